This design comes from an exercise in tuning for small area on the open sky130 flow, not from production work.
The RTL was checked by simulation tests, not by an equivalence proof against the original design.
The runs stand in the order in which they began. Some may have run side by side, so a run need not build on the results above it, and the first need not be the original design.
Some runs may be left out. An edit can pass the tests and still lose a function that they never use.
Power figures rest on the tool's default switching activity, not on a simulated workload.

===== flow/config.mk =====
export PLATFORM = sky130hd
export DESIGN_NAME = mips16_core
export DESIGN_NICKNAME = mips16_core
export VERILOG_FILES = /design/flow/design.v
export SDC_FILE = /design/flow/constraint.sdc
export NUM_CORES = 4
export LEC_CHECK = 0
export CAP_MARGIN = 20
export CORE_MARGIN = 2
export CORE_UTILIZATION = 50
export CTS_CLUSTER_DIAMETER = 100
export CTS_CLUSTER_SIZE = 30
export GPL_TIMING_DRIVEN = 0
export SLEW_MARGIN = 20
export SYNTH_HIERARCHICAL = 1
export SYNTH_MEMORY_MAX_BITS = 8192

===== flow/run.sh =====
#!/bin/bash
# synth_recipe.tcl (not shown) runs the flow's synth.tcl, then flattens the netlist and writes it again
# the make line also repeats each setting of config.mk as NAME=value (left out here)
make -C /OpenROAD-flow-scripts/flow DESIGN_CONFIG=/design/flow/config.mk WORK_HOME=/design/flow/orfs CLKGATE_MAP_FILE= SYNTH_SCRIPT=/design/flow/synth_recipe.tcl finish

===== flow/constraint.sdc =====
create_clock -name core_clock -period 5.0 [get_ports {clk}]
set_input_delay 1.0000 -clock core_clock [delete_from_list [all_inputs] [get_ports {clk}]]
set_output_delay 1.0000 -clock core_clock [all_outputs]
set_load 0.01 [all_outputs]

===== flow/design.v =====
package mips16_pkg;
    localparam logic [2:0] OP_RTYPE   = 3'b000;
    localparam logic [2:0] OP_ADDI    = 3'b001;
    localparam logic [2:0] F3_ADD  = 3'd1;
    localparam logic [2:0] F3_SUB  = 3'd2;
    localparam logic [2:0] F3_AND  = 3'd3;
    localparam logic [2:0] F3_OR   = 3'd4;
    localparam logic [2:0] F3_SLT  = 3'd5;
    localparam logic [2:0] F3_SLL1 = 3'd6;
    localparam logic [2:0] F3_SRL1 = 3'd7;
    function automatic logic [13:0] encode(input logic [15:0] w);
        logic is_addi;
        logic is_r;
        is_addi = (w[15:13] == OP_ADDI);
        is_r    = (w[15:13] == OP_RTYPE) && !w[3];
        encode  = {is_addi, w[12:3], w[2:0] & {3{is_addi | is_r}}};
    endfunction
endpackage
module mips16_regfile (
    input  logic        clk,
    input  logic        reset,
    input  logic [2:0]  raddr_a,
    input  logic [2:0]  raddr_b,
    output logic [15:0] rdata_a,
    output logic [15:0] rdata_b,
    input  logic        we,
    input  logic [2:0]  waddr,
    input  logic [15:0] wdata
);
    logic [7:1][15:0] regs;
    logic [7:1]       valid;
    logic [7:1]       wsel;
    for (genvar i = 1; i < 8; i++) begin : g_wsel
        assign wsel[i] = (waddr == 3'(i));
    end
    always_ff @(posedge clk or negedge reset) begin
        if (!reset) begin
            valid <= '0;
        end else if (we) begin
            valid <= valid | wsel;
        end
    end
    for (genvar i = 1; i < 8; i++) begin : g_reg
        always_ff @(posedge clk) begin
            if (we && wsel[i]) regs[i] <= wdata;
        end
    end
    mips16_rdport u_rd_a (.raddr(raddr_a), .regs(regs), .valid(valid), .wsel(wsel),
                          .wdata(wdata), .rdata(rdata_a));
    mips16_rdport u_rd_b (.raddr(raddr_b), .regs(regs), .valid(valid), .wsel(wsel),
                          .wdata(wdata), .rdata(rdata_b));
endmodule
module mips16_rdport (
    input  logic [2:0]        raddr,
    input  logic [7:1][15:0]  regs,
    input  logic [7:1]        valid,
    input  logic [7:1]        wsel,
    input  logic [15:0]       wdata,
    output logic [15:0]       rdata
);
    logic [7:0] sel;    
    for (genvar i = 1; i < 8; i++) begin : g_sel
        assign sel[i] = (raddr == 3'(i)) && valid[i] && !wsel[i];
    end
    assign sel[0] = (raddr != 3'd0) && (|((wsel) & {
        raddr == 3'd7, raddr == 3'd6, raddr == 3'd5, raddr == 3'd4,
        raddr == 3'd3, raddr == 3'd2, raddr == 3'd1}));
    for (genvar b = 0; b < 16; b++) begin : g_bit
        logic [2:0] n;
        mips16_aoi3 u_a (.s(sel[2:0]), .d({regs[2][b], regs[1][b], wdata[b]}), .y(n[0]));
        mips16_aoi3 u_b (.s(sel[5:3]), .d({regs[5][b], regs[4][b], regs[3][b]}), .y(n[1]));
        mips16_aoi3 u_c (.s({1'b0, sel[7:6]}), .d({1'b0, regs[7][b], regs[6][b]}), .y(n[2]));
        assign rdata[b] = ~&n;
    end
endmodule
module mips16_core (
    input  logic        clk,
    input  logic        reset,
    input  logic [15:0] din,
    input  logic        wen,
    input  logic        pc_reset,
    input  logic        rd_en,
    output logic [15:0] dout
);
    logic [255:0][13:0] imem;
    logic [7:0]   pc;
    logic [7:0]   ptr;
    logic         ifid_addi;
    logic [2:0]   ifid_f3;
    logic [12:3]  ifid_mid;
    logic [2:0]   idex_dest, exmem_dest, memwb_dest;
    logic [15:0]  idex_data, exmem_data, memwb_data;
    logic         advance;
    logic         wb_we;
    logic [13:0]  wr_word;
    logic [255:0] rsel;
    logic [13:0]  rword;
    logic         fetch_ok;
    assign advance = rd_en && !wen;
    assign wb_we   = advance && !pc_reset && (memwb_dest != 3'd0);
    assign wr_word = mips16_pkg::encode(din);
    for (genvar i = 0; i < 256; i++) begin : g_imem
        always_ff @(posedge clk) begin
            if (wen && ptr == 8'(i)) imem[i] <= wr_word;
        end
    end
    always_comb begin
        for (int i = 0; i < 256; i++) rsel[i] = (pc == 8'(i));
    end
    logic [85:0][13:0] grp_n;
    for (genvar g = 0; g < 85; g++) begin : g_rgrp
        for (genvar b = 0; b < 14; b++) begin : g_bit
            mips16_aoi3 u_aoi (
                .s ({rsel[3*g+2], rsel[3*g+1], rsel[3*g]}),
                .d ({imem[3*g+2][b], imem[3*g+1][b], imem[3*g][b]}),
                .y (grp_n[g][b])
            );
        end
    end
    assign grp_n[85] = ~(imem[255] & {14{rsel[255]}});
    always_comb begin
        rword = '0;
        for (int g = 0; g < 86; g++) rword = rword | ~grp_n[g];
    end
    assign fetch_ok = (pc < ptr);
    logic [2:0]  rs, rt, rd, f3;
    logic        is_addi;
    logic [15:0] ra, rb, op_b, sum, alu_res;
    logic [2:0]  dest;
    logic        sub;
    assign is_addi = ifid_addi;
    assign rs      = ifid_mid[12:10];
    assign rt      = ifid_mid[9:7];
    assign rd      = ifid_mid[6:4];
    assign f3      = ifid_f3;
    mips16_regfile u_regfile (
        .clk     (clk),
        .reset   (reset),
        .raddr_a (rs),
        .raddr_b (rt),
        .rdata_a (ra),
        .rdata_b (rb),
        .we      (wb_we),
        .waddr   (memwb_dest),
        .wdata   (memwb_data)
    );
    always_comb begin
        if (is_addi)              dest = rt;
        else if (f3 != 3'd0)      dest = rd;
        else                      dest = 3'd0;
    end
    assign sub  = !is_addi && (f3 == mips16_pkg::F3_SUB || f3 == mips16_pkg::F3_SLT);
    assign op_b = is_addi ? {{9{ifid_mid[6]}}, ifid_mid[6:3], ifid_f3} : rb;
    assign sum  = ra + (sub ? ~op_b : op_b) + {15'd0, sub};
    always_comb begin
        if (is_addi) begin
            alu_res = sum;
        end else begin
            case (f3)
                mips16_pkg::F3_AND:  alu_res = ra & rb;
                mips16_pkg::F3_OR:   alu_res = ra | rb;
                mips16_pkg::F3_SLT:  alu_res = {15'd0, (ra[15] ^ rb[15]) ? ra[15] : sum[15]};
                mips16_pkg::F3_SLL1: alu_res = {rb[14:0], 1'b0};
                mips16_pkg::F3_SRL1: alu_res = {1'b0, rb[15:1]};
                default:             alu_res = sum;
            endcase
        end
    end
    always_ff @(posedge clk or negedge reset) begin
        if (!reset) begin
            pc         <= '0;
            ptr        <= '0;
            ifid_addi  <= 1'b0;
            ifid_f3    <= '0;
            idex_dest  <= '0;
            exmem_dest <= '0;
            memwb_dest <= '0;
            dout       <= '0;
        end else begin
            if (wen) begin
                ptr <= ptr + 8'd1;
            end
            if (pc_reset) begin
                pc         <= '0;
                ifid_addi  <= 1'b0;
                ifid_f3    <= '0;
                idex_dest  <= '0;
                exmem_dest <= '0;
                memwb_dest <= '0;
            end else if (advance) begin
                pc         <= pc + 8'd1;
                ifid_addi  <= fetch_ok && rword[13];
                ifid_f3    <= fetch_ok ? rword[2:0] : 3'd0;
                idex_dest  <= dest;
                exmem_dest <= idex_dest;
                memwb_dest <= exmem_dest;
            end
            if (wb_we) begin
                dout <= memwb_data;
            end
        end
    end
    always_ff @(posedge clk) begin
        if (advance) begin
            ifid_mid   <= rword[12:3];
            idex_data  <= alu_res;
            exmem_data <= idex_data;
            memwb_data <= exmem_data;
        end
    end
endmodule
module mips16_aoi3 (
    input  logic [2:0] s,
    input  logic [2:0] d,
    output logic       y
);
    assign y = ~|(s & d);
endmodule

==> results of run 1 <==
routing by layer:
layer / track usage, % / vias up / share of wire (%)
met1: 40.7 / 39937 / 38
li1: - / 31345 / -
met3: 5.96 / 520 / 12
met5: 0.450 / - / 0.12
met4: 9.82 / 13 / 3.7
met2: 42.9 / 5080 / 46
where the power goes:
| part | switching (mW) | internal (mW) |
|---|---|---|
| registers | 0.130 | 35.3 |
| clock network | 9.28 | 5.91 |
| logic | 2.14 | 0.640 |
modules after synthesis (local to each module, per instance):
module          times used  flip-flops and latches
mips16_aoi3           1286                       0
mips16_regfile           1                     119
mips16_core              1                    3687
mips16_rdport            2                       0
synthesized netlist by cell type, drive strengths merged, types with 8 or more instances:
| cell | number | area, um^2 |
|---|---|---|
| nand2b | 11 | 68.8 |
| dfrtp | 52 | 1300 |
| nor4b | 8 | 82.6 |
| nand3 | 86 | 435 |
| a21oi | 45 | 229 |
| xnor2 | 24 | 210 |
| a222oi | 1286 | 12900 |
| clkbuf | 90 | 338 |
| inv | 23 | 86.3 |
| xor2 | 12 | 105 |
| edfxtp | 3754 | 113000 |
| buf | 13 | 87.6 |
| nor4 | 66 | 413 |
| a21o | 9 | 67.6 |
| nor2b | 9 | 56.3 |
| mux2 | 21 | 240 |
| mux2i | 11 | 110 |
| nand4 | 304 | 1900 |
| nor2 | 565 | 2120 |
| nor3 | 37 | 190 |
| o21ai | 60 | 308 |
| nand2 | 139 | 524 |
| ha | 31 | 388 |
| o21bai | 8 | 60.1 |
| or4 | 10 | 75.1 |
state kept, by name, indices dropped and copies added, names as in the netlist, 3 cells and up:
register	flops
imem	3584
u_regfile.regs	112
dout	16
exmem_data	16
idex_data	16
memwb_data	16
ifid_mid	10
pc	8
ptr	8
u_regfile.valid	7
exmem_dest	3
idex_dest	3
ifid_f3	3
memwb_dest	3
path summary, 6_finish.rpt:
check,from,end,slack (ps),depth (start not counted)
setup / recovery,pc[1],ifid_f3[0],-160,13
setup reg to reg,pc[1],ifid_f3[0],-160,13
hold reg to reg,idex_data[2],exmem_data[2],410,0
max in group asynchronous,reset,pc[3],3950,3
min in group asynchronous,reset,dout[1],510,2
hold / removal,idex_data[2],exmem_data[2],410,0
stage by stage:
step | hold slack (ps) | power, mW | std cells | setup WS, ps
2_1_floorplan | 400 | 37.1 | 6826 | -191
3_3_place_gp | 400 | 38.8 | 10432 | -9230
3_5_place_dp | 405 | 38.8 | 10582 | -1550
4_1_cts | 411 | 53.5 | 10773 | -141
5_1_grt | 421 | 54.7 | 10812 | -46.9
6_report | 408 | 53.4 | 10817 | -157
cells in the final DEF (no fill, tap or decap), types with 23 or more instances in the layout:
cell and count:
edfxtp_1 3754, a222oi_1 1286, nor2_2 378, nand4_1 304, nor2_1 186, clkbuf_16 160, nand2_1 119, buf_4 73
nand3_1 69, conb_1 64, buf_16 52, clkbuf_1 49, dfrtp_1 47, o21ai_0 46, a21oi_1 43, buf_6 41
nor4_2 31, ha_1 29, clkbuf_2 28, clkdlybuf4s50_1 25, buf_8 24, xnor2_1 23
final cells by class:
cell class / instances / area (um^2)
antenna: 6 / 15.0
buffer: 94 / 503
clock buffer: 174 / 4060
clock inverter: 15 / 196
fill: 20258 / 120000
inverter: 23 / 98.8
multi-input combinational: 2894 / 23300
sequential: 3806 / 114000
tap: 3570 / 4470
timing repair buffer: 235 / 3420
worst reg2reg max path, stage by stage (launching register included):
cell and delay, ps:
dfrtp_1 490, inv_1 120, ha_1 350, nand2_4 380, clkbuf_4 420, buf_12 230, nor2_1 180, buf_4 220
a222oi_1 610, nand4_1 450, nor4_2 520, nand4_1 370, nor4_4 520, o21ai_0 150
timing repair:
item | 4_1_cts | 5_1_grt
hold buffers | 1 | 0
pin swaps | 40 | 50
setup buffers | 5 | 23
gates resized for setup | 109 | 63
endpoints found under the hold margin | 13 | 0
endpoints found under the setup margin | 25 | 17
cell families after synthesis:
| kind of cell | synth area share [%] |
|---|---|
| DFF | 84.0 |
| AOI/OAI and AO/OA | 10.3 |
| and+or+nand+nor | 4.50 |
| buffers and inverters | 0.377 |
| xor gates and xnor gates | 0.232 |
| adders and majority gates | 0.301 |
| muxes | 0.258 |
| other | 0.00553 |
==> flow_summary.yaml, run 1 <==
timing:
  finalSetupViolCount: 9
  finalCriticalPeriod_ps: 5160
  setup-tns-final_ps: -740
  clock_skew_ps: 93.3
  hold_viol: 0
  period_share_pct: 103
  rsz0062_at_grt: "true"
  fmax_ghz: 0.194
  relSlewSlack_pct: 17.4
  fin_ws_ps: -157
  drv_slew: 0
  worst_slew_pin_slew_ps: 1240
clocking:
  htreeDepth: 4
  ctsRootBufferMaster: "clkbuf_16"
  clock-sinks: 3806
  worstSkewPairLatency_ps: 910
  clkTransAtPathRegs_ps: 120
  cts_max_path_buffers: 4
  cts_buffers: 156
  cts_tree: "built"
detailed_routing:
  dr.pass1.iters: 13
  first_iter_violations: 17218
  vias: 76895
  via_per_inst: 7.11
  ant_nets: 0
  wl_per_cell_um: 37.0
  drt_wl_total_um: 400000
  drc: 0
global_routing:
  grt_pass1_vias: 72015
  grt_overflow: 0
  grt.total_usage_pct: 28.2
  grt_pass1_wl_um: 552000
  antenna_found_initial: 14
  grt_max_degree: 114
die:
  rows: 191
  die_h_um: 525
  die_x_um: 525
  num_io_pins: 37
  die_area_um2: 276000
  start_util_pct: 50.2
  core_um2: 270000
setup_path:
  cpLargestDelayFamily: "simple AND/OR/NAND/NOR gates"
  start_kind: "flip-flop"
  path_cells: "inv_1 -> ha_1 -> nand2_4 -> clkbuf_4 -> buf_12 -> nor2_1 -> buf_4 -> a222oi_1 -> nand4_1 -> nor4_2 -> nand4_1 -> nor4_4 -> o21ai_0"
  crit_path_max_incr_delay_ps: 600
  critPathSlowestCell: "a222oi_1"
  critPathArrivalTime_ps: 5890
  crit_type: "flip-flop to flip-flop"
  critPathMaxFanout: 11
  crit_path_frequent_cell: "nand4_1"
  worst_setup_path_end_kind: "flip-flop"
  worstPathRequired_ps: 5740
  critPathBufInv: 4
pwr:
  p_leak_nw: 44.9
  peakVddDrop_mv: 0.275
  pwr_density_cell_nw_per_um2: 356
placed_design:
  dp_hpwl_um: 268000
  port_buffers: 36
  dpl_cell_area_um2: 145000
  place_congestion: 0.901
synth:
  syn_inst: 6764
  syn_area_um2: 136000
  syn_avg_cell_area_um2: 20.1
  seq_area_frac_synth_pct: 84.0
  synth_edf_count: 3754
  synth-async-reset-ratio_pct: 1.37
  ys_seq_elements: 3806
  synthFlopType: "edfxtp_1"
  synth_warnings: 8
  ys_types: 75
hold_path:
  min_path_type: "flip-flop to flip-flop"
cells_and_area:
  final_util_pct: 55.5
  fin_area_um2: 150000
  area_growth_pct: 10.6
  drive_above_1_share_pct: 13.6
  nNetsFinal: 7263
run_status:
  status: "finished with violations"
  failed_checks: "setup timing"
job:
  cap_violations: 0
==> run 2: changes to the inputs <==
--- a/flow/design.v
+++ b/flow/design.v
@@ -104,8 +104,10 @@
             if (wen && ptr == 8'(i)) imem[i] <= wr_word;
         end
     end
-    always_comb begin
-        for (int i = 0; i < 256; i++) rsel[i] = (pc == 8'(i));
+    logic [15:0] pc_hi_1c;
+    logic [15:0] pc_lo_1c;
+    always_comb begin
+        for (int i = 0; i < 256; i++) rsel[i] = !(pc_hi_1c[i / 16] || pc_lo_1c[i % 16]);
     end
     logic [85:0][13:0] grp_n;
     for (genvar g = 0; g < 85; g++) begin : g_rgrp
@@ -169,6 +171,8 @@
     always_ff @(posedge clk or negedge reset) begin
         if (!reset) begin
             pc         <= '0;
+            pc_hi_1c   <= ~16'd1;
+            pc_lo_1c   <= ~16'd1;
             ptr        <= '0;
             ifid_addi  <= 1'b0;
             ifid_f3    <= '0;
@@ -182,6 +186,8 @@
             end
             if (pc_reset) begin
                 pc         <= '0;
+                pc_hi_1c   <= ~16'd1;
+                pc_lo_1c   <= ~16'd1;
                 ifid_addi  <= 1'b0;
                 ifid_f3    <= '0;
                 idex_dest  <= '0;
@@ -189,6 +195,8 @@
                 memwb_dest <= '0;
             end else if (advance) begin
                 pc         <= pc + 8'd1;
+                pc_lo_1c   <= {pc_lo_1c[14:0], pc_lo_1c[15]};
+                if (!pc_lo_1c[15]) pc_hi_1c <= {pc_hi_1c[14:0], pc_hi_1c[15]};
                 ifid_addi  <= fetch_ok && rword[13];
                 ifid_f3    <= fetch_ok ? rword[2:0] : 3'd0;
                 idex_dest  <= dest;
==> run 2 against run 1 <==
Against the previous run: the layout still fails its checks (setup timing); hold slack gained 0.99 ps; register-to-register slack lost 20 ps; global-route usage grew 0.30 points; maximum frequency shrank 0.39%; sequential power grew 1%; die area grew 0.89%; clock-buffer cell count grew 28; critical path type unchanged; critical endpoint is now ifid_f3[0]; highest routed layer unchanged.
==> flow_summary.yaml, run 2 <==
run_status:
  status: "finished with violations"
  failed_checks: "setup timing"
synth:
  netlist_top_cells_count: "edfxtp_1 (3,754), a222oi_1 (1,286), nor2_1 (567)"
  syn_inst: 6872
  synth_warnings: 8
  synth.most_common_cell: "edfxtp_1"
  synth_edf_count: 3754
  synthFlopType: "edfxtp_1"
  ys_seq_elements: 3838
  seq_area_frac_synth_pct: 83.9
  syn_avg_cell_area_um2: 19.9
  synth_top_cell_by_area: "edfxtp_1"
  syn_area_um2: 137000
  synth.area.top_cells: "edfxtp_1 (82%), a222oi_1 (9.4%), nor2_1 (1.6%)"
  synth.top_cell.area_share_pct: 82.3
  synth-async-reset-ratio_pct: 2.19
  ys_types: 69
cells_and_area:
  largest_reg_flops: 3584
  largest_registers: "imem: 3584 flops, u_regfile.regs: 112 flops"
  drive_above_1_share_pct: 12.9
  final_cell_mix: "edfxtp_1 (3,754), a222oi_1 (1,286), nor2_2 (368)"
  nNetsFinal: 7344
  final_cells: 10952
  regMostFlops: "imem"
  area_growth_pct: 10.2
  final_common_cell: "edfxtp_1"
  final_util_pct: 55.2
pwr:
  pwr_density_cell_nw_per_um2: 368
  swShare_pct: 23.0
  p_total_mw: 55.6
  power.switching_mw: 12.8
  pwr-share-comb_pct: 7.5
  p_leak_nw: 45.1
  power.share.clock_pct: 27.9
  p_int_mw: 42.8
  peakVddDrop_mv: 0.241
  seqPwrFrac_pct: 64.5
setup_path:
  start_kind: "flip-flop"
  r2r_setup_slack_ps: -180
  worst_setup_path_end_kind: "flip-flop"
  critPathMaxFanout: 10
  worstPathRequired_ps: 5730
  crit_type: "flip-flop to flip-flop"
  regToRegStartpoint: "pc_lo_1c[8]"
  reg2regPathDepth: 11
  timing.rr.end: "ifid_f3[0]"
  critPathArrivalTime_ps: 5910
placed_design:
  port_buffers: 35
  place_congestion: 0.886
  place_inst: 10711
  dp_hpwl_um: 268000
clocking:
  ctsRootBufferMaster: "clkbuf_16"
  cts_buffers: 156
  cts_tree: "built"
  htreeDepth: 4
  worstSkewPairLatency_ps: 900
  clkTransAtPathRegs_ps: 110
  clock-sinks: 3838
  cts_max_path_buffers: 4
detailed_routing:
  via_per_inst: 7.09
  vias: 77610
  drc: 0
  first_iter_violations: 17156
  wl_per_cell_um: 37.1
  ant_nets: 0
  drt_wl_total_um: 406000
  dr.pass1.iters: 10
hold_path:
  hold_depth: 0
  min_path_type: "flip-flop to flip-flop"
  min_from: "idex_data[4]"
  hold_path_end: "exmem_data[4]"
global_routing:
  grt_pass1_vias: 72716
  grt_overflow: 0
  antenna_found_initial: 12
  grt_pass1_wl_um: 561000
  grt.total_usage_pct: 28.5
  grt_max_degree: 115
die:
  die_x_um: 527
  start_util_pct: 50.1
  num_io_pins: 37
  rows: 192
  core_um2: 273000
  die_h_um: 527
  die_area_um2: 278000
job:
  cap_violations: 0
timing:
  worst_slew_pin_slew_ps: 1350
  relSlewSlack_pct: 10.1
  finalCriticalPeriod_ps: 5180
  fmax_ghz: 0.193
  drv_slew: 0
  clock_skew_ps: 62.9
  finalSetupViolCount: 10
  setup-tns-final_ps: -909
  hold_viol: 0
  period_share_pct: 104
  fin_ws_ps: -177
[run 2: cell types whose count changed in the layout (fill, tap and decap cells not counted), sizes merged, moves of 6 or more]
cell    before  now
clkbuf     251  301
dfstp        0   30
nand3b       1   17
a211o        4   16
a211oi       6   18
and4         1   11
nor2b        9   19
diode        6   15
a21oi       45   53
clkinv      10    3
nand4      304  298
or4         10    4
[run 2: modules after synthesis, one instance, submodules excluded]
| module | cells | flops+latches |
|---|---|---|
| mips16_core | 5355 | 3719 |
| mips16_rdport | 42 | 0 |
| mips16_aoi3 | 1 | 0 |
| mips16_regfile | 147 | 119 |
[run 2: layout make-up]
type                            count  area [um^2]
Inverter                           22         95.1
Tap cell                         3589         4490
Sequential cell                  3838       115000
Clock inverter                     10          136
Multi-Input combinational cell   2931        23200
Antenna cell                       15         37.5
Fill cell                       20588       122000
Buffer                            124          586
Clock buffer                      202         4260
Timing Repair Buffer              221         3230
[run 2: stage by stage]
step | area (um^2) | hold slack [ps] | setup WS [ps]
2_1_floorplan | 137000 | 400 | -191
3_3_place_gp | 142000 | 402 | -9410
3_5_place_dp | 146000 | 405 | -1260
4_1_cts | 150000 | 412 | 4.11
5_1_grt | 151000 | 417 | -19.0
6_report | 151000 | 409 | -177
[run 2: worst max-delay path by stage]
stage	from	end	slack, ps	cells past startpoint
after floorplan	din[13]	imem[1007]	-190	2
after global placement	din[3]	imem[112]	-9410	3
after detailed placement	pc_hi_1c[6]	ifid_f3[0]	-1260	9
after CTS	pc_lo_1c[14]	ifid_mid[12]	4	8
after global routing	memwb_dest[2]	idex_data[12]	-20	19
final	pc_lo_1c[8]	ifid_f3[0]	-180	11
[run 2: worst max-delay path: stages (launching register included)]
cell and delay, ps:
dfstp_4 850, buf_2 510, buf_16 240, nor2_1 170, buf_4 260, a222oi_1 1050, nand4_1 330, nor4_2 320
buf_4 210, nand4_1 420, nor3_4 450, o21ai_0 140
[run 2: power groups by stage]
stage,sequential (mW),combinational (mW),clock [mW]
finish,35.9,4.18,15.5
global route,35.9,4.30,16.7
CTS,35.9,4.07,15.6
detailed placement,36.5,4.07,0
global placement,36.9,3.58,0
floorplan,36.5,1.59,0
[run 2: kinds of logic (layout without fill, tap and decap cells)]
logic type / after synthesis / in the layout / share of synthesized area, %
AOI/OAI and AO/OA: 1490 / 1490 / 10.4
xor gates and xnor gates: 36 / 36 / 0.230
adders and majority gates: 29 / 29 / 0.270
buffers and inverters: 165 / 579 / 0.470
DFF: 3838 / 3838 / 83.9
muxes: 25 / 25 / 0.200
other: 2 / 79 / 0.00548
and+or+nand+nor: 1287 / 1287 / 4.58
[run 2: timing repair]
| action | CTS | global route |
|---|---|---|
| setup buffers | 3 | 10 |
| setup endpoints to repair | 25 | 17 |
| hold buffers | 1 | 0 |
| pin swaps | 16 | 16 |
| endpoints found under the hold margin | 14 | 0 |
| gates resized for setup | 62 | 24 |
[run 2: metal layers]
layer,vias to the layer above,wire length [um],GRT usage (%)
met1,40487,157000,41.5
met2,4924,188000,44.0
met4,8,15200,9.26
met3,517,46000,5.06
li1,31674,-,-
met5,-,50,0
==> run 3: changes to the inputs <==
--- a/flow/config.mk
+++ b/flow/config.mk
@@ -7,9 +7,9 @@
 export LEC_CHECK = 0
 export CAP_MARGIN = 20
 export CORE_MARGIN = 2
-export CORE_UTILIZATION = 50
+export CORE_UTILIZATION = 60
 export CTS_CLUSTER_DIAMETER = 100
-export CTS_CLUSTER_SIZE = 30
+export CTS_CLUSTER_SIZE = 25
 export GPL_TIMING_DRIVEN = 0
 export SLEW_MARGIN = 20
 export SYNTH_HIERARCHICAL = 1
==> run 3 against run 2 <==
Against the previous run: still fails the layout checks on setup timing; combinational power is 1% higher; maximum frequency grew 0.24%; sequential cell count unchanged; non-clock buffer count increased by 24; final cell count decreased by 4.8%; synthesized cell count unchanged; first-iteration DRC count increased by 2.6%; clock-buffer cell count increased by 35; global-route usage grew 5.7 points; sequential power hardly changed.
==> flow_summary.yaml, run 3 <==
run_status:
  status: "finished with violations"
  failed_checks: "setup timing"
die:
  die_area_um2: 232000
  rows: 175
  die_x_um: 482
  num_io_pins: 37
  start_util_pct: 60.3
  core_um2: 227000
  die_h_um: 482
detailed_routing:
  dr.pass1.iters: 11
  via_per_inst: 7.47
  wl_per_cell_um: 38.5
  first_iter_violations: 17595
  vias: 77865
  ant_nets: 0
  drc: 0
  drt_wl_total_um: 402000
cells_and_area:
  regMostFlops: "imem"
  nNetsFinal: 7384
  largest_reg_flops: 3584
  largest_registers: "imem: 3584 flops, u_regfile.regs: 112 flops"
  n_fill_cell: 14928
  multi_input_area_um2: 23200
  final_cell_mix: "edfxtp_1 (3,754), a222oi_1 (1,286), nor2_2 (370)"
  final_common_cell: "edfxtp_1"
  final_cells: 10421
  drive_above_1_share_pct: 13.5
  area_growth_pct: 10.2
  register_area_um2: 115000
setup_path:
  worst_setup_path_end_kind: "flip-flop"
  crit_path_max_incr_delay_ps: 1050
  path_cells: "clkbuf_4 -> buf_16 -> nor2_1 -> a222oi_1 -> nand4_1 -> nor4_4 -> nand4_1 -> nor4_2 -> o21ai_0"
  critPathBufInv: 2
  start_kind: "flip-flop"
  critPathSlowestCell: "a222oi_1"
  critPathMaxFanout: 14
  critPathArrivalTime_ps: 5910
  crit_type: "flip-flop to flip-flop"
  regToRegStartpoint: "pc_lo_1c[2]"
  reg2regPathDepth: 9
  timing.rr.end: "ifid_addi"
  crit_path_frequent_cell: "nand4_1"
  worstPathRequired_ps: 5740
  r2r_setup_slack_ps: -160
  cpLargestDelayFamily: "simple AND/OR/NAND/NOR gates"
placed_design:
  port_buffers: 35
  dp_hpwl_um: 265000
  dp_slack_ps: -1270
  place_congestion: 0.874
  place_inst: 10143
hold_path:
  min_from: "idex_data[0]"
  hold_path_end: "exmem_data[0]"
  min_path_type: "flip-flop to flip-flop"
  hold_depth: 0
clocking:
  clkTransAtPathRegs_ps: 100
  clock-sinks: 3838
  htreeDepth: 4
  cts_tree: "built"
  cts_buffers: 172
  cts_max_path_buffers: 3
  ctsRootBufferMaster: "clkbuf_16"
  worstSkewPairLatency_ps: 890
synth:
  synth.most_common_cell: "edfxtp_1"
  syn_area_um2: 137000
  netlist_top_cells_count: "edfxtp_1 (3,754), a222oi_1 (1,286), nor2_1 (567)"
  syn_inst: 6872
  synth-async-reset-ratio_pct: 2.19
  synth_top_cell_by_area: "edfxtp_1"
  synthFlopType: "edfxtp_1"
  synth.top_cell.area_share_pct: 82.3
  seq_area_frac_synth_pct: 83.9
  synth.area.top_cells: "edfxtp_1 (82%), a222oi_1 (9.4%), nor2_1 (1.6%)"
  ys_types: 69
  synth_warnings: 8
  synth_edf_count: 3754
  ys_seq_elements: 3838
  syn_avg_cell_area_um2: 19.9
timing:
  finalCriticalPeriod_ps: 5160
  finalSetupViolCount: 6
  worst_slew_pin_slew_ps: 1260
  relSlewSlack_pct: 16.0
  fmax_ghz: 0.194
  hold_viol: 0
  period_share_pct: 103
  fin_ws_ps: -165
  clock_skew_ps: 31.3
  drv_slew: 0
global_routing:
  grt_max_degree: 113
  grt_pass1_wl_um: 553000
  grt_pass1_vias: 72576
  grt_overflow: 0
  antenna_found_initial: 20
  grt.total_usage_pct: 34.2
pwr:
  peakVddDrop_mv: 0.368
  p_leak_nw: 45.5
  pwr_density_cell_nw_per_um2: 373
job:
  cap_violations: 0
[run 3: cell counts after synthesis]
Identical to the previous run, type by type.
[run 3: metrics by stage]
stage	hold slack [ps]	power [mW]	util, %	instance area [um^2]	TNS, ps
2_1_floorplan	400	38.1	-	137000	-48880
3_3_place_gp	401	40.5	62.2	141000	-
3_5_place_dp	405	40.6	64.0	145000	-10990
4_1_cts	421	56.2	66.2	150000	-80.8
5_1_grt	413	57.5	66.5	151000	-35.1
6_report	420	56.2	66.5	151000	-427
[run 3: layout make-up]
cell class | instances | area share (%)
Inverter | 22 | 0.0630
Sequential cell | 3838 | 76.1
Antenna cell | 8 | 0.0133
Timing Repair Buffer | 246 | 2.30
Clock buffer | 237 | 3.15
Buffer | 123 | 0.387
Clock inverter | 7 | 0.0605
Tap cell | 3009 | 2.49
Multi-Input combinational cell | 2931 | 15.4
[run 3: kinds of logic (layout without fill, tap and decap cells)]
logic type	after synthesis	count (layout)	share of synthesized area, %
muxes	25	25	0.200
xor gates and xnor gates	36	36	0.230
and+or+nand+nor	1287	1287	4.58
other	2	72	0.00548
AOI/OAI and AO/OA	1490	1490	10.4
buffers and inverters	165	635	0.470
DFF	3838	3838	83.9
adders and majority gates	29	29	0.270
[run 3: timing repair]
| action | CTS | global route |
|---|---|---|
| hold buffers | 1 | 0 |
| setup endpoints to repair | 26 | 21 |
| resized for setup | 58 | 33 |
| setup buffers | 4 | 15 |
| endpoints found under the hold margin | 16 | 0 |
| pin swaps | 25 | 17 |
[run 3: worst register-to-register path: cells and delay by family, from the launching register on]
kind            cells  cell delay [ps]
buf+inv             2              750
compound gates      2             1180
flops               1             1010
simple gates        5             2080
[run 3: modules after synthesis, one instance, submodules excluded]
module          times used  cell area [um^2]
mips16_core              1            120000
mips16_regfile           1              3680
mips16_rdport            2               254
mips16_aoi3           1286              10.0
[run 3: worst max path at each step]
| stage | from | endpoint | slack, ps | cells after the start |
|---|---|---|---|---|
| after floorplan | din[13] | imem[1007] | -190 | 2 |
| after global placement | din[3] | imem[100] | -9290 | 3 |
| after detailed placement | pc_hi_1c[14] | ifid_addi | -1270 | 9 |
| after CTS | pc_hi_1c[14] | ifid_addi | -80 | 8 |
| after global routing | memwb_dest[1] | idex_data[12] | -20 | 18 |
| final | pc_lo_1c[2] | ifid_addi | -160 | 9 |
[run 3: where the power goes]
group          total (mW)  switching, mW  internal, mW
sequential           35.9          0.194          35.7
clock                16.1           9.42          6.70
combinational        4.24           3.23          1.01
[run 3: per-layer routing]
layer,up-vias,GRT usage (%),share of wire [%]
met4,16,13.1,4.4
met3,640,6.46,12
met2,5306,51.9,46
met5,-,0,0.039
li1,31793,-,-
met1,40110,49.9,37
==> run 4: changes to the inputs <==
--- a/flow/design.v
+++ b/flow/design.v
@@ -85,16 +85,20 @@
     logic [255:0][13:0] imem;
     logic [7:0]   pc;
     logic [7:0]   ptr;
-    logic         ifid_addi;
-    logic [2:0]   ifid_f3;
-    logic [12:3]  ifid_mid;
+    logic         ifid_ok;
+    logic [13:0]  ifid_p0;
+    logic [13:0]  ifid_p1;
+    logic [13:0]  ifid_w;
     logic [2:0]   idex_dest, exmem_dest, memwb_dest;
-    logic [15:0]  idex_data, exmem_data, memwb_data;
+    logic [15:0]  exmem_data, memwb_data;
+    logic [15:0]  idex_a, idex_b;
+    logic [2:0]   idex_op;
     logic         advance;
     logic         wb_we;
     logic [13:0]  wr_word;
     logic [255:0] rsel;
-    logic [13:0]  rword;
+    logic [13:0]  rword0;
+    logic [13:0]  rword1;
     logic         fetch_ok;
     assign advance = rd_en && !wen;
     assign wb_we   = advance && !pc_reset && (memwb_dest != 3'd0);
@@ -121,20 +125,24 @@
     end
     assign grp_n[85] = ~(imem[255] & {14{rsel[255]}});
     always_comb begin
-        rword = '0;
-        for (int g = 0; g < 86; g++) rword = rword | ~grp_n[g];
+        rword0 = '0;
+        rword1 = '0;
+        for (int g = 0; g < 43; g++) rword0 = rword0 | ~grp_n[g];
+        for (int g = 43; g < 86; g++) rword1 = rword1 | ~grp_n[g];
     end
     assign fetch_ok = (pc < ptr);
     logic [2:0]  rs, rt, rd, f3;
     logic        is_addi;
     logic [15:0] ra, rb, op_b, sum, alu_res;
+    logic [2:0]  op;
     logic [2:0]  dest;
     logic        sub;
-    assign is_addi = ifid_addi;
-    assign rs      = ifid_mid[12:10];
-    assign rt      = ifid_mid[9:7];
-    assign rd      = ifid_mid[6:4];
-    assign f3      = ifid_f3;
+    assign ifid_w  = ifid_p0 | ifid_p1;
+    assign is_addi = ifid_ok && ifid_w[13];
+    assign rs      = ifid_w[12:10];
+    assign rt      = ifid_w[9:7];
+    assign rd      = ifid_w[6:4];
+    assign f3      = ifid_ok ? ifid_w[2:0] : 3'd0;
     mips16_regfile u_regfile (
         .clk     (clk),
         .reset   (reset),
@@ -151,22 +159,19 @@
         else if (f3 != 3'd0)      dest = rd;
         else                      dest = 3'd0;
     end
-    assign sub  = !is_addi && (f3 == mips16_pkg::F3_SUB || f3 == mips16_pkg::F3_SLT);
-    assign op_b = is_addi ? {{9{ifid_mid[6]}}, ifid_mid[6:3], ifid_f3} : rb;
-    assign sum  = ra + (sub ? ~op_b : op_b) + {15'd0, sub};
-    always_comb begin
-        if (is_addi) begin
-            alu_res = sum;
-        end else begin
-            case (f3)
-                mips16_pkg::F3_AND:  alu_res = ra & rb;
-                mips16_pkg::F3_OR:   alu_res = ra | rb;
-                mips16_pkg::F3_SLT:  alu_res = {15'd0, (ra[15] ^ rb[15]) ? ra[15] : sum[15]};
-                mips16_pkg::F3_SLL1: alu_res = {rb[14:0], 1'b0};
-                mips16_pkg::F3_SRL1: alu_res = {1'b0, rb[15:1]};
-                default:             alu_res = sum;
-            endcase
-        end
+    assign op_b = is_addi ? {{9{ifid_w[6]}}, ifid_w[6:0]} : rb;
+    assign op   = is_addi ? mips16_pkg::F3_ADD : f3;
+    assign sub  = (idex_op == mips16_pkg::F3_SUB || idex_op == mips16_pkg::F3_SLT);
+    assign sum  = idex_a + (sub ? ~idex_b : idex_b) + {15'd0, sub};
+    always_comb begin
+        case (idex_op)
+            mips16_pkg::F3_AND:  alu_res = idex_a & idex_b;
+            mips16_pkg::F3_OR:   alu_res = idex_a | idex_b;
+            mips16_pkg::F3_SLT:  alu_res = {15'd0, (idex_a[15] ^ idex_b[15]) ? idex_a[15] : sum[15]};
+            mips16_pkg::F3_SLL1: alu_res = {idex_b[14:0], 1'b0};
+            mips16_pkg::F3_SRL1: alu_res = {1'b0, idex_b[15:1]};
+            default:             alu_res = sum;
+        endcase
     end
     always_ff @(posedge clk or negedge reset) begin
         if (!reset) begin
@@ -174,8 +179,7 @@
             pc_hi_1c   <= ~16'd1;
             pc_lo_1c   <= ~16'd1;
             ptr        <= '0;
-            ifid_addi  <= 1'b0;
-            ifid_f3    <= '0;
+            ifid_ok    <= 1'b0;
             idex_dest  <= '0;
             exmem_dest <= '0;
             memwb_dest <= '0;
@@ -188,8 +192,7 @@
                 pc         <= '0;
                 pc_hi_1c   <= ~16'd1;
                 pc_lo_1c   <= ~16'd1;
-                ifid_addi  <= 1'b0;
-                ifid_f3    <= '0;
+                ifid_ok    <= 1'b0;
                 idex_dest  <= '0;
                 exmem_dest <= '0;
                 memwb_dest <= '0;
@@ -197,8 +200,7 @@
                 pc         <= pc + 8'd1;
                 pc_lo_1c   <= {pc_lo_1c[14:0], pc_lo_1c[15]};
                 if (!pc_lo_1c[15]) pc_hi_1c <= {pc_hi_1c[14:0], pc_hi_1c[15]};
-                ifid_addi  <= fetch_ok && rword[13];
-                ifid_f3    <= fetch_ok ? rword[2:0] : 3'd0;
+                ifid_ok    <= fetch_ok;
                 idex_dest  <= dest;
                 exmem_dest <= idex_dest;
                 memwb_dest <= exmem_dest;
@@ -210,9 +212,12 @@
     end
     always_ff @(posedge clk) begin
         if (advance) begin
-            ifid_mid   <= rword[12:3];
-            idex_data  <= alu_res;
-            exmem_data <= idex_data;
+            ifid_p0    <= rword0;
+            ifid_p1    <= rword1;
+            idex_a     <= ra;
+            idex_b     <= op_b;
+            idex_op    <= op;
+            exmem_data <= alu_res;
             memwb_data <= exmem_data;
         end
     end
--- a/flow/config.mk
+++ b/flow/config.mk
@@ -7,10 +7,11 @@
 export LEC_CHECK = 0
 export CAP_MARGIN = 20
 export CORE_MARGIN = 2
-export CORE_UTILIZATION = 60
+export CORE_UTILIZATION = 50
 export CTS_CLUSTER_DIAMETER = 100
 export CTS_CLUSTER_SIZE = 25
 export GPL_TIMING_DRIVEN = 0
+export SETUP_SLACK_MARGIN = 0.1
 export SLEW_MARGIN = 20
 export SYNTH_HIERARCHICAL = 1
 export SYNTH_MEMORY_MAX_BITS = 8192
==> run 4 against run 3 <==
Against the previous run: still fails the layout checks on setup timing; area after synthesis grew 0.70%; final cell count increased by 5.4%; setup slack better by 62 ps; maximum frequency increased by 1.2%; sequential share of layout area up 0.12 points; non-clock buffer count down 35; sequential power is essentially flat; register-to-register slack gained 60 ps; die area up 21%; power is 0.21% lower; critical path depth fell by 1; combinational power is 17% lower; largest power group unchanged; highest routed layer unchanged.
==> flow_summary.yaml, run 4 <==
cells_and_area:
  nNetsFinal: 7387
  final_cell_mix: "edfxtp_1 (3,791), a222oi_1 (1,286), nor2_2 (347)"
  largest_reg_flops: 3584
  largest_registers: "imem: 3584 flops, u_regfile.regs: 112 flops"
  final_cells: 10985
  drive_above_1_share_pct: 12.1
  area_growth_pct: 10.3
  final_common_cell: "edfxtp_1"
  regMostFlops: "imem"
  fin_area_um2: 152000
synth:
  synth_edf_count: 3791
  ys_types: 74
  netlist_top_cells_count: "edfxtp_1 (3,791), a222oi_1 (1,286), nor2_1 (577)"
  syn_avg_cell_area_um2: 20.0
  synthFlopType: "edfxtp_1"
  synth.area.top_cells: "edfxtp_1 (83%), a222oi_1 (9.3%), nor2_1 (1.6%)"
  synth-async-reset-ratio_pct: 2.09
  synth.top_cell.area_share_pct: 82.6
  syn_inst: 6896
  syn_area_um2: 138000
  synth.most_common_cell: "edfxtp_1"
  ys_seq_elements: 3872
  synth_top_cell_by_area: "edfxtp_1"
  synth_warnings: 8
  seq_area_frac_synth_pct: 84.1
placed_design:
  dp_slack_ps: -600
  port_buffers: 35
  dp_hpwl_um: 255000
  place_inst: 10729
  dpl_cell_area_um2: 147000
  place_congestion: 0.872
setup_path:
  worst_setup_path_end_kind: "flip-flop"
  critPathArrivalTime_ps: 5550
  worstPathRequired_ps: 5450
  crit_type: "flip-flop to flip-flop"
  critPathMaxFanout: 14
  start_kind: "flip-flop"
timing:
  hold_viol: 0
  setup-tns-final_ps: -148
  period_share_pct: 102
  holdWs_ps: 426
  drv_slew: 0
  worst_slew_pin_slew_ps: 1310
  rsz0062_at_grt: "false"
  relSlewSlack_pct: 12.0
  fin_ws_ps: -103
  finalSetupViolCount: 2
  clock_skew_ps: 47.6
  fmax_ghz: 0.196
  finalCriticalPeriod_ps: 5100
clocking:
  clkTransAtPathRegs_ps: 100
  worstSkewPairLatency_ps: 910
  ctsRootBufferMaster: "clkbuf_16"
  cts_tree: "built"
  clock-sinks: 3872
  postCtsSetupRepairBufs: 0
  cts_max_path_buffers: 4
  htreeDepth: 4
  cts_buffers: 179
job:
  cap_violations: 0
run_status:
  failed_checks: "setup timing"
  status: "finished with violations"
die:
  die_x_um: 529
  num_io_pins: 37
  die_h_um: 529
  core_um2: 274000
  start_util_pct: 50.3
  die_area_um2: 280000
  rows: 192
pwr:
  power.switching_mw: 12.6
  pwr_density_cell_nw_per_um2: 369
  swShare_pct: 22.5
  peakVddDrop_mv: 0.257
  p_leak_nw: 45.6
  pwr-share-comb_pct: 6.3
  seqPwrFrac_pct: 64.4
  p_int_mw: 43.5
  power.share.clock_pct: 29.3
global_routing:
  grt_max_degree: 115
  grt_pass1_wl_um: 549000
  antenna_found_initial: 14
  grt_overflow: 0
  grt_pass1_vias: 72855
  grt.total_usage_pct: 27.6
detailed_routing:
  ant_nets: 0
  vias: 77612
  drc: 0
  first_iter_violations: 16714
  drt_wl_total_um: 397000
  via_per_inst: 7.07
  dr.pass1.iters: 10
  wl_per_cell_um: 36.1
hold_path:
  min_path_type: "flip-flop to flip-flop"
[run 4: cell count changes in the layout (fill, tap and decap cells not counted), moves of 12 or more]
| cell | before | now |
|---|---|---|
| o21ai_0 | 54 | 40 |
| o21a_1 | 2 | 14 |
| nor4_4 | 13 | 0 |
| nand3_1 | 75 | 105 |
| edfxtp_1 | 3754 | 3791 |
| nor2_2 | 370 | 347 |
| nor2_1 | 197 | 228 |
| buf_4 | 74 | 38 |
| a21oi_1 | 52 | 35 |
[run 4: power by group through the flow]
| stage | Clock [mW] | Combinational (mW) | Sequential (mW) |
|---|---|---|---|
| 2_1_floorplan | 0 | 1.18 | 36.8 |
| 3_3_place_gp | 0 | 2.98 | 37.2 |
| 3_5_place_dp | 0 | 3.43 | 36.9 |
| 4_1_cts | 16.6 | 3.43 | 36.1 |
| 5_1_grt | 17.6 | 3.60 | 36.2 |
| 6_report | 16.4 | 3.54 | 36.1 |
[run 4: worst max-delay path, cell delays in order (launching register included)]
cell      delay, ps
dfstp_2         550
clkbuf_1        900
buf_2           300
buf_12          230
nor2_1          270
a222oi_1        660
nand4_1         380
nor4_2          690
nand3_1         630
[run 4: modules after synthesis, one instance, submodules excluded]
module | cell area (um^2) | flip-flops and latches | copies in the design | cells inside
mips16_regfile | 3680 | 119 | 1 | 147
mips16_core | 121000 | 3753 | 1 | 5379
mips16_rdport | 254 | 0 | 2 | 42
mips16_aoi3 | 10.0 | 0 | 1286 | 1
[run 4: metrics by stage]
step	power [mW]	utilization, %
global route	57.4	55.5
global placement	40.2	52.2
finish	56.1	55.5
floorplan	38.0	-
detailed placement	40.3	53.5
CTS	56.2	55.4
[run 4: layout make-up]
cell class,instances,area [um^2]
Inverter,25,106
Clock buffer,222,4730
Sequential cell,3872,116000
Fill cell,20598,122000
Antenna cell,9,22.5
Buffer,131,582
Timing Repair Buffer,203,3180
Clock inverter,11,173
Tap cell,3589,4490
Multi-Input combinational cell,2923,22800
[run 4: kinds of logic (layout without fill, tap and decap cells)]
family	count (synthesis)	count (layout)	share of synthesized area, %
xor+xnor	38	38	0.241
flops	3872	3872	84.1
compound gates	1471	1471	10.3
fa+ha+maj	31	31	0.287
simple gates	1294	1294	4.50
other cells	2	73	0.00545
buf+inv	163	592	0.457
mux	25	25	0.197
[run 4: metal layers]
layer / up-vias / share of wire, % / track usage, %
met5: - / 0.0093 / 0
met4: 4 / 4.5 / 11.1
met3: 656 / 11 / 4.96
met2: 4892 / 46 / 42.0
met1: 40281 / 39 / 39.8
li1: 31779 / - / -
[run 4: what timing repair did]
action | CTS | global route
endpoints found under the setup margin | 16 | 14
pin swaps | 0 | 0
endpoints found under the hold margin | 13 | 0
gates resized for setup | 19 | 18
hold buffers | 1 | 0
[run 4: final timing paths]
path | to | start | depth (start not counted) | slack [ps]
worst max-delay path | ifid_p0[4] | pc_lo_1c[15] | 8 | -100
worst min-delay path | memwb_data[5] | exmem_data[5] | 0 | 430
worst max register to register | ifid_p0[4] | pc_lo_1c[15] | 8 | -100
worst min register to register | memwb_data[5] | exmem_data[5] | 0 | 430
max in group asynchronous | pc_lo_1c[10] | reset | 3 | 3790
min in group asynchronous | dout[7] | reset | 2 | 510
==> run 5: changes to the inputs <==
--- a/flow/config.mk
+++ b/flow/config.mk
@@ -11,7 +11,7 @@
 export CTS_CLUSTER_DIAMETER = 100
 export CTS_CLUSTER_SIZE = 25
 export GPL_TIMING_DRIVEN = 0
-export SETUP_SLACK_MARGIN = 0.1
+export SETUP_SLACK_MARGIN = 0.35
 export SLEW_MARGIN = 20
 export SYNTH_HIERARCHICAL = 1
 export SYNTH_MEMORY_MAX_BITS = 8192
==> run 5 against run 4 <==
Against the previous run: now clean on timing, DRC and antenna; clock-buffer cell count stayed put; die area unchanged; hold slack hardly changed; clock skew about the same; register-to-register slack better by 230 ps.
==> flow_summary.yaml, run 5 <==
cells_and_area:
  n_fill_cell: 20577
  nNetsFinal: 7386
  final_cell_mix: "edfxtp_1 (3,791), a222oi_1 (1,286), nor2_2 (348)"
  largest_registers: "imem: 3584 flops, u_regfile.regs: 112 flops"
  regMostFlops: "imem"
  final_util_pct: 55.6
  largest_reg_flops: 3584
  final_common_cell: "edfxtp_1"
  drive_above_1_share_pct: 12.4
  area_growth_pct: 10.4
  final_cells: 10982
synth:
  seq_area_frac_synth_pct: 84.1
  syn_area_um2: 138000
  synth.top_cell.area_share_pct: 82.6
  synth-async-reset-ratio_pct: 2.09
  synth.area.top_cells: "edfxtp_1 (83%), a222oi_1 (9.3%), nor2_1 (1.6%)"
  synth_edf_count: 3791
  synthFlopType: "edfxtp_1"
  synth.most_common_cell: "edfxtp_1"
  ys_seq_elements: 3872
  synth_top_cell_by_area: "edfxtp_1"
  syn_avg_cell_area_um2: 20.0
  syn_inst: 6896
  ys_types: 74
  synth_warnings: 8
  netlist_top_cells_count: "edfxtp_1 (3,791), a222oi_1 (1,286), nor2_1 (577)"
pwr:
  seqPwrFrac_pct: 64.4
  peakVddDrop_mv: 0.259
  p_leak_nw: 45.6
  pwr-share-comb_pct: 6.3
  pwr_density_cell_nw_per_um2: 369
  power.switching_mw: 12.7
  swShare_pct: 22.5
  power.share.clock_pct: 29.3
  p_int_mw: 43.5
detailed_routing:
  first_iter_violations: 16905
  dr.pass1.iters: 17
  drc: 0
  drt_wl_total_um: 397000
  vias: 77673
  wl_per_cell_um: 36.2
  via_per_inst: 7.07
  ant_nets: 0
setup_path:
  worstPathRequired_ps: 5490
  r2r_setup_slack_ps: 130
  critPathArrivalTime_ps: 5370
  timing.rr.end: "ifid_p0[13]"
  crit_type: "flip-flop to flip-flop"
  regToRegStartpoint: "pc_lo_1c[8]"
  reg2regPathDepth: 8
  critPathMaxFanout: 14
  start_kind: "flip-flop"
  worst_setup_path_end_kind: "flip-flop"
die:
  die_x_um: 529
  core_um2: 274000
  start_util_pct: 50.3
  die_area_um2: 280000
  rows: 192
  num_io_pins: 37
  die_h_um: 529
placed_design:
  place_inst: 10729
  port_buffers: 35
  place_congestion: 0.872
  dp_hpwl_um: 255000
clocking:
  clock-sinks: 3872
  clkTransAtPathRegs_ps: 100
  postCtsSetupRepairBufs: 0
  cts_tree: "built"
  htreeDepth: 4
  ctsRootBufferMaster: "clkbuf_16"
  cts_max_path_buffers: 4
  cts_buffers: 179
  worstSkewPairLatency_ps: 910
global_routing:
  antenna_found_initial: 14
  grt.total_usage_pct: 27.6
  grt_pass1_wl_um: 549000
  grt_overflow: 0
  grt_max_degree: 115
  grt_pass1_vias: 72864
timing:
  drv_slew: 0
  fmax_ghz: 0.205
  rsz0062_at_grt: "false"
  hold_viol: 0
  setup-tns-final_ps: 0
  holdWs_ps: 427
  worst_slew_pin_slew_ps: 1290
  period_share_pct: 97.5
  clock_skew_ps: 48.1
  finalCriticalPeriod_ps: 4870
  finalSetupViolCount: 0
  relSlewSlack_pct: 13.7
hold_path:
  min_from: "exmem_data[5]"
  min_path_type: "flip-flop to flip-flop"
  hold_path_end: "memwb_data[5]"
  hold_depth: 0
job:
  cap_violations: 0
run_status:
  status: "timing/DRC/antenna clean"
run 5: cell counts after synthesis:
Identical to the previous run, type by type.
run 5: area by class of cell:
type	instances	area, um^2	area share [%]
multi-input cells	2923	23000	15.1
inverters	25	106	0.0699
diodes	7	17.5	0.0115
clock buffers	222	4730	3.11
repair buffers	205	3190	2.10
plain buffers	128	579	0.381
well taps	3589	4490	2.95
flip-flops and latches	3872	116000	76.2
clock inverters	11	173	0.113
run 5: power groups by stage:
stage	logic, mW	registers, mW	clock network [mW]
after floorplan	1.18	36.8	0
after global placement	2.98	37.2	0
after detailed placement	3.43	36.9	0
after CTS	3.45	36.1	16.6
after global routing	3.62	36.2	17.6
final	3.56	36.2	16.4
run 5: worst max path at each step:
stage               slack, ps  cells after the start         start           to
detailed placement       -600                      8  pc_lo_1c[11]  ifid_p0[13]
floorplan                -190                      2       din[13]   imem[1007]
finish                    130                      8   pc_lo_1c[8]  ifid_p0[13]
global route              360                      7  pc_lo_1c[11]   ifid_p0[6]
global placement        -9650                      3        din[3]   imem[2060]
CTS                       260                      9   pc_lo_1c[6]  ifid_p0[13]
run 5: what timing repair did:
item	4_1_cts	5_1_grt
resized for setup	43	22
endpoints found under the hold margin	13	0
hold buffers	1	0
endpoints found under the setup margin	20	26
pin swaps	1	2
run 5: Yosys stat by module (local to each module, per instance):
module	area, um^2	copies in the design	flip-flops and latches
mips16_regfile	3680	1	119
mips16_aoi3	10.0	1286	0
mips16_core	121000	1	3753
mips16_rdport	254	2	0
run 5: routing by layer:
layer / part of all wire, % / GRT usage, % / vias to the layer above
met2: 46 / 42.2 / 4800
li1: - / - / 31773
met5: 0.0033 / 0 / -
met1: 39 / 39.7 / 40428
met4: 4.5 / 10.8 / 2
met3: 11 / 5.01 / 670
run 5: through the flow:
| stage | setup slack, ps | instance area [um^2] | total power, mW |
|---|---|---|---|
| 3_5_place_dp | -600 | 147000 | 40.3 |
| 6_report | 125 | 152000 | 56.1 |
| 2_1_floorplan | -191 | 138000 | 38.0 |
| 5_1_grt | 356 | 152000 | 57.4 |
| 4_1_cts | 262 | 152000 | 56.2 |
| 3_3_place_gp | -9650 | 143000 | 40.2 |
run 5: critical path, stage by stage (launching register included):
cell and delay, ps:
dfstp_2 530, clkbuf_2 620, buf_2 330, buf_12 200, nor2_1 280, a222oi_1 690
nand4_1 470, nor4_2 760, nand3_2 480
run 5: logic make-up after synthesis:
logic type | Yosys count | share of synthesized area [%]
AOI/OAI and AO/OA | 1471 | 10.3
xor gates and xnor gates | 38 | 0.241
adders and majority gates | 31 | 0.287
buffers and inverters | 163 | 0.457
DFF | 3872 | 84.1
muxes | 25 | 0.197
other | 2 | 0.00545
and+or+nand+nor | 1294 | 4.50
==> run 6: changes to the inputs <==
--- a/flow/design.v
+++ b/flow/design.v
@@ -109,9 +109,16 @@
         end
     end
     logic [15:0] pc_hi_1c;
+    logic [15:0] pc_lo_1c_a;    
+    logic [15:0] pc_lo_1c_b;    
     logic [15:0] pc_lo_1c;
-    always_comb begin
-        for (int i = 0; i < 256; i++) rsel[i] = !(pc_hi_1c[i / 16] || pc_lo_1c[i % 16]);
+    logic [15:0] pc_lo_nx;
+    logic [7:0]  pc_inc;
+    assign pc_lo_1c = pc_lo_1c_a & pc_lo_1c_b;
+    assign pc_lo_nx = {pc_lo_1c[14:0], pc_lo_1c[15]};
+    assign pc_inc   = pc + 8'd1;
+    always_comb begin
+        for (int i = 0; i < 256; i++) rsel[i] = !(pc_hi_1c[i / 16] || (i < 128 ? pc_lo_1c_a[i % 16] : pc_lo_1c_b[i % 16]));
     end
     logic [85:0][13:0] grp_n;
     for (genvar g = 0; g < 85; g++) begin : g_rgrp
@@ -177,7 +184,8 @@
         if (!reset) begin
             pc         <= '0;
             pc_hi_1c   <= ~16'd1;
-            pc_lo_1c   <= ~16'd1;
+            pc_lo_1c_a <= ~16'd1;
+            pc_lo_1c_b <= '1;
             ptr        <= '0;
             ifid_ok    <= 1'b0;
             idex_dest  <= '0;
@@ -191,14 +199,16 @@
             if (pc_reset) begin
                 pc         <= '0;
                 pc_hi_1c   <= ~16'd1;
-                pc_lo_1c   <= ~16'd1;
+                pc_lo_1c_a <= ~16'd1;
+                pc_lo_1c_b <= '1;
                 ifid_ok    <= 1'b0;
                 idex_dest  <= '0;
                 exmem_dest <= '0;
                 memwb_dest <= '0;
             end else if (advance) begin
-                pc         <= pc + 8'd1;
-                pc_lo_1c   <= {pc_lo_1c[14:0], pc_lo_1c[15]};
+                pc         <= pc_inc;
+                pc_lo_1c_a <= pc_lo_nx | {16{pc_inc[7]}};
+                pc_lo_1c_b <= pc_lo_nx | {16{!pc_inc[7]}};
                 if (!pc_lo_1c[15]) pc_hi_1c <= {pc_hi_1c[14:0], pc_hi_1c[15]};
                 ifid_ok    <= fetch_ok;
                 idex_dest  <= dest;
==> run 6 against run 5 <==
Against the previous run: still clean on timing, DRC and antenna; sequential cell count rose by 16; final cell count is 1.3% higher; synthesized cell count is 0.42% higher; utilization is 0.25 points lower; power fell by 1.7%; clock-buffer cell count is 1 lower; sequential share of layout area barely moved; non-clock buffer count shrank 3; combinational power decreased by 26%; critical path depth shrank 1; critical endpoint is now ifid_p1[9]; largest cell class unchanged.
==> flow_summary.yaml, run 6 <==
run_status:
  status: "timing/DRC/antenna clean"
timing:
  finalSetupViolCount: 0
  hold_viol: 0
  finalCriticalPeriod_ps: 4640
  fmax_ghz: 0.215
  drv_slew: 0
  relSlewSlack_pct: 14.2
  clock_skew_ps: 62.9
  worst_slew_pin_slew_ps: 1280
  period_share_pct: 92.8
  rsz0062_at_grt: "false"
clocking:
  clock-sinks: 3888
  ctsRootBufferMaster: "clkbuf_16"
  cts_buffers: 179
  cts_tree: "built"
  clkTransAtPathRegs_ps: 100
  cts_max_path_buffers: 4
  postCtsSetupRepairBufs: 0
  worstSkewPairLatency_ps: 910
  htreeDepth: 4
pwr:
  pwr_density_cell_nw_per_um2: 362
  peakVddDrop_mv: 0.285
  power.share.clock_pct: 29.6
  power.switching_mw: 11.9
  p_int_mw: 43.3
  pwr-share-comb_pct: 4.7
  p_leak_nw: 45.7
  seqPwrFrac_pct: 65.6
  swShare_pct: 21.6
cells_and_area:
  nNetsFinal: 7414
  regMostFlops: "imem"
  largest_reg_flops: 3584
  multi_input_area_um2: 23000
  drive_above_1_share_pct: 12.8
  final_common_cell: "edfxtp_1"
  register_area_um2: 116000
  n_fill_cell: 20849
  final_util_pct: 55.3
  largest_registers: "imem: 3584 flops, u_regfile.regs: 112 flops"
  area_growth_pct: 10.3
  final_cells: 11122
  final_cell_mix: "edfxtp_1 (3,791), a222oi_1 (1,287), nor2_2 (374)"
detailed_routing:
  wl_per_cell_um: 35.7
  vias: 77526
  via_per_inst: 6.97
  first_iter_violations: 17631
  dr.pass1.iters: 10
  ant_nets: 0
  drc: 0
  drt_wl_total_um: 397000
setup_path:
  crit_path_max_incr_delay_ps: 750
  worst_setup_path_end_kind: "flip-flop"
  critPathSlowestCell: "a222oi_1"
  start_kind: "flip-flop"
  critPathMaxFanout: 14
  crit_type: "flip-flop to flip-flop"
  worstPathRequired_ps: 5470
  path_cells: "clkbuf_1 -> clkbuf_1 -> nor2_1 -> a222oi_1 -> nand4_1 -> a2111oi_2 -> nand3_1"
  critPathArrivalTime_ps: 5110
  crit_path_frequent_cell: "clkbuf_1"
synth:
  syn_avg_cell_area_um2: 20.0
  synth.most_common_cell: "edfxtp_1"
  synthFlopType: "edfxtp_1"
  synth.top_cell.area_share_pct: 82.2
  synth_top_cell_by_area: "edfxtp_1"
  synth.area.top_cells: "edfxtp_1 (82%), a222oi_1 (9.3%), nor2_1 (1.6%)"
  ys_seq_elements: 3888
  synth_edf_count: 3791
  seq_area_frac_synth_pct: 84.0
  syn_inst: 6925
  ys_types: 71
  netlist_top_cells_count: "edfxtp_1 (3,791), a222oi_1 (1,287), nor2_1 (605)"
  syn_area_um2: 138000
  synth_warnings: 8
  synth-async-reset-ratio_pct: 2.49
die:
  start_util_pct: 50.1
  num_io_pins: 37
  die_area_um2: 281000
  core_um2: 276000
  rows: 193
  die_x_um: 530
  die_h_um: 530
placed_design:
  place_congestion: 0.888
  port_buffers: 36
  dp_hpwl_um: 254000
  place_inst: 10877
global_routing:
  grt_pass1_vias: 72906
  grt.total_usage_pct: 27.6
  antenna_found_initial: 19
  grt_max_degree: 107
  grt_overflow: 0
  grt_pass1_wl_um: 549000
hold_path:
  min_path_type: "flip-flop to flip-flop"
job:
  cap_violations: 0
run 6: changes by cell type in the layout (fill, tap and decap cells not counted), moves of 10 or more:
| cell | delta |
|---|---|
| nand3b_1 | -15 |
| nor2_2 | +26 |
| clkbuf_2 | +14 |
| dfstp_2 | +16 |
| a21oi_1 | +34 |
| nand2_1 | -34 |
| clkbuf_1 | -10 |
run 6: layout make-up:
| cell class | count | share of cell area, % |
|---|---|---|
| Multi-Input combinational cell | 2940 | 15.1 |
| Clock inverter | 12 | 0.105 |
| Tap cell | 3705 | 3.04 |
| Timing Repair Buffer | 198 | 2.04 |
| Buffer | 132 | 0.395 |
| Antenna cell | 3 | 0.00492 |
| Sequential cell | 3888 | 76.2 |
| Clock buffer | 221 | 3.07 |
| Inverter | 23 | 0.0647 |
run 6: worst max-delay path, delay by kind of cell (launching register included):
kind                   cells  cell delay [ps]
AOI/OAI and AO/OA          2             1370
and+or+nand+nor            3             1280
buffers and inverters      2             1020
DFF                        1              520
run 6: worst paths after layout:
kind,startpoint,endpoint,slack (ps),cells after the start
max reg2reg,pc_hi_1c[14],ifid_p1[9],360,7
max in group asynchronous,reset,pc_lo_1c_b[5],3670,3
max,pc_hi_1c[14],ifid_p1[9],360,7
min in group asynchronous,reset,dout[12],570,2
min,exmem_data[8],memwb_data[8],430,0
min reg2reg,exmem_data[8],memwb_data[8],430,0
run 6: routing by layer:
layer  up-vias  GRT usage [%]  part of all wire [%]
li1      31907              -                     -
met1     40222           40.2                    39
met2      4819           42.3                    46
met3       566           4.74                    11
met4        12           9.48                   3.8
met5         -              0                 0.017
run 6: per-stage QoR:
step                setup TNS (ps)  instance area, um^2  power [mW]  hold WS, ps  worst slack [ps]
floorplan                   -48880               139000        37.8          400              -191
global placement                 -               144000        39.5          401             -9940
detailed placement          -66130               147000        39.5          405              -686
CTS                              0               152000        55.3          430               251
global route                     0               153000        56.5          440               353
finish                           0               153000        55.2          429               358
run 6: kinds of logic after synthesis:
kind of cell | share of synthesized area (%)
flip-flops | 84.0
AO/OA/AOI/OAI | 10.4
AND/OR/NAND/NOR | 4.34
buffers and inverters | 0.454
XOR/XNOR | 0.259
adder cells (fa/ha/maj) | 0.286
multiplexers | 0.227
other | 0.00543
run 6: what timing repair did:
action | CTS | global route
endpoints found under the hold margin | 26 | 0
hold buffers | 1 | 0
gates resized for setup | 19 | 5
setup endpoints to repair | 15 | 21
run 6: per-module statistics from Yosys (local to each module, per instance):
module / flip-flops and latches / copies in the design / cells inside
mips16_aoi3: 0 / 1286 / 1
mips16_core: 3769 / 1 / 5408
mips16_rdport: 0 / 2 / 42
mips16_regfile: 119 / 1 / 147
run 6: power by group through the flow:
stage	clock (mW)	sequential [mW]	combinational, mW
after CTS	16.5	36.2	2.58
after global routing	17.5	36.3	2.72
final	16.4	36.2	2.62
after global placement	0	37.3	2.16
after detailed placement	0	37.0	2.57
after floorplan	0	36.9	0.884
==> run 7: changes to the inputs <==
--- a/flow/design.v
+++ b/flow/design.v
@@ -109,16 +109,9 @@
         end
     end
     logic [15:0] pc_hi_1c;
-    logic [15:0] pc_lo_1c_a;    
-    logic [15:0] pc_lo_1c_b;    
     logic [15:0] pc_lo_1c;
-    logic [15:0] pc_lo_nx;
-    logic [7:0]  pc_inc;
-    assign pc_lo_1c = pc_lo_1c_a & pc_lo_1c_b;
-    assign pc_lo_nx = {pc_lo_1c[14:0], pc_lo_1c[15]};
-    assign pc_inc   = pc + 8'd1;
-    always_comb begin
-        for (int i = 0; i < 256; i++) rsel[i] = !(pc_hi_1c[i / 16] || (i < 128 ? pc_lo_1c_a[i % 16] : pc_lo_1c_b[i % 16]));
+    always_comb begin
+        for (int i = 0; i < 256; i++) rsel[i] = !(pc_hi_1c[i / 16] || pc_lo_1c[i % 16]);
     end
     logic [85:0][13:0] grp_n;
     for (genvar g = 0; g < 85; g++) begin : g_rgrp
@@ -184,8 +177,7 @@
         if (!reset) begin
             pc         <= '0;
             pc_hi_1c   <= ~16'd1;
-            pc_lo_1c_a <= ~16'd1;
-            pc_lo_1c_b <= '1;
+            pc_lo_1c   <= ~16'd1;
             ptr        <= '0;
             ifid_ok    <= 1'b0;
             idex_dest  <= '0;
@@ -199,16 +191,14 @@
             if (pc_reset) begin
                 pc         <= '0;
                 pc_hi_1c   <= ~16'd1;
-                pc_lo_1c_a <= ~16'd1;
-                pc_lo_1c_b <= '1;
+                pc_lo_1c   <= ~16'd1;
                 ifid_ok    <= 1'b0;
                 idex_dest  <= '0;
                 exmem_dest <= '0;
                 memwb_dest <= '0;
             end else if (advance) begin
-                pc         <= pc_inc;
-                pc_lo_1c_a <= pc_lo_nx | {16{pc_inc[7]}};
-                pc_lo_1c_b <= pc_lo_nx | {16{!pc_inc[7]}};
+                pc         <= pc + 8'd1;
+                pc_lo_1c   <= {pc_lo_1c[14:0], pc_lo_1c[15]};
                 if (!pc_lo_1c[15]) pc_hi_1c <= {pc_hi_1c[14:0], pc_hi_1c[15]};
                 ifid_ok    <= fetch_ok;
                 idex_dest  <= dest;
==> flow/config.mk (replaced) <==
export PLATFORM = sky130hd
export DESIGN_NAME = mips16_core
export DESIGN_NICKNAME = mips16_core
export VERILOG_FILES = /design/flow/design.v
export SDC_FILE = /design/flow/constraint.sdc
export NUM_CORES = 4
export LEC_CHECK = 0
export CAP_MARGIN = 10
export CORE_MARGIN = 2
export CORE_UTILIZATION = 50
export CTS_CLUSTER_DIAMETER = 100
export CTS_CLUSTER_SIZE = 30
export GPL_TIMING_DRIVEN = 0
export SETUP_SLACK_MARGIN = 0.35
export SLEW_MARGIN = 10
export SYNTH_HIERARCHICAL = 1
export SYNTH_MEMORY_MAX_BITS = 8192
==> run 7 against run 6 <==
Against the previous run: still clean on timing, DRC and antenna; clock power down 5%; via count down 0.15%; sequential power about the same; maximum frequency down 2.9%; synthesized cell count down 0.42%; setup slack worse by 140 ps; critical path depth up 1; global-route usage about the same; final area down 0.82%; area after synthesis down 0.38%; final cell count down 1.7%; utilization about the same; highest routed layer unchanged.
==> flow_summary.yaml, run 7 <==
timing:
  fmax_ghz: 0.209
  setup-tns-final_ps: 0
  hold_viol: 0
  drv_slew: 0
  finalSetupViolCount: 0
  finalCriticalPeriod_ps: 4780
  worst_slew_pin_slew_ps: 1380
  rsz0062_at_grt: "true"
  relSlewSlack_pct: 7.59
  fin_ws_ps: 218
  clock_skew_ps: 65.3
  period_share_pct: 95.6
global_routing:
  grt_max_degree: 124
  grt.total_usage_pct: 27.6
  antenna_found_initial: 14
  grt_overflow: 0
  grt_pass1_vias: 72470
  grt_use_met3_pct: 5.69
  grt_use_met1_pct: 39.4
  grt_pass1_wl_um: 548000
  busiest_layer: "met2"
  grt_use_met2_pct: 42.3
die:
  core_um2: 274000
  rows: 192
  start_util_pct: 50.3
  die_area_um2: 280000
  die_h_um: 529
  num_io_pins: 37
  die_x_um: 529
pwr:
  pwr_density_cell_nw_per_um2: 365
  swShare_pct: 22.5
  seqPwrFrac_pct: 65.5
  power.switching_mw: 12.5
  p_int_mw: 42.8
  pwr-share-comb_pct: 6.4
  peakVddDrop_mv: 0.252
  p_total_mw: 55.2
  power.share.clock_pct: 28.1
  p_leak_nw: 45.3
clocking:
  postCtsSetupRepairBufs: 0
  cts_max_path_buffers: 4
  clock-sinks: 3872
  hold_buffers: 0
  clkTransAtPathRegs_ps: 110
  cts_tree: "built"
  htreeDepth: 4
  worstSkewPairLatency_ps: 900
  ctsRootBufferMaster: "clkbuf_16"
  cts_buffers: 159
cells_and_area:
  largest_registers: "imem: 3584 flops, u_regfile.regs: 112 flops"
  final_cell_mix: "edfxtp_1 (3,791), a222oi_1 (1,286), nor2_1 (328)"
  final_common_cell: "edfxtp_1"
  n_fill_cell: 20767
  final_cells: 10936
  drive_above_1_share_pct: 10.6
  regMostFlops: "imem"
  largest_reg_flops: 3584
  nNetsFinal: 7349
  area_growth_pct: 9.81
setup_path:
  cp.depth: 8
  cpLargestDelayFamily: "simple AND/OR/NAND/NOR gates"
  timing.rr.end: "ifid_p1[11]"
  critPathMaxFanout: 14
  crit_path_max_incr_delay_ps: 1160
  critPathArrivalTime_ps: 5360
  critPathSlowestCell: "nor4_1"
  crit_path_frequent_cell: "clkbuf_2"
  path_cells: "clkbuf_2 -> clkbuf_2 -> buf_12 -> nor2_1 -> a222oi_1 -> nand4_1 -> nor4_1 -> nand3_1"
  r2r_setup_slack_ps: 220
  reg2regPathDepth: 8
  startpoint: "pc_lo_1c[5]"
  worstPathRequired_ps: 5580
  start_kind: "flip-flop"
  cp-endpoint: "ifid_p1[11]"
  worst_setup_path_end_kind: "flip-flop"
  regToRegStartpoint: "pc_lo_1c[5]"
  crit_type: "flip-flop to flip-flop"
  critPathBufInv: 3
detailed_routing:
  first_iter_violations: 16504
  vias: 77411
  via_per_inst: 7.08
  dr.pass1.iters: 12
  drt_wl_total_um: 395000
  wl_per_cell_um: 36.2
  drc: 0
  ant_nets: 0
placed_design:
  dp_hpwl_um: 255000
  place_inst: 10727
  place_congestion: 0.872
  dp_slack_ps: -595
  port_buffers: 35
synth:
  syn_area_um2: 138000
  synth_edf_count: 3791
  ys_seq_elements: 3872
  synthFlopType: "edfxtp_1"
  syn_inst: 6896
  synth.top_cell.area_share_pct: 82.6
  syn_avg_cell_area_um2: 20.0
  seq_area_frac_synth_pct: 84.1
  synth_top_cell_by_area: "edfxtp_1"
  synth.most_common_cell: "edfxtp_1"
  ys_types: 74
  synth_warnings: 8
  synth.area.top_cells: "edfxtp_1 (83%), a222oi_1 (9.3%), nor2_1 (1.6%)"
  synth-async-reset-ratio_pct: 2.09
  netlist_top_cells_count: "edfxtp_1 (3,791), a222oi_1 (1,286), nor2_1 (577)"
job:
  cap_violations: 0
hold_path:
  min_path_type: "primary input to asynchronous set/reset pin"
run_status:
  status: "timing/DRC/antenna clean"
## run 7: cell count changes after synthesis, moves of 5 or more
cell,previous run,this run
a21oi_1,69,35
a22o_1,6,0
a31oi_1,6,12
clkbuf_1,114,119
dfstp_2,46,30
nand2_1,108,142
nand2b_1,8,13
nand3b_1,1,16
nor2_1,605,577
xnor2_1,32,26
## run 7: repair_timing
item / in CTS / in global routing
pin swaps: 0 / 4
setup endpoints to repair: 25 / 18
gates resized for setup: 51 / 21
gates cloned: 0 / 0
## run 7: power by group through the flow
stage	Sequential, mW	Clock, mW	Combinational, mW
floorplan	36.8	0	1.18
global placement	37.2	0	2.98
detailed placement	36.9	0	3.37
CTS	36.1	15.7	3.39
global route	36.2	16.7	3.61
finish	36.2	15.5	3.54
## run 7: layout make-up
cell class	instances	area (um^2)	area share, %
Sequential cell	3872	116000	76.6
Antenna cell	6	15.0	0.00992
Multi-Input combinational cell	2923	22700	15.0
Timing Repair Buffer	188	3200	2.11
Buffer	128	572	0.378
Inverter	25	106	0.0702
Clock inverter	18	223	0.147
Clock buffer	187	4150	2.74
Tap cell	3589	4490	2.97
## run 7: per-layer routing
metal / share of wire (%) / vias to the layer above / wire [um]
met5: 0.0096 / - / 38
met4: 4.1 / 6 / 16300
met3: 12 / 621 / 46300
met2: 46 / 4906 / 182000
met1: 38 / 40213 / 151000
li1: - / 31665 / -
## run 7: logic make-up (layout without fill, tap and decap cells)
logic type	Yosys count	in the layout	share of synthesized area [%]
XOR/XNOR	38	38	0.241
flip-flops	3872	3872	84.1
other	2	70	0.00545
multiplexers	25	25	0.197
adder cells (fa/ha/maj)	31	31	0.287
AND/OR/NAND/NOR	1294	1294	4.50
buffers and inverters	163	546	0.457
AO/OA/AOI/OAI	1471	1471	10.3
## run 7: worst min path at each step
| stage | endpoint | slack [ps] | depth (start not counted) |
|---|---|---|---|
| 6_report | dout[7] | 40 | 1 |
| 3_3_place_gp | memwb_data[0] | 400 | 0 |
| 4_1_cts | dout[8] | 4 | 1 |
| 3_5_place_dp | memwb_data[0] | 410 | 0 |
| 5_1_grt | dout[6] | 30 | 1 |
| 2_1_floorplan | memwb_data[0] | 400 | 0 |
## run 7: worst register-to-register path, delay by kind of cell (launching register included)
family                 cells  cell delay, ps
buffers and inverters      3            1330
AND/OR/NAND/NOR            4            2040
flip-flops                 1             540
AO/OA/AOI/OAI              1             570
## run 7: through the flow
step | instance area, um^2 | utilization, % | hold slack, ps
2_1_floorplan | 138000 | - | 400
3_3_place_gp | 143000 | 52.2 | 402
3_5_place_dp | 146000 | 53.4 | 408
4_1_cts | 151000 | 55.1 | 4.21
5_1_grt | 151000 | 55.3 | 32.9
6_report | 151000 | 55.3 | 38.7
## run 7: Yosys stat by module, one instance, submodules excluded
module	times used	flip-flops and latches
mips16_aoi3	1286	0
mips16_core	1	3753
mips16_rdport	2	0
mips16_regfile	1	119
==> run 8: changes to the inputs <==
--- a/flow/config.mk
+++ b/flow/config.mk
@@ -5,13 +5,13 @@
 export SDC_FILE = /design/flow/constraint.sdc
 export NUM_CORES = 4
 export LEC_CHECK = 0
-export CAP_MARGIN = 10
+export CAP_MARGIN = 20
 export CORE_MARGIN = 2
 export CORE_UTILIZATION = 50
 export CTS_CLUSTER_DIAMETER = 100
 export CTS_CLUSTER_SIZE = 30
 export GPL_TIMING_DRIVEN = 0
 export SETUP_SLACK_MARGIN = 0.35
-export SLEW_MARGIN = 10
+export SLEW_MARGIN = 20
 export SYNTH_HIERARCHICAL = 1
 export SYNTH_MEMORY_MAX_BITS = 8192
==> run 8 against run 7 <==
Against the previous run: setup slack worse by 81 ps; largest power group unchanged; clock-buffer cell count rose by 1; die area did not move.
==> flow_summary.yaml, run 8 <==
run_status:
  status: "timing/DRC/antenna clean"
synth:
  synth.top_cell.area_share_pct: 82.6
  ys_seq_elements: 3872
  synth.most_common_cell: "edfxtp_1"
  syn_avg_cell_area_um2: 20.0
  synth-async-reset-ratio_pct: 2.09
  synth_warnings: 8
  syn_area_um2: 138000
  seq_area_frac_synth_pct: 84.1
  syn_inst: 6896
  synthFlopType: "edfxtp_1"
  synth_top_cell_by_area: "edfxtp_1"
  synth.area.top_cells: "edfxtp_1 (83%), a222oi_1 (9.3%), nor2_1 (1.6%)"
  netlist_top_cells_count: "edfxtp_1 (3,791), a222oi_1 (1,286), nor2_1 (577)"
  ys_types: 74
  synth_edf_count: 3791
clocking:
  cts_max_path_buffers: 4
  clkTransAtPathRegs_ps: 110
  htreeDepth: 4
  ctsRootBufferMaster: "clkbuf_16"
  postCtsSetupRepairBufs: 0
  worstSkewPairLatency_ps: 900
  clock-sinks: 3872
  cts_buffers: 159
  cts_tree: "built"
setup_path:
  critPathArrivalTime_ps: 5290
  cp-endpoint: "ifid_p0[7]"
  r2r_setup_slack_ps: 140
  path_cells: "clkbuf_2 -> buf_16 -> nor2_1 -> a222oi_1 -> nand4_1 -> nor4_2 -> nand3_1"
  regToRegStartpoint: "pc_lo_1c[11]"
  worstPathRequired_ps: 5420
  crit_type: "flip-flop to flip-flop"
  critPathBufInv: 2
  start_kind: "flip-flop"
  worst_setup_path_end_kind: "flip-flop"
  startpoint: "pc_lo_1c[11]"
  timing.rr.end: "ifid_p0[7]"
  crit_path_max_incr_delay_ps: 890
  cp.depth: 7
  critPathSlowestCell: "dfstp_2"
  reg2regPathDepth: 7
  cpLargestDelayFamily: "simple AND/OR/NAND/NOR gates"
  critPathMaxFanout: 14
placed_design:
  dp_slack_ps: -600
  dp_hpwl_um: 255000
  port_buffers: 35
  dpl_cell_area_um2: 147000
  place_congestion: 0.872
cells_and_area:
  register_area_um2: 116000
  largest_reg_flops: 3584
  regMostFlops: "imem"
  n_fill_cell: 20647
  fin_area_um2: 152000
  final_cell_mix: "edfxtp_1 (3,791), a222oi_1 (1,286), nor2_2 (349)"
  area_growth_pct: 9.97
  multi_input_area_um2: 23000
  largest_registers: "imem: 3584 flops, u_regfile.regs: 112 flops"
  final_common_cell: "edfxtp_1"
  nNetsFinal: 7365
  drive_above_1_share_pct: 12.2
detailed_routing:
  dr.pass1.iters: 12
  drt_wl_total_um: 396000
  drc: 0
  ant_nets: 0
  vias: 77513
  first_iter_violations: 16559
  wl_per_cell_um: 36.2
  via_per_inst: 7.08
global_routing:
  antenna_found_initial: 12
  grt_max_degree: 115
  grt_overflow: 0
  grt.total_usage_pct: 27.6
  grt_pass1_vias: 72533
  grt_pass1_wl_um: 548000
hold_path:
  min_path_type: "flip-flop to flip-flop"
timing:
  period_share_pct: 97.3
  worst_slew_pin_slew_ps: 1270
  clock_skew_ps: 58.8
  fin_ws_ps: 137
  finalSetupViolCount: 0
  holdWs_ps: 425
  setup-tns-final_ps: 0
  drv_slew: 0
  rsz0062_at_grt: "true"
  fmax_ghz: 0.206
  hold_viol: 0
  finalCriticalPeriod_ps: 4860
  relSlewSlack_pct: 14.3
die:
  rows: 192
  start_util_pct: 50.3
  core_um2: 274000
  num_io_pins: 37
  die_x_um: 529
  die_area_um2: 280000
  die_h_um: 529
job:
  cap_violations: 0
pwr:
  peakVddDrop_mv: 0.256
  p_leak_nw: 45.3
  pwr_density_cell_nw_per_um2: 364
run 8: cell counts after synthesis:
Identical to the previous run, type by type.
run 8: area by class of cell:
type	instances	area share, %
diodes	4	0.00660
repair buffers	205	2.10
clock inverters	16	0.140
clock buffers	188	2.74
well taps	3589	2.96
inverters	25	0.0701
flip-flops and latches	3872	76.4
multi-input cells	2923	15.2
plain buffers	127	0.382
run 8: metrics by stage:
step | power [mW] | util (%) | instances
floorplan | 38.0 | - | 6958
global placement | 40.2 | 52.2 | 10582
detailed placement | 40.3 | 53.5 | 10729
CTS | 55.3 | 55.2 | 10925
global route | 56.5 | 55.4 | 10946
finish | 55.2 | 55.4 | 10949
run 8: cell families after synthesis:
logic type               after synthesis  share of synthesized area [%]
buffers and inverters                163                          0.457
AND/OR/NAND/NOR                     1294                           4.50
multiplexers                          25                          0.197
AO/OA/AOI/OAI                       1471                           10.3
other                                  2                        0.00545
XOR/XNOR                              38                          0.241
adder cells (fa/ha/maj)               31                          0.287
flip-flops                          3872                           84.1
run 8: Yosys stat by module (local to each module, per instance):
module / cells / cell area (um^2) / flip-flops and latches / copies in the design
mips16_core: 5379 / 121000 / 3753 / 1
mips16_regfile: 147 / 3680 / 119 / 1
mips16_rdport: 42 / 254 / 0 / 2
mips16_aoi3: 1 / 10.0 / 0 / 1286
run 8: layer usage:
| metal | vias to the layer above | share of wire (%) | wire length (um) | track usage, % |
|---|---|---|---|---|
| met5 | - | 0.0061 | 24 | 0 |
| met2 | 4958 | 46 | 182000 | 42.1 |
| met3 | 585 | 11 | 44900 | 4.93 |
| met4 | 4 | 4.4 | 17400 | 10.5 |
| met1 | 40272 | 38 | 152000 | 39.9 |
| li1 | 31694 | - | - | - |
run 8: worst min path at each step:
| stage | from | to | slack [ps] | depth (start not counted) |
|---|---|---|---|---|
| finish | exmem_data[5] | memwb_data[5] | 430 | 0 |
| CTS | exmem_data[5] | memwb_data[5] | 430 | 0 |
| detailed placement | exmem_data[0] | memwb_data[0] | 410 | 0 |
| global placement | exmem_data[0] | memwb_data[0] | 400 | 0 |
| floorplan | exmem_data[0] | memwb_data[0] | 400 | 0 |
| global route | exmem_data[8] | memwb_data[8] | 430 | 0 |
run 8: power by group:
part	switching [mW]	total [mW]	leakage, nW	internal, mW
clock network	9.48	15.5	2.12	6.04
registers	0.216	36.2	35.3	35.9
logic	2.76	3.56	7.90	0.796
run 8: what timing repair did:
item	in CTS	in global routing
gates resized for setup	47	18
pin swaps	3	1
endpoints found under the hold margin	13	0
hold buffers	1	0
gates cloned	0	0
setup endpoints to repair	21	20
==> run 9: changes to the inputs <==
==> flow/config.mk (replaced) <==
export PLATFORM = sky130hd
export DESIGN_NAME = mips16_core
export DESIGN_NICKNAME = mips16_core
export VERILOG_FILES = /design/flow/design.v
export SDC_FILE = /design/flow/constraint.sdc
export NUM_CORES = 4
export LEC_CHECK = 0
export CAP_MARGIN = 0
export CORE_MARGIN = 2
export CORE_UTILIZATION = 50
export CTS_CLUSTER_DIAMETER = 100
export CTS_CLUSTER_SIZE = 30
export GPL_TIMING_DRIVEN = 0
export SETUP_SLACK_MARGIN = 0.3
export SLEW_MARGIN = 0
export SYNTH_HIERARCHICAL = 1
export SYNTH_MEMORY_MAX_BITS = 8192
==> run 9 against run 8 <==
Against the previous run: hold slack about the same; via count decreased by 0.43%; area after synthesis did not move; highest routed layer unchanged; combinational power decreased by 5%; now fails the layout checks on capacitance limit, slew limit; utilization fell by 0.43 points; maximum frequency fell by 0.47%; final cell count fell by 0.19%; power is essentially flat; register-to-register slack got worse by 20 ps; non-clock buffer count shrank 40.
==> flow_summary.yaml, run 9 <==
global_routing:
  grt_pass1_wl_um: 547000
  grt_use_met3_pct: 5.20
  antenna_found_initial: 14
  grt_max_degree: 136
  grt.total_usage_pct: 27.6
  busiest_layer: "met2"
  grt_overflow: 0
  grt_use_met2_pct: 42.4
  grt_use_met1_pct: 39.7
  grt_pass1_vias: 72181
detailed_routing:
  via_per_inst: 7.06
  drc: 0
  ant_nets: 0
  dr.pass1.iters: 10
  vias: 77180
  wl_per_cell_um: 36.2
  first_iter_violations: 16917
  drt_wl_total_um: 396000
synth:
  synth.area.top_cells: "edfxtp_1 (83%), a222oi_1 (9.3%), nor2_1 (1.6%)"
  netlist_top_cells_count: "edfxtp_1 (3,791), a222oi_1 (1,286), nor2_1 (577)"
  syn_avg_cell_area_um2: 20.0
  synth_top_cell_by_area: "edfxtp_1"
  synth_warnings: 8
  synth_edf_count: 3791
  synthFlopType: "edfxtp_1"
  synth.top_cell.area_share_pct: 82.6
  syn_inst: 6896
  seq_area_frac_synth_pct: 84.1
  ys_types: 74
  synth-async-reset-ratio_pct: 2.09
  syn_area_um2: 138000
  ys_seq_elements: 3872
  synth.most_common_cell: "edfxtp_1"
cells_and_area:
  final_cells: 10928
  final_common_cell: "edfxtp_1"
  largest_registers: "imem: 3584 flops, u_regfile.regs: 112 flops"
  area_growth_pct: 9.13
  final_cell_mix: "edfxtp_1 (3,791), a222oi_1 (1,286), nor2_1 (503)"
  nNetsFinal: 7321
  largest_reg_flops: 3584
  drive_above_1_share_pct: 7.89
  regMostFlops: "imem"
timing:
  drv_slew: 30
  setup-tns-final_ps: 0
  period_share_pct: 97.7
  finalSetupViolCount: 0
  hold_viol: 0
  finalCriticalPeriod_ps: 4890
  fmax_ghz: 0.205
  worst_slew_pin_slew_ps: 1530
  fin_ws_ps: 115
  holdWs_ps: 426
  rsz0062_at_grt: "true"
  clock_skew_ps: 49.0
  relSlewSlack_pct: -2.21
die:
  rows: 192
  num_io_pins: 37
  die_h_um: 529
  die_x_um: 529
  die_area_um2: 280000
  start_util_pct: 50.3
  core_um2: 274000
setup_path:
  critPathSlowestCell: "dfstp_2"
  crit_path_max_incr_delay_ps: 900
  critPathArrivalTime_ps: 5360
  r2r_setup_slack_ps: 110
  regToRegStartpoint: "pc_lo_1c[11]"
  crit_type: "flip-flop to flip-flop"
  path_cells: "clkbuf_2 -> buf_16 -> nor2_1 -> a222oi_1 -> nand4_1 -> nor4_1 -> nand3_1"
  timing.rr.end: "ifid_p0[5]"
  reg2regPathDepth: 7
  worst_setup_path_end_kind: "flip-flop"
  worstPathRequired_ps: 5470
  start_kind: "flip-flop"
  critPathMaxFanout: 14
hold_path:
  hold_path_end: "memwb_data[5]"
  hold_depth: 0
  min_path_type: "flip-flop to flip-flop"
  min_from: "exmem_data[5]"
clocking:
  cts_max_path_buffers: 4
  postCtsSetupRepairBufs: 0
  cts_tree: "built"
  ctsRootBufferMaster: "clkbuf_16"
  clock-sinks: 3872
  cts_buffers: 155
  clkTransAtPathRegs_ps: 110
  htreeDepth: 4
  worstSkewPairLatency_ps: 900
pwr:
  power.share.clock_pct: 28.3
  swShare_pct: 22.6
  seqPwrFrac_pct: 65.5
  pwr-share-comb_pct: 6.1
  pwr_density_cell_nw_per_um2: 367
  p_leak_nw: 45.1
  peakVddDrop_mv: 0.297
  p_total_mw: 55.2
  power.switching_mw: 12.5
  p_int_mw: 42.7
placed_design:
  dp_hpwl_um: 248000
  place_congestion: 0.872
  place_inst: 10692
  dp_slack_ps: -1110
  port_buffers: 35
job:
  cap_violations: 2
run_status:
  status: "finished with violations"
  failed_checks: "capacitance limit, slew limit"
==> run 9: cell counts after synthesis <==
No cell type changed its count.
==> run 9: area by class of cell <==
| cell class | count | area (um^2) |
|---|---|---|
| fill | 20822 | 123000 |
| sequential | 3872 | 116000 |
| multi-input combinational | 2923 | 22200 |
| tap | 3589 | 4490 |
| clock buffer | 199 | 4180 |
| timing repair buffer | 167 | 2750 |
| buffer | 125 | 566 |
| clock inverter | 17 | 235 |
| inverter | 25 | 106 |
| antenna | 11 | 27.5 |
==> run 9: cells by family after synthesis <==
| logic type | Yosys count | synth area share (%) |
|---|---|---|
| mux | 25 | 0.197 |
| buf+inv | 163 | 0.457 |
| xor+xnor | 38 | 0.241 |
| fa+ha+maj | 31 | 0.287 |
| flops | 3872 | 84.1 |
| compound gates | 1471 | 10.3 |
| other cells | 2 | 0.00545 |
| simple gates | 1294 | 4.50 |
==> run 9: timing repair <==
item | CTS | global route
hold endpoints to repair | 10 | 0
gates resized for setup | 52 | 17
hold buffers | 1 | 0
setup endpoints to repair | 27 | 23
==> run 9: worst max-delay path by stage <==
stage          slack [ps]  cells after the start          from          end
3_3_place_gp        -9650                      3        din[3]   imem[2060]
2_1_floorplan        -190                      2       din[13]   imem[1007]
5_1_grt               260                      7   pc_hi_1c[9]   ifid_p1[1]
3_5_place_dp        -1110                      7   pc_lo_1c[4]  ifid_p0[13]
6_report              110                      7  pc_lo_1c[11]   ifid_p0[5]
4_1_cts               250                      7   pc_hi_1c[1]  ifid_p0[13]
==> run 9: power by group through the flow <==
| stage | combinational, mW | clock (mW) | sequential, mW |
|---|---|---|---|
| after floorplan | 1.18 | 0 | 36.8 |
| final | 3.38 | 15.6 | 36.2 |
| after global placement | 2.98 | 0 | 37.2 |
| after global routing | 3.44 | 16.8 | 36.2 |
| after detailed placement | 3.26 | 0 | 36.9 |
| after CTS | 3.25 | 15.8 | 36.2 |
==> run 9: worst max-delay path: cells and delay by family (launching register included) <==
family / cells / cell delay [ps]
compound gates: 1 / 680
buf+inv: 2 / 860
flops: 1 / 900
simple gates: 4 / 1970
==> run 9: Yosys stat by module, one instance, submodules excluded <==
module | flip-flops and latches | copies in the design
mips16_regfile | 119 | 1
mips16_core | 3753 | 1
mips16_rdport | 0 | 2
mips16_aoi3 | 0 | 1286
==> run 9: through the flow <==
step                instance area (um^2)  util (%)
CTS                               150000      54.8
floorplan                         138000         -
global route                      150000      54.9
detailed placement                145000      53.1
global placement                  143000      52.2
finish                            150000      54.9
==> run 9: metal layers <==
layer	wire (um)	vias up
li1	-	31633
met1	153000	40184
met2	183000	4789
met3	44500	568
met4	14900	6
met5	37	-

-- separate check: timing with driven ports --
How much do the figures lean on ideal ports? The routed layouts below were timed once more, with nothing changed but the port constraints.
Step 1 assumes that a clkbuf_16 drives the clock port and a buf_2 every other input.
Step 2, shift: input delay + t, output delay - t, t = (earliest + latest rising clock arrival at the registers) / 2. This alone moves slack from input paths to output paths.
Slacks: ideal / step 1 / step 2; pairs: ideal / step 1.
run | t (ns) | setup slack, ns | hold WS [ns] | worst register clock-pin slew, ns
run 1 | 0.953 | -0.157 / -0.157 / -0.382 | 0.408 / 0.408 / 0.408 | 0.12 / 0.12
run 2 | 0.993 | -0.177 / -0.177 / -0.310 | 0.409 / 0.409 / 0.409 | 0.12 / 0.12
run 3 | 0.959 | -0.165 / -0.165 / -0.165 | 0.420 / 0.420 / 0.420 | 0.10 / 0.10
run 4 | 0.980 | -0.103 / -0.103 / -0.482 | 0.426 / 0.426 / 0.426 | 0.10 / 0.10
run 5 | 0.977 | 0.125 / 0.125 / -0.496 | 0.427 / 0.427 / 0.427 | 0.11 / 0.11
run 6 | 0.984 | 0.358 / 0.358 / -0.361 | 0.429 / 0.429 / 0.429 | 0.10 / 0.10
run 7 | 0.965 | 0.218 / 0.218 / -0.440 | 0.039 / -0.023 / 0.426 | 0.12 / 0.12
run 8 | 0.965 | 0.137 / 0.137 / -0.481 | 0.425 / 0.425 / 0.425 | 0.12 / 0.12
run 9 | 0.976 | 0.115 / 0.115 / -0.487 | 0.426 / 0.404 / 0.426 | 0.12 / 0.12
For run 6, which loses most, drivers alone change the setup slack by 0.000 ns; drivers and shift together by -0.719 ns.
